Background: an optimization exercise with open tools, aiming at a short achievable clock period and few clock cycles. Do not read the settings as production practice.
Function was checked by simulation only, so behaviour that the tests miss may differ from the original.
Runs are listed by start time; runs that overlapped did not see each other's results, and the first one shown may already differ from the original design.
Some runs may be left out. An edit can pass the tests and still lose a function that they never use.
Power and IR drop assume default switching activity.

==> design.v <==
module cpu_apb (
	input  logic        clk,
	input  logic        rst_n,
	input  logic        psel,
	input  logic        penable,
	input  logic        pwrite,
	input  logic [11:0] paddr,
	input  logic [15:0] pwdata,
	output logic [15:0] prdata,
	output logic        pready,
	output logic        pslverr
);
	logic [15:0] imem [64];
	logic [15:0] dmem [64];
	logic [15:0] rf [16];
	logic       busy_q;    
	logic       fin_q;     
	logic [1:0] st_q;      
	logic [5:0] hpc_q;     
	logic       fin_nx;
	logic [1:0] st_nx;
	logic [5:0] hpc_nx;
	logic       busy_nx;   
	logic       start;
	logic        setup;
	logic        a_imem, a_dmem, a_ctrl, a_stat, a_bad;
	logic [5:0]  ba_q;
	logic [15:0] bd_q;
	logic        biw_q, bdw_q, bdr_q;
	logic        pready_q, pslverr_q;
	logic [15:0] prdata_q;
	assign setup  = psel & ~penable;
	assign a_imem = paddr[11:6] == 6'h00;
	assign a_dmem = paddr[11:6] == 6'h08;
	assign a_ctrl = paddr == 12'h100;
	assign a_stat = paddr == 12'h104;
	assign a_bad  = ~(a_imem | a_dmem | a_ctrl | a_stat);
	assign busy_nx = busy_q & ~fin_q;
	assign start   = setup & pwrite & a_ctrl & pwdata[0] & ~busy_nx;
	always_ff @(posedge clk or negedge rst_n) begin
		if (!rst_n) begin
			ba_q      <= '0;
			bd_q      <= '0;
			biw_q     <= 1'b0;
			bdw_q     <= 1'b0;
			bdr_q     <= 1'b0;
			pready_q  <= 1'b1;
			pslverr_q <= 1'b0;
			prdata_q  <= '0;
		end else begin
			if (setup) begin
				ba_q      <= paddr[5:0];
				bd_q      <= pwdata;
				biw_q     <= a_imem & pwrite & ~busy_nx;
				bdw_q     <= a_dmem & pwrite & ~busy_nx;
				bdr_q     <= a_dmem & ~pwrite & ~busy_nx;
				pready_q  <= ~(a_dmem & ~pwrite & ~busy_nx);
				pslverr_q <= a_bad | ((a_imem | a_dmem) & busy_nx);
			end else begin
				biw_q    <= 1'b0;
				bdw_q    <= 1'b0;
				bdr_q    <= 1'b0;
				pready_q <= 1'b1;
			end
			if (bdr_q) begin
				prdata_q <= dmem[ba_q];
			end else begin
				prdata_q <= {hpc_nx, 8'b0, st_nx};
			end
		end
	end
	assign prdata  = prdata_q;
	assign pready  = pready_q;
	assign pslverr = pslverr_q;
	logic        fon_q;
	logic [5:0]  pc_q;
	logic [5:0]  pc1_q;    
	logic [15:0] ins;
	logic [15:0] ins1;
	logic [5:0]  nx;
	logic [5:0]  pc0;
	logic        f_jmp, f_hlt, f_nop;
	logic        stall;
	assign ins   = imem[pc_q];
	assign ins1  = imem[pc1_q];
	assign f_jmp = ins[15:12] == 4'd11;
	assign f_hlt = ins[15:12] == 4'd12;
	assign f_nop = ins[15:12] >= 4'd13;
	assign nx    = (ins1[15:12] == 4'd11) ? ins1[5:0] : pc1_q;
	assign pc0   = (imem[0][15:12] == 4'd11) ? imem[0][5:0] : 6'd0;
	always_ff @(posedge clk or negedge rst_n) begin
		if (!rst_n) begin
			fon_q <= 1'b0;
			pc_q  <= '0;
			pc1_q <= 6'd1;
		end else if (start) begin
			fon_q <= 1'b1;
			pc_q  <= pc0;
			pc1_q <= pc0 + 6'd1;
		end else if (fon_q & ~stall) begin
			if (f_jmp) begin
				pc_q  <= ins[5:0];
				pc1_q <= ins[5:0] + 6'd1;
			end else if (f_hlt) begin
				fon_q <= 1'b0;
			end else begin
				pc_q  <= nx;
				pc1_q <= nx + 6'd1;
			end
		end
	end
	logic        r_v;      
	logic        r_hlt;
	logic [15:0] r_ir;
	logic [3:0]  r_op, r_d, r_s1, r_s2, r_sb;
	logic        r_rr, r_sh, r_lw, r_sw, r_lli, r_usea, r_useb;
	logic [15:0] r_a, r_b;
	always_ff @(posedge clk or negedge rst_n) begin
		if (!rst_n) begin
			r_v   <= 1'b0;
			r_hlt <= 1'b0;
			r_ir  <= '0;
		end else if (start | fin_q) begin
			r_v   <= 1'b0;
			r_hlt <= 1'b0;
		end else if (~stall) begin
			r_v   <= fon_q & ~f_jmp & ~f_hlt & ~f_nop;
			r_hlt <= fon_q & f_hlt;
			r_ir  <= ins;
		end
	end
	assign r_op   = r_ir[15:12];
	assign r_d    = r_ir[11:8];
	assign r_s1   = r_ir[7:4];
	assign r_s2   = r_ir[3:0];
	assign r_rr   = r_op <= 4'd4;
	assign r_sh   = (r_op >= 4'd5) & (r_op <= 4'd7);
	assign r_lw   = r_op == 4'd8;
	assign r_sw   = r_op == 4'd9;
	assign r_lli  = r_op == 4'd10;
	assign r_usea = r_rr | r_sh | r_lw | r_sw;
	assign r_useb = r_rr | r_sw;
	assign r_sb   = r_sw ? r_d : r_s2;
	logic        x_wr, x_ld, x_st;
	logic [3:0]  x_d;
	logic [15:0] x_res;
	logic        m_ld, m_st;
	logic [3:0]  m_d;
	logic [5:0]  m_addr;
	logic [15:0] m_res;
	always_comb begin
		if (x_wr && x_d == r_s1) r_a = x_res;
		else if (m_ld && m_d == r_s1) r_a = m_res;
		else r_a = rf[r_s1];
		if (x_wr && x_d == r_sb) r_b = x_res;
		else if (m_ld && m_d == r_sb) r_b = m_res;
		else r_b = rf[r_sb];
	end
	assign stall = r_v & x_ld & ((r_usea & (x_d == r_s1)) | (r_useb & (x_d == r_sb)));
	logic [15:0] x_a, x_b;
	logic        x_cin;
	logic        x_add, x_and, x_or, x_xor, x_sll, x_srl, x_sra;
	logic [3:0]  x_k;       
	logic [15:0] x_sum;
	always_ff @(posedge clk or negedge rst_n) begin
		if (!rst_n) begin
			x_wr  <= 1'b0;
			x_ld  <= 1'b0;
			x_st  <= 1'b0;
			x_d   <= '0;
			x_a   <= '0;
			x_b   <= '0;
			x_cin <= 1'b0;
			x_add <= 1'b0;
			x_and <= 1'b0;
			x_or  <= 1'b0;
			x_xor <= 1'b0;
			x_sll <= 1'b0;
			x_srl <= 1'b0;
			x_sra <= 1'b0;
			x_k   <= '0;
		end else begin
			x_wr  <= r_v & ~stall & (r_rr | r_sh | r_lli);
			x_ld  <= r_v & ~stall & r_lw;
			x_st  <= r_v & ~stall & r_sw;
			x_d   <= r_d;
			x_a   <= r_lli ? 16'd0 : r_a;
			x_b   <= r_lli ? {{8{r_ir[7]}}, r_ir[7:0]} : ((r_op == 4'd1) ? ~r_b : r_b);
			x_cin <= r_op == 4'd1;
			x_add <= r_op <= 4'd1;
			x_and <= r_op == 4'd2;
			x_or  <= (r_op == 4'd3) | r_lli;
			x_xor <= r_op == 4'd4;
			x_sll <= r_op == 4'd5;
			x_srl <= r_op == 4'd6;
			x_sra <= r_op == 4'd7;
			x_k   <= r_s2;
		end
	end
	assign x_sum = x_a + x_b + {15'd0, x_cin};
	assign x_res = ({16{x_add}} & x_sum)
	             | ({16{x_and}} & (x_a & x_b))
	             | ({16{x_or}}  & (x_a | x_b))
	             | ({16{x_xor}} & (x_a ^ x_b))
	             | ({16{x_sll}} & (x_a << x_k))
	             | ({16{x_srl}} & (x_a >> x_k))
	             | ({16{x_sra}} & 16'($signed(x_a) >>> x_k));
	logic [15:0] m_sd;
	always_ff @(posedge clk or negedge rst_n) begin
		if (!rst_n) begin
			m_ld   <= 1'b0;
			m_st   <= 1'b0;
			m_d    <= '0;
			m_addr <= '0;
			m_sd   <= '0;
		end else begin
			m_ld   <= x_ld;
			m_st   <= x_st;
			m_d    <= x_d;
			m_addr <= x_a[5:0] + {2'b00, x_k};
			m_sd   <= x_b;
		end
	end
	assign m_res = dmem[m_addr];
	always_ff @(posedge clk or negedge rst_n) begin
		if (!rst_n) begin
			for (int i = 0; i < 16; i++) rf[i] <= '0;
		end else begin
			if (m_ld) rf[m_d] <= m_res;
			if (x_wr) rf[x_d] <= x_res;
		end
	end
	always_ff @(posedge clk) begin
		if (m_st) dmem[m_addr] <= m_sd;
		else if (bdw_q) dmem[ba_q] <= bd_q;
	end
	always_ff @(posedge clk) begin
		if (biw_q) imem[ba_q] <= bd_q;
	end
	assign fin_nx = busy_q & ~fin_q &
	                ((fon_q & ~stall & f_hlt & ~(r_v & (r_lw | r_sw))) | r_hlt);
	assign st_nx  = start ? 2'd1 : (fin_nx ? 2'd2 : st_q);
	assign hpc_nx = (fon_q & ~stall & f_hlt) ? pc_q : hpc_q;
	always_ff @(posedge clk or negedge rst_n) begin
		if (!rst_n) begin
			busy_q <= 1'b0;
			fin_q  <= 1'b0;
			st_q   <= 2'd0;
			hpc_q  <= '0;
		end else begin
			busy_q <= start | busy_nx;
			fin_q  <= fin_nx;
			st_q   <= st_nx;
			hpc_q  <= hpc_nx;
		end
	end
endmodule
==> run.sh <==
#!/bin/bash
# synth_recipe.tcl (not shown) runs the flow's synth.tcl, then flattens the netlist and writes it again
# the make line also repeats each setting of config.mk as NAME=value (left out here)
make -C /OpenROAD-flow-scripts/flow DESIGN_CONFIG=/design/flow/config.mk WORK_HOME=/design/flow/orfs CLKGATE_MAP_FILE= SYNTH_SCRIPT=/design/flow/synth_recipe.tcl finish
==> config.mk <==
export PLATFORM = sky130hd
export DESIGN_NAME = cpu_apb
export DESIGN_NICKNAME = cpu_apb
export VERILOG_FILES = /design/flow/design.v
export SDC_FILE = /design/flow/constraint.sdc
export NUM_CORES = 4
export LEC_CHECK = 0
export ABC_CLOCK_PERIOD_IN_PS = 2500
export CAP_MARGIN = 20
export CORE_MARGIN = 2
export CORE_UTILIZATION = 40
export PLACE_DENSITY = 0.6
export SETUP_SLACK_MARGIN = 5
export SLEW_MARGIN = 20
==> constraint.sdc <==
create_clock -name core_clock -period 7.5 [get_ports {clk}]
set_input_delay 1.5000 -clock core_clock [delete_from_list [all_inputs] [get_ports {clk}]]
set_output_delay 1.5000 -clock core_clock [all_outputs]
set_load 0.01 [all_outputs]
==> flow_summary.yaml, run 1 <==
worst_setup_path:
  endpoint_kind: "flop"
  cp_cell_sequence: "buf_12, buf_12, buf_16, mux4_2, mux4_2, mux4_2, nand2_1, o211ai_1, o21ai_1, xnor2_1, a21oi_1"
  r2r_slack_ns: 3.79
  reg2reg_depth: 11
  crit_path_start_kind: "flop"
  slowest_stage: "mux4_2"
  required_ns: 8.18
  worstPathArrival_ns: 4.39
  crit_path_start: "m_addr[0]"
  cp_num_buf_inv: 3
  worstReg2RegStart: "m_addr[0]"
  cp_slowest_stage_delay_ns: 0.68
  crit_path_frequent_cell: "mux4_2"
  crit_type: "flop to flop"
  reg2reg_to: "x_b[11]"
  cp_max_fo: 8
  critical-path-top-delay-family: "multiplexers"
synth:
  synth_area_um2: 114000
  ys_warn_count: 2
  synth_edf_count: 2048
  synth.avg_cell_area_um2: 16.0
  synth_top_cells_by_count: "edfxtp_1 (2,048), mux4_2 (746), a22oi_1 (592)"
  synth-main-ff-cell: "edfxtp_1"
  yosys.area.top_type: "edfxtp_1"
  synth_compound_area_share_pct: 9.99
  yosysSeqAreaShare_pct: 63.4
  synth_comb_area_leader: "multiplexers"
  synth_xor_area_share_pct: 0.363
  synthMuxAreaShare_pct: 18.2
  synthesis.nets: 7167
  synth_cells: 7093
  synth-adder-area-share_pct: 0.472
  yosys-top-cells-area: "edfxtp_1 (54%), mux4_2 (15%), dfrtp_1 (9.2%)"
  yosys.area_share.simple_pct: 5.18
  synth-seq-cells: 2467
  yosysMostFrequentCell: "edfxtp_1"
  synth_top_cell_area_share_pct: 54.2
  synth_cell_types: 91
  async_flop_share_pct: 17.0
clocking:
  ctsLongestPathBuffers: 4
  cts.sinks: 2467
  clk_latency_ns: 0.89
  tritoncts: "built"
  cts_buffers: 272
  h-tree-depth: 5
  cts_root_buf: "clkbuf_16"
  clkTransAtPathRegs_ns: 0.07
  cts_hold_buffers: 0
pwr:
  powerDensity_nw_per_um2: 407
  peakVddDrop_mv: 0.262
  p_leak_nw: 47.6
floorplanning:
  dieArea_um2: 288000
  start_util_pct: 40.2
  core_um2: 282000
  die_h_um: 537
  row_count: 195
  die_w_um: 537
  io_pins: 51
routing:
  drt_iter0_markers: 13084
  met1_length_mm: 155
  top_layer: "met5"
  met3_length_mm: 59.8
  route.detailed.drc: 0
  firstDrtPassIters: 10
  wire_per_inst_um: 37.3
  wl_met2_mm: 195
  vias_per_cell: 6.81
  wl_mm: 439
  ant_nets: 0
  vias: 80060
outcome:
  status: "no timing/DRC/antenna violations"
timing:
  fin_skew_ns: 0.0744
  fmax_mhz: 269
  worstMarginPinSlew_ns: 1.19
  post-route-period-util_pct: 49.5
  post-route-min-period_ns: 3.71
  hold_viol_final: 0
  slew_violations: 0
  tns_ns: 0
  setup_viol: 0
  slew-limit-headroom_pct: 20.4
  holdWs_ns: 0.342
  rsz0062_at_grt: "true"
final_layout:
  syn_to_final_growth_pct: 26.3
  multiInputGateArea_um2: 43500
  nets: 7864
  final-seq-area_um2: 72100
  drive_above_1_share_pct: 36.7
  fillers: 22300
placement:
  io_buffers: 50
  gp_congestion: 0.952
  dp_hpwl_mm: 235
min_path:
  worst_hold_path.num_cells: 0
  whs_endpoint: "m_st"
  hp-class: "flop to flop"
  min_from: "x_st"
flow_run:
  maxCapViolCount: 0
global_routing:
  grt_pass1_wl_mm: 600
  track_usage_pct: 29.5
  antenna_found_initial: 29
  grt_max_degree: 171
  grt_pass1_vias: 76461
  overflow: 0
## state kept, by name, summed over array words and instances (netlist names), 16 cells and up
name and cells:
bd_q 16, dmem 1024, imem 1024, m_sd 16, prdata_q 16, r_ir 16
rf 256, x_a 16, x_b 16
## worst max-delay path by stage
stage | cells after the start | to | slack, ns
floorplan | 10 | pc1_q[1] | 4.09
global placement | 11 | prdata_q[15] | 2.31
detailed placement | 11 | prdata_q[15] | 2.37
CTS | 16 | pc1_q[5] | 3.89
global route | 12 | pc1_q[5] | 3.78
finish | 11 | x_b[11] | 3.79
## metrics by stage
stage          instance area [µm²]  setup slack, ns  utilization (%)  instances  total power [mW]
2_1_floorplan               116000             4.09                -       7093              31.1
3_3_place_gp                120000             2.31             42.5      10524              36.9
3_5_place_dp                120000             2.37             42.5      10529              37.1
4_1_cts                     140000             3.89             49.5      11578              55.7
5_1_grt                     143000             3.78             50.8      11747              59.6
6_report                    143000             3.79             50.8      11763              58.3
## cell families (layout without fill, tap and decap cells)
family,Yosys count,count (layout)
flip-flops,2467,2467
AO/OA/AOI/OAI,1625,1627
AND/OR/NAND/NOR,1192,1196
multiplexers,1077,1077
buffers and inverters,644,1546
XOR/XNOR,47,47
adder cells (fa/ha/maj),41,41
other,0,19
## cells in the final DEF (no fill, tap or decap), types with 48 or more instances in the layout
cell type,n
buf_12,272
a211oi_2,62
clkinv_1,51
buf_6,112
mux4_2,750
a22oi_1,563
o21ai_0,52
clkbuf_1,58
a22o_1,100
nand3_1,48
nor2b_1,60
a21oi_1,176
nand4_1,89
mux2i_1,200
nand2_2,49
dfrtp_1,371
nor2_4,152
clkbuf_16,297
buf_16,106
a221oi_1,68
nand2_1,293
nor2_1,155
buf_4,395
o21ai_1,177
nand4b_1,63
edfxtp_1,2048
## per-layer routing
metal | GRT usage [%] | vias to the layer above
met1 | 38.8 | 41034
li1 | - | 30827
met2 | 43.9 | 6623
met5 | 0 | -
met4 | 16.2 | 14
met3 | 8.71 | 1562
## area by class of cell
class | count | share of cell area (%)
multi-input combinational | 3988 | 30.3
clock inverter | 137 | 0.831
sequential | 2467 | 50.3
inverter | 65 | 0.187
timing repair buffer | 996 | 9.98
clock buffer | 348 | 5.11
antenna | 19 | 0.0332
tap | 3743 | 3.27
## power by group
part / switching (mW) / internal, mW / leakage (nW)
clock network: 5.63 / 7.49 / 4.14
registers: 1.30 / 16.6 / 23.9
logic: 15.0 / 12.2 / 19.6
total: 22.0 / 36.4 / 47.6
## repair_timing
action,4_1_cts,5_1_grt
setup endpoints to repair,2990,1644
hold endpoints to repair,0,0
cloned,86,20
setup buffers,478,143
resized for setup,844,391
pin swaps,232,167
Testbench counts, summed over its fixed seeds: cycles 9,866.
==> run 2: changes to the inputs <==
==> design.v (replaced) <==
module cpu_apb (
	input  logic        clk,
	input  logic        rst_n,
	input  logic        psel,
	input  logic        penable,
	input  logic        pwrite,
	input  logic [11:0] paddr,
	input  logic [15:0] pwdata,
	output logic [15:0] prdata,
	output logic        pready,
	output logic        pslverr
);
	localparam int W  = 3;        
	localparam int QS = 2 * W;    
	logic [15:0] imem [64];
	logic [5:0]  succ [64];   
	logic [5:0]  dep [64];    
	logic        depv [64];
	logic [15:0] dmem [64];
	logic [15:0] rf [16];
	logic       busy_q;    
	logic       fin_q;     
	logic [1:0] st_q;      
	logic [5:0] hpc_q;     
	logic       fin_nx;
	logic       hq_nx;
	logic [1:0] st_nx;
	logic [5:0] hpc_nx;
	logic       busy_nx;   
	logic       start;
	logic        setup;
	logic        a_imem, a_dmem, a_ctrl, a_stat, a_bad;
	logic [5:0]  ba_q;
	logic [63:0] ba_oh;
	logic [15:0] bd_q;
	logic        biw_q, bdw_q, bdr_q;
	logic        pready_q, pslverr_q;
	logic [15:0] prdata_q;
	logic [15:0] brd;
	assign setup  = psel & ~penable;
	assign a_imem = paddr[11:6] == 6'h00;
	assign a_dmem = paddr[11:6] == 6'h08;
	assign a_ctrl = paddr == 12'h100;
	assign a_stat = paddr == 12'h104;
	assign a_bad  = ~(a_imem | a_dmem | a_ctrl | a_stat);
	assign busy_nx = busy_q & ~fin_q;
	assign start   = setup & pwrite & a_ctrl & pwdata[0] & ~busy_nx;
	always_comb begin
		for (int i = 0; i < 64; i++) ba_oh[i] = ba_q == 6'(i);
		brd = '0;
		for (int i = 0; i < 64; i++) brd = brd | ({16{ba_oh[i]}} & dmem[i]);
	end
	always_ff @(posedge clk or negedge rst_n) begin
		if (!rst_n) begin
			biw_q <= 1'b0;
			bdw_q <= 1'b0;
			bdr_q <= 1'b0;
		end else begin
			biw_q <= setup & a_imem & pwrite & ~busy_nx;
			bdw_q <= setup & a_dmem & pwrite & ~busy_nx;
			bdr_q <= setup & a_dmem & ~pwrite & ~busy_nx;
		end
	end
	logic [15:0] bm_q;
	logic [15:0] bm_in;
	always_comb begin
		bm_in = '0;
		for (int i = 0; i < 64; i++) bm_in = bm_in | ({16{pwdata[5:0] == 6'(i)}} & imem[i]);
	end
	always_ff @(posedge clk) begin
		if (setup) begin
			ba_q      <= paddr[5:0];
			bd_q      <= pwdata;
			bm_q      <= bm_in;
			pready_q  <= ~(a_dmem & ~pwrite & ~busy_nx);
			pslverr_q <= a_bad | ((a_imem | a_dmem) & busy_nx);
		end else begin
			pready_q  <= 1'b1;
		end
		if (bdr_q) begin
			prdata_q <= brd;
		end else begin
			prdata_q <= {hpc_nx, 8'b0, st_nx};
		end
	end
	assign prdata  = prdata_q;
	assign pready  = pready_q;
	assign pslverr = pslverr_q;
	logic        fon_q;
	logic [5:0]  f_q;
	logic [63:0] f_oh;       
	logic [15:0] w [W];
	logic [5:0]  s [W];      
	logic        fj [W], fh [W];
	logic [5:0]  nf;         
	logic        fe;
	logic [2:0]  fk;         
	logic        fstop;      
	logic [5:0]  fhpc;
	logic [5:0]  succ_nx [64];
	logic        q_v [QS];
	always_comb begin
		for (int k = 0; k < W; k++) begin
			w[k] = '0;
			s[k] = '0;
			for (int i = 0; i < 64; i++) begin
				w[k] = w[k] | ({16{f_oh[(i + 64 - k) % 64]}} & imem[i]);
				s[k] = s[k] | ({6{f_oh[(i + 64 - k) % 64]}} & succ[i]);
			end
			fj[k] = w[k][15:12] == 4'd11;
			fh[k] = w[k][15:12] == 4'd12;
		end
	end
	assign fe = (fon_q & ~q_v[QS - W]) | start;
	always_comb begin
		logic cut;
		cut   = 1'b0;
		fk    = 3'd0;
		fstop = 1'b0;
		nf    = w[0][5:0];
		fhpc  = f_q;
		for (int k = 0; k < W; k++) begin
			if (!cut) begin
				if (fj[k]) begin
					cut = 1'b1;
				end else begin
					fk = 3'(k + 1);
					nf = s[k];
					if (fh[k]) begin
						cut   = 1'b1;
						fstop = 1'b1;
						fhpc  = f_q + 6'(k);
					end
				end
			end
		end
		if (!fe) fk = 3'd0;
	end
	always_ff @(posedge clk or negedge rst_n) begin
		if (!rst_n) begin
			fon_q <= 1'b0;
		end else if (fe) begin
			fon_q <= ~fstop;
		end
	end
	logic [63:0] nf_oh;
	always_comb begin
		logic all;
		nf_oh = '0;
		for (int i = 0; i < 64; i++) nf_oh[i] = fj[0] & (w[0][5:0] == 6'(i));
		all = ~fj[0];
		for (int k = 0; k < W; k++) begin
			if (k > 0) all = all & ~fj[k];
			for (int i = 0; i < 64; i++) begin
				nf_oh[i] = nf_oh[i] | (all & ((k == W - 1) || fj[(k + 1) % W]) & (s[k] == 6'(i)));
			end
		end
	end
	always_ff @(posedge clk) begin
		if (fe) begin
			f_q  <= nf;
			f_oh <= nf_oh;
		end else if (~fon_q) begin
			f_q <= succ_nx[63];
			for (int i = 0; i < 64; i++) f_oh[i] <= succ_nx[63] == 6'(i);
		end
	end
	logic [15:0] q_w [QS];
	logic        q_h [QS];    
	logic [15:0] sh_w [QS];
	logic        sh_h [QS];
	logic        sh_v [QS];
	logic [15:0] nq_w [QS];
	logic        nq_h [QS];
	logic        nq_v [QS];
	logic        iss [W];
	logic [2:0]  nis;
	always_comb begin
		nis = 3'd0;
		for (int k = 0; k < W; k++) if (iss[k]) nis = 3'(k + 1);
		for (int i = 0; i < QS; i++) begin
			sh_w[i] = q_w[i];
			sh_h[i] = q_h[i];
			sh_v[i] = q_v[i] & ~fin_q;
			for (int k = 1; k <= W; k++) begin
				if (nis == 3'(k)) begin
					sh_w[i] = q_w[(i + k) % QS];
					sh_h[i] = q_h[(i + k) % QS];
					sh_v[i] = (i + k < QS) ? q_v[(i + k) % QS] : 1'b0;
				end
			end
		end
		for (int i = 0; i < QS; i++) begin
			nq_w[i] = sh_w[i];
			nq_h[i] = sh_h[i];
			nq_v[i] = sh_v[i];
			if (!sh_v[i]) begin
				for (int k = 0; k < W; k++) begin
					if (i >= k) begin
						if ((i == k || sh_v[(i - k + QS - 1) % QS]) && !sh_v[(i - k) % QS]) begin
							nq_w[i] = w[k];
							nq_h[i] = fh[k];
							nq_v[i] = fk > 3'(k);
						end
					end
				end
			end
		end
	end
	always_ff @(posedge clk or negedge rst_n) begin
		if (!rst_n) begin
			for (int i = 0; i < QS; i++) q_v[i] <= 1'b0;
		end else begin
			for (int i = 0; i < QS; i++) q_v[i] <= nq_v[i];
		end
	end
	always_ff @(posedge clk) begin
		for (int i = 0; i < QS; i++) begin
			q_w[i] <= nq_w[i];
			q_h[i] <= nq_h[i];
		end
	end
	logic [3:0]  r_op [W];
	logic [3:0]  r_d [W];
	logic [3:0]  r_s1 [W];
	logic [3:0]  r_sb [W];
	logic        r_v [W], r_rr [W], r_sh [W], r_lw [W], r_sw [W], r_lli [W];
	logic        r_usea [W], r_useb [W], r_wr [W], r_lu [W], r_ok [W];
	logic [15:0] r_a [W];
	logic [15:0] r_b [W];
	logic        x_wr [W], x_ld [W], x_st [W];
	logic [3:0]  x_d [W];
	logic [15:0] x_res [W];
	logic        m_ld [W], m_st [W];
	logic [3:0]  m_d [W];
	logic [5:0]  m_addr [W];
	logic [63:0] m_oh [W];
	logic [15:0] m_sd [W];
	logic [15:0] m_res [W];
	always_comb begin
		for (int i = 0; i < W; i++) begin
			r_op[i]   = q_w[i][15:12];
			r_d[i]    = q_w[i][11:8];
			r_s1[i]   = q_w[i][7:4];
			r_v[i]    = q_v[i] & ~q_h[i];
			r_rr[i]   = r_op[i] <= 4'd4;
			r_sh[i]   = (r_op[i] >= 4'd5) & (r_op[i] <= 4'd7);
			r_lw[i]   = r_op[i] == 4'd8;
			r_sw[i]   = r_op[i] == 4'd9;
			r_lli[i]  = r_op[i] == 4'd10;
			r_usea[i] = r_rr[i] | r_sh[i] | r_lw[i] | r_sw[i];
			r_useb[i] = r_rr[i] | r_sw[i];
			r_wr[i]   = r_rr[i] | r_sh[i] | r_lli[i] | r_lw[i];
			r_sb[i]   = r_sw[i] ? q_w[i][11:8] : q_w[i][3:0];
		end
		for (int i = 0; i < W; i++) begin
			r_lu[i] = 1'b0;
			for (int j = 0; j < W; j++) begin
				r_lu[i] = r_lu[i] | (x_ld[j] & ((r_usea[i] & (x_d[j] == r_s1[i])) | (r_useb[i] & (x_d[j] == r_sb[i]))));
			end
			r_ok[i] = r_v[i] & ~r_lu[i];
			for (int j = 0; j < i; j++) begin
				r_ok[i] = r_ok[i]
				        & ~(r_wr[j] & ((r_usea[i] & (r_d[j] == r_s1[i])) | (r_useb[i] & (r_d[j] == r_sb[i]))))
				        & ~(r_lw[j] & r_wr[i] & (r_d[j] == r_d[i]));
			end
			iss[i] = r_ok[i];
			if (i > 0) iss[i] = iss[i] & iss[i - 1];
		end
	end
	logic [15:0] rfa [W];
	logic [15:0] rfb [W];
	always_comb begin
		for (int i = 0; i < W; i++) begin
			rfa[i] = '0;
			rfb[i] = '0;
			for (int k = 0; k < 16; k++) begin
				rfa[i] = rfa[i] | ({16{r_s1[i] == 4'(k)}} & rf[k]);
				rfb[i] = rfb[i] | ({16{r_sb[i] == 4'(k)}} & rf[k]);
			end
			r_a[i] = rfa[i];
			r_b[i] = rfb[i];
			for (int j = 0; j < W; j++) begin
				if (m_ld[j] && m_d[j] == r_s1[i]) r_a[i] = m_res[j];
				if (m_ld[j] && m_d[j] == r_sb[i]) r_b[i] = m_res[j];
			end
			for (int j = 0; j < W; j++) begin
				if (x_wr[j] && x_d[j] == r_s1[i]) r_a[i] = x_res[j];
				if (x_wr[j] && x_d[j] == r_sb[i]) r_b[i] = x_res[j];
			end
		end
	end
	logic [15:0] x_a [W];
	logic [15:0] x_b [W];
	logic        x_cin [W];
	logic        x_add [W], x_and [W], x_or [W], x_xor [W], x_sll [W], x_srl [W], x_sra [W];
	logic [3:0]  x_k [W];       
	logic [15:0] x_sum [W];
	logic [5:0]  x_ma [W];
	always_ff @(posedge clk or negedge rst_n) begin
		if (!rst_n) begin
			for (int i = 0; i < W; i++) begin
				x_wr[i] <= 1'b0;
				x_ld[i] <= 1'b0;
				x_st[i] <= 1'b0;
			end
		end else begin
			for (int i = 0; i < W; i++) begin
				x_wr[i] <= iss[i] & (r_rr[i] | r_sh[i] | r_lli[i]);
				x_ld[i] <= iss[i] & r_lw[i];
				x_st[i] <= iss[i] & r_sw[i];
			end
		end
	end
	always_ff @(posedge clk) begin
		for (int i = 0; i < W; i++) begin
			x_d[i]   <= r_d[i];
			x_a[i]   <= r_lli[i] ? 16'd0 : r_a[i];
			x_b[i]   <= r_lli[i] ? {{8{q_w[i][7]}}, q_w[i][7:0]} : ((r_op[i] == 4'd1) ? ~r_b[i] : r_b[i]);
			x_cin[i] <= r_op[i] == 4'd1;
			x_add[i] <= r_op[i] <= 4'd1;
			x_and[i] <= r_op[i] == 4'd2;
			x_or[i]  <= (r_op[i] == 4'd3) | r_lli[i];
			x_xor[i] <= r_op[i] == 4'd4;
			x_sll[i] <= r_op[i] == 4'd5;
			x_srl[i] <= r_op[i] == 4'd6;
			x_sra[i] <= r_op[i] == 4'd7;
			x_k[i]   <= q_w[i][3:0];
		end
	end
	always_comb begin
		for (int i = 0; i < W; i++) begin
			x_sum[i] = x_a[i] + x_b[i] + {15'd0, x_cin[i]};
			x_res[i] = ({16{x_add[i]}} & x_sum[i])
			         | ({16{x_and[i]}} & (x_a[i] & x_b[i]))
			         | ({16{x_or[i]}}  & (x_a[i] | x_b[i]))
			         | ({16{x_xor[i]}} & (x_a[i] ^ x_b[i]))
			         | ({16{x_sll[i]}} & (x_a[i] << x_k[i]))
			         | ({16{x_srl[i]}} & (x_a[i] >> x_k[i]))
			         | ({16{x_sra[i]}} & 16'($signed(x_a[i]) >>> x_k[i]));
			x_ma[i]  = x_a[i][5:0] + {2'b00, x_k[i]};
		end
	end
	always_ff @(posedge clk or negedge rst_n) begin
		if (!rst_n) begin
			for (int i = 0; i < W; i++) begin
				m_ld[i] <= 1'b0;
				m_st[i] <= 1'b0;
			end
		end else begin
			for (int i = 0; i < W; i++) begin
				m_ld[i] <= x_ld[i];
				m_st[i] <= x_st[i];
			end
		end
	end
	always_ff @(posedge clk) begin
		for (int i = 0; i < W; i++) begin
			m_d[i]    <= x_d[i];
			m_addr[i] <= x_ma[i];
			for (int k = 0; k < 64; k++) m_oh[i][k] <= x_ma[i] == 6'(k);
			m_sd[i]   <= x_b[i];
		end
	end
	logic [15:0] mrd [W];
	always_comb begin
		for (int i = 0; i < W; i++) begin
			mrd[i] = '0;
			for (int k = 0; k < 64; k++) mrd[i] = mrd[i] | ({16{m_oh[i][k]}} & dmem[k]);
			m_res[i] = mrd[i];
			for (int j = 0; j < i; j++) begin
				if (m_st[j] && m_addr[j] == m_addr[i]) m_res[i] = m_sd[j];
			end
		end
	end
	always_ff @(posedge clk or negedge rst_n) begin
		if (!rst_n) begin
			for (int k = 0; k < 16; k++) rf[k] <= '0;
		end else begin
			for (int k = 0; k < 16; k++) begin
				for (int j = 0; j < W; j++) begin
					if (m_ld[j] && m_d[j] == 4'(k)) rf[k] <= m_res[j];
				end
				for (int j = 0; j < W; j++) begin
					if (x_wr[j] && x_d[j] == 4'(k)) rf[k] <= x_res[j];
				end
			end
		end
	end
	always_ff @(posedge clk) begin
		for (int k = 0; k < 64; k++) begin
			if (bdw_q && ba_oh[k]) dmem[k] <= bd_q;
			for (int j = 0; j < W; j++) begin
				if (m_st[j] && m_oh[j][k]) dmem[k] <= m_sd[j];
			end
		end
	end
	logic [5:0]  bt;
	logic        bj;
	assign bt = bd_q[5:0];
	assign bj = bd_q[15:12] == 4'd11;
	always_comb begin
		for (int a = 0; a < 64; a++) begin
			succ_nx[a] = succ[a];
			if (biw_q && ba_oh[(a + 1) % 64]) begin
				succ_nx[a] = bj ? (((bm_q[15:12] == 4'd11) && (bt != ba_q)) ? bm_q[5:0] : bt) : ba_q;
			end else if (biw_q && depv[a] && dep[a] == ba_q) begin
				succ_nx[a] = bj ? bt : ba_q;
			end
		end
	end
	always_ff @(posedge clk) begin
		for (int a = 0; a < 64; a++) begin
			succ[a] <= succ_nx[a];
			if (biw_q && ba_oh[a]) imem[a] <= bd_q;
			if (biw_q && ba_oh[(a + 1) % 64]) begin
				dep[a]  <= bt;
				depv[a] <= bj;
			end
		end
	end
	logic xmem_nx;
	always_comb begin
		xmem_nx = 1'b0;
		for (int i = 0; i < W; i++) xmem_nx = xmem_nx | (iss[i] & (r_lw[i] | r_sw[i]));
	end
	assign hq_nx  = busy_q & nq_v[0] & nq_h[0];
	assign fin_nx = busy_q & ~fin_q & hq_nx & ~xmem_nx;
	assign st_nx  = start ? 2'd1 : (hq_nx ? 2'd2 : st_q);
	assign hpc_nx = (fe & fstop) ? fhpc : hpc_q;
	always_ff @(posedge clk or negedge rst_n) begin
		if (!rst_n) begin
			busy_q <= 1'b0;
			fin_q  <= 1'b0;
			st_q   <= 2'd0;
			hpc_q  <= '0;
		end else begin
			busy_q <= start | busy_nx;
			fin_q  <= fin_nx;
			st_q   <= st_nx;
			hpc_q  <= hpc_nx;
		end
	end
endmodule
==> flow_summary.yaml, run 2 <==
outcome:
  status: "stopped before the end"
  stop_stage: "global routing (5_1_grt)"
  error: "[ERROR GRT-0116] Global routing finished with congestion. Check the congestion regions in the DRC Viewer."
synth:
  synth_area_um2: 243000
  synth.avg_cell_area_um2: 8.58
  synth_edf_count: 2609
  yosys.area.top_type: "edfxtp_1"
  yosys-top-cells-area: "edfxtp_1 (32%), a221oi_1 (8.2%), a22o_1 (8.0%)"
  yosysSeqAreaShare_pct: 39.6
  synth_top_cells_by_count: "nand2_1 (3,223), clkbuf_1 (2,854), o21ai_0 (2,666)"
  synth_top_cell_area_share_pct: 32.3
  ys_warn_count: 67
  synth-seq-cells: 3423
  synth_cell_types: 87
  synthesis.nets: 28433
  async_flop_share_pct: 8.50
  synth_cells: 28278
  yosysMostFrequentCell: "nand2_1"
  synth-main-ff-cell: "edfxtp_1"
floorplanning:
  start_util_pct: 40.2
  die_w_um: 783
  io_pins: 51
  die_h_um: 783
  row_count: 285
global_routing:
  track_usage_pct: 106
  overflow: 45976
  grt_pass1_vias: 401100
  grt_max_degree: 90
  grt_pass1_wl_mm: 4490
placement:
  gp_congestion: 1.42
  dp_hpwl_mm: 1770
  io_buffers: 50
clocking:
  cts_root_buf: "clkbuf_16"
  ctsLongestPathBuffers: 4
  cts_buffers: 408
  cts.sinks: 3423
  h-tree-depth: 5
  cts_hold_buffers: 0
-- run 2: logic make-up after synthesis --
family,after synthesis,share of synthesized area [%]
AND/OR/NAND/NOR,9196,17.3
flip-flops,3423,39.6
adder cells (fa/ha/maj),122,0.657
buffers and inverters,3594,5.58
multiplexers,502,2.42
XOR/XNOR,612,2.21
AO/OA/AOI/OAI,10829,32.2
-- run 2: power groups by stage --
stage	combinational (mW)	sequential, mW	clock (mW)
after floorplan	54.6	24.5	0
after detailed placement	103	32.0	0
after CTS	155	30.0	21.6
after global placement	104	32.1	0
-- run 2: worst max-delay path by stage --
stage / end / start
2_1_floorplan: f_oh[51] / psel
3_3_place_gp: q_w[3][5] / x_d[1][1]
3_5_place_dp: prdata_q[10] / psel
4_1_cts: x_b[0][13] / q_w[0][13]
-- run 2: layer usage --
layer	overflow	GRT usage (%)
met1	6038	99.9
met2	25115	118
met3	5264	99.0
met4	8938	108
met5	621	93.4
-- run 2: metrics by stage --
stage	hold slack, ns	instance area [µm²]	setup WS [ns]	instances	utilization (%)
floorplan	0.326	253000	3.73	28278	-
detailed placement	0.341	265000	1.55	34978	43.9
CTS	0.350	353000	3.08	39315	58.6
global placement	0.336	264000	1.09	34947	43.8
-- run 2: repair_timing --
| action | 4_1_cts |
|---|---|
| pin swaps | 1521 |
| gates resized for setup | 7754 |
| setup endpoints to repair | 4862 |
| hold endpoints to repair | 0 |
| setup buffers | 3158 |
| gates cloned | 416 |
Testbench counts for the RTL of run 2, summed over its fixed seeds: cycles 4,644.
==> run 3: changes to the inputs <==
--- a/design.v
+++ b/design.v
@@ -13,3 +13,4 @@
 	localparam int W  = 3;        
-	localparam int QS = 2 * W;    
+	localparam int FW = 3;        
+	localparam int QS = 8;        
 	logic [15:0] imem [64];
@@ -91,5 +92,5 @@
 	logic [63:0] f_oh;       
-	logic [15:0] w [W];
-	logic [5:0]  s [W];      
-	logic        fj [W], fh [W];
+	logic [15:0] w [FW];
+	logic [5:0]  s [FW];     
+	logic        fj [FW], fh [FW];
 	logic [5:0]  nf;         
@@ -100,5 +101,5 @@
 	logic [5:0]  succ_nx [64];
-	logic        q_v [QS];
+	logic [3:0]  cnt_q;      
 	always_comb begin
-		for (int k = 0; k < W; k++) begin
+		for (int k = 0; k < FW; k++) begin
 			w[k] = '0;
@@ -113,3 +114,3 @@
 	end
-	assign fe = (fon_q & ~q_v[QS - W]) | start;
+	assign fe = (fon_q & (cnt_q <= 4'(QS - FW))) | start;
 	always_comb begin
@@ -121,3 +122,3 @@
 		fhpc  = f_q;
-		for (int k = 0; k < W; k++) begin
+		for (int k = 0; k < FW; k++) begin
 			if (!cut) begin
@@ -151,6 +152,6 @@
 		all = ~fj[0];
-		for (int k = 0; k < W; k++) begin
+		for (int k = 0; k < FW; k++) begin
 			if (k > 0) all = all & ~fj[k];
 			for (int i = 0; i < 64; i++) begin
-				nf_oh[i] = nf_oh[i] | (all & ((k == W - 1) || fj[(k + 1) % W]) & (s[k] == 6'(i)));
+				nf_oh[i] = nf_oh[i] | (all & ((k == FW - 1) || fj[(k + 1) % FW]) & (s[k] == 6'(i)));
 			end
@@ -167,43 +168,80 @@
 	end
-	logic [15:0] q_w [QS];
-	logic        q_h [QS];    
-	logic [15:0] sh_w [QS];
-	logic        sh_h [QS];
-	logic        sh_v [QS];
-	logic [15:0] nq_w [QS];
-	logic        nq_h [QS];
-	logic        nq_v [QS];
-	logic        iss [W];
-	logic [2:0]  nis;
-	always_comb begin
-		nis = 3'd0;
-		for (int k = 0; k < W; k++) if (iss[k]) nis = 3'(k + 1);
-		for (int i = 0; i < QS; i++) begin
-			sh_w[i] = q_w[i];
-			sh_h[i] = q_h[i];
-			sh_v[i] = q_v[i] & ~fin_q;
-			for (int k = 1; k <= W; k++) begin
-				if (nis == 3'(k)) begin
-					sh_w[i] = q_w[(i + k) % QS];
-					sh_h[i] = q_h[(i + k) % QS];
-					sh_v[i] = (i + k < QS) ? q_v[(i + k) % QS] : 1'b0;
-				end
-			end
-		end
-		for (int i = 0; i < QS; i++) begin
-			nq_w[i] = sh_w[i];
-			nq_h[i] = sh_h[i];
-			nq_v[i] = sh_v[i];
-			if (!sh_v[i]) begin
-				for (int k = 0; k < W; k++) begin
-					if (i >= k) begin
-						if ((i == k || sh_v[(i - k + QS - 1) % QS]) && !sh_v[(i - k) % QS]) begin
-							nq_w[i] = w[k];
-							nq_h[i] = fh[k];
-							nq_v[i] = fk > 3'(k);
-						end
-					end
-				end
-			end
-		end
+	localparam int E_H    = 16;   
+	localparam int E_WR   = 17;   
+	localparam int E_XW   = 18;   
+	localparam int E_LW   = 19;
+	localparam int E_SW   = 20;
+	localparam int E_USEA = 21;   
+	localparam int E_USEB = 22;   
+	localparam int E_LLI  = 23;
+	localparam int E_SUB  = 24;
+	localparam int E_ADD  = 25;   
+	localparam int E_AND  = 26;
+	localparam int E_OR   = 27;   
+	localparam int E_XOR  = 28;
+	localparam int E_SLL  = 29;
+	localparam int E_SRL  = 30;
+	localparam int E_SRA  = 31;
+	localparam int E_SB   = 32;   
+	localparam int E_S1OH = 36;   
+	localparam int E_SBOH = 52;   
+	localparam int EB     = 68;
+	logic [EB-1:0] fe_e [FW];    
+	logic [EB-1:0] q_e [QS];     
+	logic [QS-1:0] hd_oh;        
+	logic [QS-1:0] tl_oh;        
+	logic [EB-1:0] re [W];       
+	logic          re_v [W];
+	logic          re_h [W + 1];
+	logic          iss [W];
+	logic          nsel [W + 1];   
+	logic          rem_gt0;        
+	always_comb begin
+		for (int k = 0; k < FW; k++) begin
+			logic [3:0] op;
+			logic [3:0] sbr;
+			op = w[k][15:12];
+			sbr = (op == 4'd9) ? w[k][11:8] : w[k][3:0];
+			fe_e[k] = '0;
+			fe_e[k][15:0]   = w[k];
+			fe_e[k][E_H]    = op == 4'd12;
+			fe_e[k][E_WR]   = (op <= 4'd8) | (op == 4'd10);
+			fe_e[k][E_XW]   = (op <= 4'd7) | (op == 4'd10);
+			fe_e[k][E_LW]   = op == 4'd8;
+			fe_e[k][E_SW]   = op == 4'd9;
+			fe_e[k][E_USEA] = op <= 4'd9;
+			fe_e[k][E_USEB] = (op <= 4'd4) | (op == 4'd9);
+			fe_e[k][E_LLI]  = op == 4'd10;
+			fe_e[k][E_SUB]  = op == 4'd1;
+			fe_e[k][E_ADD]  = op <= 4'd1;
+			fe_e[k][E_AND]  = op == 4'd2;
+			fe_e[k][E_OR]   = (op == 4'd3) | (op == 4'd10);
+			fe_e[k][E_XOR]  = op == 4'd4;
+			fe_e[k][E_SLL]  = op == 4'd5;
+			fe_e[k][E_SRL]  = op == 4'd6;
+			fe_e[k][E_SRA]  = op == 4'd7;
+			fe_e[k][E_SB +: 4] = sbr;
+			for (int r = 0; r < 16; r++) begin
+				fe_e[k][E_S1OH + r] = w[k][7:4] == 4'(r);
+				fe_e[k][E_SBOH + r] = sbr == 4'(r);
+			end
+		end
+	end
+	always_comb begin
+		for (int i = 0; i <= W; i++) begin
+			logic [EB-1:0] e;
+			e = '0;
+			for (int p = 0; p < QS; p++) e = e | ({EB{hd_oh[(p + QS - i) % QS]}} & q_e[p]);
+			if (i < W) begin
+				re[i]   = e;
+				re_v[i] = cnt_q > 4'(i);
+			end
+			re_h[i] = e[E_H];
+		end
+		for (int k = 0; k <= W; k++) begin
+			nsel[k] = ((k == 0) ? 1'b1 : iss[(k + W - 1) % W]) & ((k == W) ? 1'b1 : ~iss[k % W]);
+		end
+		rem_gt0 = 1'b0;
+		for (int k = 0; k <= W; k++) rem_gt0 = rem_gt0 | (nsel[k] & (cnt_q > 4'(k)));
+		rem_gt0 = rem_gt0 & ~fin_q;
 	end
@@ -211,5 +249,18 @@
 		if (!rst_n) begin
-			for (int i = 0; i < QS; i++) q_v[i] <= 1'b0;
+			cnt_q <= '0;
+			hd_oh <= QS'(1);
+			tl_oh <= QS'(1);
 		end else begin
-			for (int i = 0; i < QS; i++) q_v[i] <= nq_v[i];
+			if (fin_q) begin
+				cnt_q <= 4'(fk);
+				hd_oh <= {hd_oh[QS-2:0], hd_oh[QS-1]};
+			end else begin
+				cnt_q <= cnt_q + 4'(fk) - (nsel[1] ? 4'd1 : nsel[2] ? 4'd2 : nsel[3] ? 4'd3 : 4'd0);
+				for (int k = 0; k <= W; k++) begin
+					if (nsel[k]) hd_oh <= (hd_oh << k) | (hd_oh >> (QS - k));
+				end
+			end
+			for (int k = 1; k <= FW; k++) begin
+				if (fk == 3'(k)) tl_oh <= (tl_oh << k) | (tl_oh >> (QS - k));
+			end
 		end
@@ -217,8 +268,8 @@
 	always_ff @(posedge clk) begin
-		for (int i = 0; i < QS; i++) begin
-			q_w[i] <= nq_w[i];
-			q_h[i] <= nq_h[i];
+		for (int p = 0; p < QS; p++) begin
+			for (int k = 0; k < FW; k++) begin
+				if (fk > 3'(k) && tl_oh[(p + QS - k) % QS]) q_e[p] <= fe_e[k];
+			end
 		end
 	end
-	logic [3:0]  r_op [W];
 	logic [3:0]  r_d [W];
@@ -226,4 +277,3 @@
 	logic [3:0]  r_sb [W];
-	logic        r_v [W], r_rr [W], r_sh [W], r_lw [W], r_sw [W], r_lli [W];
-	logic        r_usea [W], r_useb [W], r_wr [W], r_lu [W], r_ok [W];
+	logic        r_v [W], r_lu [W], r_ok [W];
 	logic [15:0] r_a [W];
@@ -241,15 +291,6 @@
 		for (int i = 0; i < W; i++) begin
-			r_op[i]   = q_w[i][15:12];
-			r_d[i]    = q_w[i][11:8];
-			r_s1[i]   = q_w[i][7:4];
-			r_v[i]    = q_v[i] & ~q_h[i];
-			r_rr[i]   = r_op[i] <= 4'd4;
-			r_sh[i]   = (r_op[i] >= 4'd5) & (r_op[i] <= 4'd7);
-			r_lw[i]   = r_op[i] == 4'd8;
-			r_sw[i]   = r_op[i] == 4'd9;
-			r_lli[i]  = r_op[i] == 4'd10;
-			r_usea[i] = r_rr[i] | r_sh[i] | r_lw[i] | r_sw[i];
-			r_useb[i] = r_rr[i] | r_sw[i];
-			r_wr[i]   = r_rr[i] | r_sh[i] | r_lli[i] | r_lw[i];
-			r_sb[i]   = r_sw[i] ? q_w[i][11:8] : q_w[i][3:0];
+			r_d[i]  = re[i][11:8];
+			r_s1[i] = re[i][7:4];
+			r_sb[i] = re[i][E_SB +: 4];
+			r_v[i]  = re_v[i] & ~re[i][E_H];
 		end
@@ -258,3 +299,3 @@
 			for (int j = 0; j < W; j++) begin
-				r_lu[i] = r_lu[i] | (x_ld[j] & ((r_usea[i] & (x_d[j] == r_s1[i])) | (r_useb[i] & (x_d[j] == r_sb[i]))));
+				r_lu[i] = r_lu[i] | (x_ld[j] & ((re[i][E_USEA] & (x_d[j] == r_s1[i])) | (re[i][E_USEB] & (x_d[j] == r_sb[i]))));
 			end
@@ -263,4 +304,4 @@
 				r_ok[i] = r_ok[i]
-				        & ~(r_wr[j] & ((r_usea[i] & (r_d[j] == r_s1[i])) | (r_useb[i] & (r_d[j] == r_sb[i]))))
-				        & ~(r_lw[j] & r_wr[i] & (r_d[j] == r_d[i]));
+				        & ~(re[j][E_WR] & ((re[i][E_USEA] & (r_d[j] == r_s1[i])) | (re[i][E_USEB] & (r_d[j] == r_sb[i]))))
+				        & ~(re[j][E_LW] & re[i][E_WR] & (r_d[j] == r_d[i]));
 			end
@@ -274,2 +315,7 @@
 		for (int i = 0; i < W; i++) begin
+			logic       hxa [W];
+			logic       hxb [W];
+			logic       hma [W];
+			logic       hmb [W];
+			logic       ta, tb;
 			rfa[i] = '0;
@@ -277,15 +323,29 @@
 			for (int k = 0; k < 16; k++) begin
-				rfa[i] = rfa[i] | ({16{r_s1[i] == 4'(k)}} & rf[k]);
-				rfb[i] = rfb[i] | ({16{r_sb[i] == 4'(k)}} & rf[k]);
+				rfa[i] = rfa[i] | ({16{re[i][E_S1OH + k]}} & rf[k]);
+				rfb[i] = rfb[i] | ({16{re[i][E_SBOH + k]}} & rf[k]);
 			end
-			r_a[i] = rfa[i];
-			r_b[i] = rfb[i];
 			for (int j = 0; j < W; j++) begin
-				if (m_ld[j] && m_d[j] == r_s1[i]) r_a[i] = m_res[j];
-				if (m_ld[j] && m_d[j] == r_sb[i]) r_b[i] = m_res[j];
-			end
-			for (int j = 0; j < W; j++) begin
-				if (x_wr[j] && x_d[j] == r_s1[i]) r_a[i] = x_res[j];
-				if (x_wr[j] && x_d[j] == r_sb[i]) r_b[i] = x_res[j];
+				hxa[j] = x_wr[j] & (x_d[j] == r_s1[i]);
+				hxb[j] = x_wr[j] & (x_d[j] == r_sb[i]);
+				hma[j] = m_ld[j] & (m_d[j] == r_s1[i]);
+				hmb[j] = m_ld[j] & (m_d[j] == r_sb[i]);
+			end
+			ta = 1'b0;
+			tb = 1'b0;
+			r_a[i] = '0;
+			r_b[i] = '0;
+			for (int j = W - 1; j >= 0; j--) begin
+				r_a[i] = r_a[i] | ({16{hxa[j] & ~ta}} & x_res[j]);
+				r_b[i] = r_b[i] | ({16{hxb[j] & ~tb}} & x_res[j]);
+				ta = ta | hxa[j];
+				tb = tb | hxb[j];
+			end
+			for (int j = W - 1; j >= 0; j--) begin
+				r_a[i] = r_a[i] | ({16{hma[j] & ~ta}} & m_res[j]);
+				r_b[i] = r_b[i] | ({16{hmb[j] & ~tb}} & m_res[j]);
+				ta = ta | hma[j];
+				tb = tb | hmb[j];
 			end
+			r_a[i] = r_a[i] | ({16{~ta}} & rfa[i]);
+			r_b[i] = r_b[i] | ({16{~tb}} & rfb[i]);
 		end
@@ -308,5 +368,5 @@
 			for (int i = 0; i < W; i++) begin
-				x_wr[i] <= iss[i] & (r_rr[i] | r_sh[i] | r_lli[i]);
-				x_ld[i] <= iss[i] & r_lw[i];
-				x_st[i] <= iss[i] & r_sw[i];
+				x_wr[i] <= iss[i] & re[i][E_XW];
+				x_ld[i] <= iss[i] & re[i][E_LW];
+				x_st[i] <= iss[i] & re[i][E_SW];
 			end
@@ -317,13 +377,13 @@
 			x_d[i]   <= r_d[i];
-			x_a[i]   <= r_lli[i] ? 16'd0 : r_a[i];
-			x_b[i]   <= r_lli[i] ? {{8{q_w[i][7]}}, q_w[i][7:0]} : ((r_op[i] == 4'd1) ? ~r_b[i] : r_b[i]);
-			x_cin[i] <= r_op[i] == 4'd1;
-			x_add[i] <= r_op[i] <= 4'd1;
-			x_and[i] <= r_op[i] == 4'd2;
-			x_or[i]  <= (r_op[i] == 4'd3) | r_lli[i];
-			x_xor[i] <= r_op[i] == 4'd4;
-			x_sll[i] <= r_op[i] == 4'd5;
-			x_srl[i] <= r_op[i] == 4'd6;
-			x_sra[i] <= r_op[i] == 4'd7;
-			x_k[i]   <= q_w[i][3:0];
+			x_a[i]   <= {16{~re[i][E_LLI]}} & r_a[i];
+			x_b[i]   <= re[i][E_LLI] ? {{8{re[i][7]}}, re[i][7:0]} : ({16{re[i][E_SUB]}} ^ r_b[i]);
+			x_cin[i] <= re[i][E_SUB];
+			x_add[i] <= re[i][E_ADD];
+			x_and[i] <= re[i][E_AND];
+			x_or[i]  <= re[i][E_OR];
+			x_xor[i] <= re[i][E_XOR];
+			x_sll[i] <= re[i][E_SLL];
+			x_srl[i] <= re[i][E_SRL];
+			x_sra[i] <= re[i][E_SRA];
+			x_k[i]   <= re[i][3:0];
 		end
@@ -424,5 +484,9 @@
 		xmem_nx = 1'b0;
-		for (int i = 0; i < W; i++) xmem_nx = xmem_nx | (iss[i] & (r_lw[i] | r_sw[i]));
+		for (int i = 0; i < W; i++) xmem_nx = xmem_nx | (iss[i] & (re[i][E_LW] | re[i][E_SW]));
+	end
+	always_comb begin
+		hq_nx = 1'b0;
+		for (int k = 0; k <= W; k++) hq_nx = hq_nx | (nsel[k] & re_h[k]);
+		hq_nx = busy_q & (rem_gt0 ? hq_nx : ((fk != 3'd0) & fh[0]));
 	end
-	assign hq_nx  = busy_q & nq_v[0] & nq_h[0];
 	assign fin_nx = busy_q & ~fin_q & hq_nx & ~xmem_nx;
--- a/config.mk
+++ b/config.mk
@@ -10,5 +10,6 @@
 export CORE_MARGIN = 2
-export CORE_UTILIZATION = 40
-export PLACE_DENSITY = 0.6
+export CORE_UTILIZATION = 32
+export PLACE_DENSITY = 0.55
 export SETUP_SLACK_MARGIN = 5
 export SLEW_MARGIN = 20
+export TNS_END_PERCENT = 5
==> flow_summary.yaml, run 3 <==
outcome:
  error: "[ERROR GRT-0116] Global routing finished with congestion. Check the congestion regions in the DRC Viewer."
  stop_stage: "global routing (5_1_grt)"
  status: "stopped before the end"
synth:
  synth_cells: 30527
  yosys.area.top_type: "edfxtp_1"
  yosysSeqAreaShare_pct: 40.5
  synth_cell_types: 120
  ys_warn_count: 67
  synth_area_um2: 271000
  async_flop_share_pct: 7.93
  yosys-top-cells-area: "edfxtp_1 (34%), a221oi_1 (7.1%), a22o_1 (6.8%)"
  synth-seq-cells: 3847
  synth_edf_count: 3105
  synthesis.nets: 30691
  synth.avg_cell_area_um2: 8.87
  yosysMostFrequentCell: "nand2_1"
  synth_top_cell_area_share_pct: 34.4
  synth-main-ff-cell: "edfxtp_1"
  synth_top_cells_by_count: "nand2_1 (3,708), edfxtp_1 (3,105), o21ai_0 (2,884)"
placement:
  gp_congestion: 1.35
  dp_hpwl_mm: 2030
  place_area_um2: 293000
  io_buffers: 50
  place_inst: 40478
floorplanning:
  io_pins: 51
  start_util_pct: 32.1
  row_count: 337
  die_h_um: 924
  die_w_um: 924
clocking:
  cts.sinks: 3847
  cts_root_buf: "clkbuf_16"
  h-tree-depth: 5
  cts_hold_buffers: 0
  cts_buffers: 478
  ctsLongestPathBuffers: 4
global_routing:
  grt_pass1_vias: 342608
  grt_max_degree: 160
  grt_pass1_wl_mm: 4010
  track_usage_pct: 71.8
  overflow: 232
-- run 3: changes by cell type after synthesis, sizes merged, moves of 213 or more --
cell and change:
a22oi +862, o21ai +354, mux2i +395, clkbuf -336, buf +497, mux2 +213, nand2 +488, edfxtp +496
-- run 3: per-stage QoR --
step / power [mW] / setup slack (ns)
after floorplan: 46.9 / 2.82
after global placement: 69.2 / 0.734
after detailed placement: 69.5 / 1.27
after CTS: 97.1 / 3.11
-- run 3: worst max path at each step --
stage                     slack (ns)     start  cells past startpoint      endpoint
after floorplan                 2.82      psel                     17      cnt_q[3]
after global placement          0.73  f_oh[53]                     10      f_oh[13]
after detailed placement        1.27   f_oh[0]                     11  prdata_q[11]
after CTS                       3.11  f_oh[31]                     18      cnt_q[3]
-- run 3: layer usage --
metal,global-route usage (%),overflow
met3,62.1,40
met1,75.5,36
met2,82.3,76
met4,62.0,76
met5,44.2,4
-- run 3: kinds of logic after synthesis --
family	share of synthesized area, %
xor+xnor	2.12
fa+ha+maj	0.636
mux	4.55
simple gates	16.5
flops	40.5
compound gates	30.0
buf+inv	5.74
-- run 3: repair_timing --
action                     4_1_cts
gates resized for setup       1108
cloned                         112
setup buffers                  691
pin swaps                      205
hold endpoints to repair         0
setup endpoints to repair     5882
-- run 3: power by group through the flow --
stage	combinational, mW	clock [mW]	sequential (mW)
3_3_place_gp	40.0	0	29.2
4_1_cts	43.7	25.1	28.3
3_5_place_dp	40.3	0	29.2
2_1_floorplan	21.5	0	25.3
Testbench counts for the RTL of run 3, summed over its fixed seeds: cycles 4,408.
==> run 4: changes to the inputs <==
--- a/design.v
+++ b/design.v
@@ -91,3 +91,6 @@
 	logic [5:0]  f_q;
-	logic [63:0] f_oh;       
+	logic [15:0] f_row;      
+	logic [3:0]  f_col;      
+	logic [15:0] bw [4];     
+	logic [5:0]  bs [4];
 	logic [15:0] w [FW];
@@ -101,4 +104,17 @@
 	logic [5:0]  succ_nx [64];
-	logic [3:0]  cnt_q;      
+	logic        fspace;     
 	always_comb begin
+		for (int b = 0; b < 4; b++) begin
+			logic        ge;      
+			logic [15:0] row;
+			ge = 1'b0;
+			for (int c = 0; c <= b; c++) ge = ge | f_col[c];
+			row = ge ? f_row : {f_row[14:0], f_row[15]};
+			bw[b] = '0;
+			bs[b] = '0;
+			for (int r = 0; r < 16; r++) begin
+				bw[b] = bw[b] | ({16{row[r]}} & imem[4 * r + b]);
+				bs[b] = bs[b] | ({6{row[r]}} & succ[4 * r + b]);
+			end
+		end
 		for (int k = 0; k < FW; k++) begin
@@ -106,5 +122,5 @@
 			s[k] = '0;
-			for (int i = 0; i < 64; i++) begin
-				w[k] = w[k] | ({16{f_oh[(i + 64 - k) % 64]}} & imem[i]);
-				s[k] = s[k] | ({6{f_oh[(i + 64 - k) % 64]}} & succ[i]);
+			for (int c = 0; c < 4; c++) begin
+				w[k] = w[k] | ({16{f_col[c]}} & bw[(c + k) % 4]);
+				s[k] = s[k] | ({6{f_col[c]}} & bs[(c + k) % 4]);
 			end
@@ -114,3 +130,3 @@
 	end
-	assign fe = (fon_q & (cnt_q <= 4'(QS - FW))) | start;
+	assign fe = (fon_q & fspace) | start;
 	always_comb begin
@@ -146,7 +162,10 @@
 	end
-	logic [63:0] nf_oh;
+	logic [15:0] nf_row;
+	logic [3:0]  nf_col;
 	always_comb begin
-		logic all;
-		nf_oh = '0;
-		for (int i = 0; i < 64; i++) nf_oh[i] = fj[0] & (w[0][5:0] == 6'(i));
+		logic all, pk;
+		nf_row = '0;
+		nf_col = '0;
+		for (int r = 0; r < 16; r++) nf_row[r] = fj[0] & (w[0][5:2] == 4'(r));
+		for (int c = 0; c < 4; c++)  nf_col[c] = fj[0] & (w[0][1:0] == 2'(c));
 		all = ~fj[0];
@@ -154,5 +173,5 @@
 			if (k > 0) all = all & ~fj[k];
-			for (int i = 0; i < 64; i++) begin
-				nf_oh[i] = nf_oh[i] | (all & ((k == FW - 1) || fj[(k + 1) % FW]) & (s[k] == 6'(i)));
-			end
+			pk = all & ((k == FW - 1) || fj[(k + 1) % FW]);
+			for (int r = 0; r < 16; r++) nf_row[r] = nf_row[r] | (pk & (s[k][5:2] == 4'(r)));
+			for (int c = 0; c < 4; c++)  nf_col[c] = nf_col[c] | (pk & (s[k][1:0] == 2'(c)));
 		end
@@ -161,7 +180,9 @@
 		if (fe) begin
-			f_q  <= nf;
-			f_oh <= nf_oh;
+			f_q   <= nf;
+			f_row <= nf_row;
+			f_col <= nf_col;
 		end else if (~fon_q) begin
 			f_q <= succ_nx[63];
-			for (int i = 0; i < 64; i++) f_oh[i] <= succ_nx[63] == 6'(i);
+			for (int r = 0; r < 16; r++) f_row[r] <= succ_nx[63][5:2] == 4'(r);
+			for (int c = 0; c < 4; c++)  f_col[c] <= succ_nx[63][1:0] == 2'(c);
 		end
@@ -198,2 +219,4 @@
 	logic          rem_gt0;        
+	logic [QS-1:0] q_vb;           
+	logic          re_vv [W + 1];
 	always_comb begin
@@ -234,5 +257,7 @@
 			for (int p = 0; p < QS; p++) e = e | ({EB{hd_oh[(p + QS - i) % QS]}} & q_e[p]);
+			re_vv[i] = 1'b0;
+			for (int p = 0; p < QS; p++) re_vv[i] = re_vv[i] | (hd_oh[(p + QS - i) % QS] & q_vb[p]);
 			if (i < W) begin
 				re[i]   = e;
-				re_v[i] = cnt_q > 4'(i);
+				re_v[i] = re_vv[i];
 			end
@@ -240,2 +265,4 @@
 		end
+		fspace = 1'b0;
+		for (int p = 0; p < QS; p++) fspace = fspace | (tl_oh[(p + QS - (FW - 1)) % QS] & ~q_vb[p]);
 		for (int k = 0; k <= W; k++) begin
@@ -244,3 +271,3 @@
 		rem_gt0 = 1'b0;
-		for (int k = 0; k <= W; k++) rem_gt0 = rem_gt0 | (nsel[k] & (cnt_q > 4'(k)));
+		for (int k = 0; k <= W; k++) rem_gt0 = rem_gt0 | (nsel[k] & re_vv[k]);
 		rem_gt0 = rem_gt0 & ~fin_q;
@@ -249,3 +276,3 @@
 		if (!rst_n) begin
-			cnt_q <= '0;
+			q_vb  <= '0;
 			hd_oh <= QS'(1);
@@ -253,7 +280,15 @@
 		end else begin
+			for (int p = 0; p < QS; p++) begin
+				logic used, wr;
+				used = fin_q & hd_oh[p];
+				for (int k = 1; k <= W; k++) begin
+					for (int j = 0; j < k; j++) used = used | (~fin_q & nsel[k] & hd_oh[(p + QS - j) % QS]);
+				end
+				wr = 1'b0;
+				for (int k = 0; k < FW; k++) wr = wr | ((fk > 3'(k)) & tl_oh[(p + QS - k) % QS]);
+				q_vb[p] <= (q_vb[p] & ~used) | wr;
+			end
 			if (fin_q) begin
-				cnt_q <= 4'(fk);
 				hd_oh <= {hd_oh[QS-2:0], hd_oh[QS-1]};
 			end else begin
-				cnt_q <= cnt_q + 4'(fk) - (nsel[1] ? 4'd1 : nsel[2] ? 4'd2 : nsel[3] ? 4'd3 : 4'd0);
 				for (int k = 0; k <= W; k++) begin
--- a/config.mk
+++ b/config.mk
@@ -10,6 +10,6 @@
 export CORE_MARGIN = 2
-export CORE_UTILIZATION = 32
-export PLACE_DENSITY = 0.55
+export CORE_UTILIZATION = 28
+export PLACE_DENSITY = 0.5
 export SETUP_SLACK_MARGIN = 5
 export SLEW_MARGIN = 20
-export TNS_END_PERCENT = 5
+export TNS_END_PERCENT = 10
==> flow_summary.yaml, run 4 <==
outcome:
  status: "stopped before the end"
  stop_stage: "global routing (5_1_grt)"
  error: "[ERROR GRT-0232] Routing congestion too high. Check the congestion heatmap in the GUI."
clocking:
  h-tree-depth: 5
  ctsLongestPathBuffers: 5
  cts_root_buf: "clkbuf_16"
  cts.sinks: 3807
  cts_buffers: 499
  cts_hold_buffers: 0
synth:
  async_flop_share_pct: 8.12
  yosys.area.top_type: "edfxtp_1"
  ys_warn_count: 70
  synth-seq-cells: 3807
  synth.avg_cell_area_um2: 8.72
  synth_area_um2: 257000
  synth_xor_area_share_pct: 2.22
  yosys.area_share.simple_pct: 17.4
  yosysMostFrequentCell: "nand2_1"
  synth_top_cells_by_count: "nand2_1 (3,619), o21ai_0 (3,267), edfxtp_1 (3,061)"
  synth_cells: 29497
  synth_comb_area_leader: "compound AO/OA/AOI/OAI gates"
  synth_top_cell_area_share_pct: 35.7
  synthesis.nets: 29652
  yosys-top-cells-area: "edfxtp_1 (36%), o21ai_0 (6.4%), nand2_1 (5.3%)"
  yosysSeqAreaShare_pct: 42.2
  synth_compound_area_share_pct: 28.4
  synth_cell_types: 107
  synth-main-ff-cell: "edfxtp_1"
  synthMuxAreaShare_pct: 3.70
  synth_edf_count: 3061
  synth-adder-area-share_pct: 0.620
placement:
  dp_hpwl_mm: 2030
  dp_slack_ns: 0.442
  place_inst: 40533
  place_area_um2: 282000
  gp_congestion: 1.27
  io_buffers: 50
global_routing:
  grt_max_degree: 130
  overflow: 7
  track_usage_pct: 62.7
floorplanning:
  die_w_um: 962
  start_util_pct: 28.0
  die_h_um: 962
  io_pins: 51
  row_count: 352
[run 4: repair_timing]
item                       4_1_cts
setup endpoints to repair     5733
pin swaps                      153
resized for setup              623
cloned                         109
setup buffers                  390
[run 4: cells by family after synthesis]
logic type	count (synthesis)
xor+xnor	653
buf+inv	3609
compound gates	10729
simple gates	9739
flops	3807
mux	838
fa+ha+maj	122
[run 4: how the worst min path moves through the flow]
stage / from / to / slack (ns)
3_3_place_gp: x_st[2] / m_st[2] / 0.34
4_1_cts: x_b[1][2] / m_sd[1][2] / 0.36
3_5_place_dp: x_st[2] / m_st[2] / 0.34
2_1_floorplan: x_d[0][0] / m_d[0][0] / 0.33
[run 4: power by group through the flow]
stage          Sequential (mW)  Clock [mW]  Combinational (mW)
2_1_floorplan             26.4           0                48.1
3_3_place_gp              34.0           0                 107
3_5_place_dp              33.9           0                 107
4_1_cts                   33.2        25.6                 110
[run 4: metal layers]
| metal | overflow | global-route usage (%) |
|---|---|---|
| met1 | 0 | 67.8 |
| met2 | 3 | 76.1 |
| met3 | 2 | 47.1 |
| met4 | 0 | 53.7 |
| met5 | 2 | 29.4 |
Testbench counts for the RTL of run 4, summed over its fixed seeds: cycles 4,408.
==> run 5: changes to the inputs <==
--- a/design.v
+++ b/design.v
@@ -13,4 +13,5 @@
 	localparam int W  = 3;        
-	localparam int FW = 3;        
-	localparam int QS = 8;        
+	localparam int FW = 4;        
+	localparam int QS = 10;       
+	localparam int MP = 2;        
 	logic [15:0] imem [64];
@@ -39,3 +40,3 @@
 	logic [15:0] prdata_q;
-	logic [15:0] brd;
+	logic        bsi, bsr;   
 	assign setup  = psel & ~penable;
@@ -50,4 +51,2 @@
 		for (int i = 0; i < 64; i++) ba_oh[i] = ba_q == 6'(i);
-		brd = '0;
-		for (int i = 0; i < 64; i++) brd = brd | ({16{ba_oh[i]}} & dmem[i]);
 	end
@@ -64,8 +63,4 @@
 	end
-	logic [15:0] bm_q;
-	logic [15:0] bm_in;
-	always_comb begin
-		bm_in = '0;
-		for (int i = 0; i < 64; i++) bm_in = bm_in | ({16{pwdata[5:0] == 6'(i)}} & imem[i]);
-	end
+	assign bsi = setup & a_imem & pwrite & ~busy_nx;
+	assign bsr = setup & a_dmem & ~pwrite & ~busy_nx;
 	always_ff @(posedge clk) begin
@@ -74,3 +69,2 @@
 			bd_q      <= pwdata;
-			bm_q      <= bm_in;
 			pready_q  <= ~(a_dmem & ~pwrite & ~busy_nx);
@@ -81,3 +75,3 @@
 		if (bdr_q) begin
-			prdata_q <= brd;
+			prdata_q <= m_res[0];
 		end else begin
@@ -91,3 +85,3 @@
 	logic [5:0]  f_q;
-	logic [15:0] f_row;      
+	logic [15:0] f_rs [4];   
 	logic [3:0]  f_col;      
@@ -107,7 +101,2 @@
 		for (int b = 0; b < 4; b++) begin
-			logic        ge;      
-			logic [15:0] row;
-			ge = 1'b0;
-			for (int c = 0; c <= b; c++) ge = ge | f_col[c];
-			row = ge ? f_row : {f_row[14:0], f_row[15]};
 			bw[b] = '0;
@@ -115,4 +104,4 @@
 			for (int r = 0; r < 16; r++) begin
-				bw[b] = bw[b] | ({16{row[r]}} & imem[4 * r + b]);
-				bs[b] = bs[b] | ({6{row[r]}} & succ[4 * r + b]);
+				bw[b] = bw[b] | ({16{f_rs[b][r]}} & imem[4 * r + b]);
+				bs[b] = bs[b] | ({6{f_rs[b][r]}} & succ[4 * r + b]);
 			end
@@ -162,3 +151,9 @@
 	end
-	logic [15:0] nf_row;
+	function automatic logic [15:0] rowsel(input logic [5:0] a, input integer b);
+		logic [15:0] d;
+		for (int r = 0; r < 16; r++) d[r] = a[5:2] == r[3:0];
+		if ({30'd0, a[1:0]} <= b) rowsel = d;
+		else rowsel = {d[14:0], d[15]};
+	endfunction
+	logic [15:0] nf_rs [4];
 	logic [3:0]  nf_col;
@@ -166,6 +161,4 @@
 		logic all, pk;
-		nf_row = '0;
-		nf_col = '0;
-		for (int r = 0; r < 16; r++) nf_row[r] = fj[0] & (w[0][5:2] == 4'(r));
-		for (int c = 0; c < 4; c++)  nf_col[c] = fj[0] & (w[0][1:0] == 2'(c));
+		for (int bk = 0; bk < 4; bk++) nf_rs[bk] = {16{fj[0]}} & rowsel(w[0][5:0], bk);
+		for (int c = 0; c < 4; c++) nf_col[c] = fj[0] & (w[0][1:0] == 2'(c));
 		all = ~fj[0];
@@ -174,4 +167,4 @@
 			pk = all & ((k == FW - 1) || fj[(k + 1) % FW]);
-			for (int r = 0; r < 16; r++) nf_row[r] = nf_row[r] | (pk & (s[k][5:2] == 4'(r)));
-			for (int c = 0; c < 4; c++)  nf_col[c] = nf_col[c] | (pk & (s[k][1:0] == 2'(c)));
+			for (int bk = 0; bk < 4; bk++) nf_rs[bk] = nf_rs[bk] | ({16{pk}} & rowsel(s[k], bk));
+			for (int c = 0; c < 4; c++) nf_col[c] = nf_col[c] | (pk & (s[k][1:0] == 2'(c)));
 		end
@@ -181,8 +174,12 @@
 			f_q   <= nf;
-			f_row <= nf_row;
+			for (int bk = 0; bk < 4; bk++) f_rs[bk] <= nf_rs[bk];
 			f_col <= nf_col;
+		end else if (bsi) begin
+			f_q <= pwdata[5:0];
+			for (int bk = 0; bk < 4; bk++) f_rs[bk] <= rowsel(pwdata[5:0], bk);
+			for (int c = 0; c < 4; c++) f_col[c] <= pwdata[1:0] == 2'(c);
 		end else if (~fon_q) begin
 			f_q <= succ_nx[63];
-			for (int r = 0; r < 16; r++) f_row[r] <= succ_nx[63][5:2] == 4'(r);
-			for (int c = 0; c < 4; c++)  f_col[c] <= succ_nx[63][1:0] == 2'(c);
+			for (int bk = 0; bk < 4; bk++) f_rs[bk] <= rowsel(succ_nx[63], bk);
+			for (int c = 0; c < 4; c++) f_col[c] <= succ_nx[63][1:0] == 2'(c);
 		end
@@ -318,8 +315,8 @@
 	logic [15:0] x_res [W];
-	logic        m_ld [W], m_st [W];
-	logic [3:0]  m_d [W];
-	logic [5:0]  m_addr [W];
-	logic [63:0] m_oh [W];
-	logic [15:0] m_sd [W];
-	logic [15:0] m_res [W];
+	logic        m_ld [MP], m_st [MP];
+	logic [3:0]  m_d [MP];
+	logic [5:0]  m_addr [MP];
+	logic [63:0] m_oh [MP];
+	logic [15:0] m_sd [MP];
+	logic [15:0] m_res [MP];
 	always_comb begin
@@ -342,2 +339,5 @@
 			end
+			if (i == W - 1) begin
+				r_ok[i] = r_ok[i] & ~((re[0][E_LW] | re[0][E_SW]) & (re[1][E_LW] | re[1][E_SW]) & (re[2][E_LW] | re[2][E_SW]));
+			end
 			iss[i] = r_ok[i];
@@ -346,41 +346,20 @@
 	end
-	logic [15:0] rfa [W];
-	logic [15:0] rfb [W];
+	logic [15:0] rf_nx [16];
 	always_comb begin
-		for (int i = 0; i < W; i++) begin
-			logic       hxa [W];
-			logic       hxb [W];
-			logic       hma [W];
-			logic       hmb [W];
-			logic       ta, tb;
-			rfa[i] = '0;
-			rfb[i] = '0;
-			for (int k = 0; k < 16; k++) begin
-				rfa[i] = rfa[i] | ({16{re[i][E_S1OH + k]}} & rf[k]);
-				rfb[i] = rfb[i] | ({16{re[i][E_SBOH + k]}} & rf[k]);
+		for (int k = 0; k < 16; k++) begin
+			rf_nx[k] = rf[k];
+			for (int j = 0; j < MP; j++) begin
+				if (m_ld[j] && m_d[j] == 4'(k)) rf_nx[k] = m_res[j];
 			end
 			for (int j = 0; j < W; j++) begin
-				hxa[j] = x_wr[j] & (x_d[j] == r_s1[i]);
-				hxb[j] = x_wr[j] & (x_d[j] == r_sb[i]);
-				hma[j] = m_ld[j] & (m_d[j] == r_s1[i]);
-				hmb[j] = m_ld[j] & (m_d[j] == r_sb[i]);
+				if (x_wr[j] && x_d[j] == 4'(k)) rf_nx[k] = x_res[j];
 			end
-			ta = 1'b0;
-			tb = 1'b0;
+		end
+		for (int i = 0; i < W; i++) begin
 			r_a[i] = '0;
 			r_b[i] = '0;
-			for (int j = W - 1; j >= 0; j--) begin
-				r_a[i] = r_a[i] | ({16{hxa[j] & ~ta}} & x_res[j]);
-				r_b[i] = r_b[i] | ({16{hxb[j] & ~tb}} & x_res[j]);
-				ta = ta | hxa[j];
-				tb = tb | hxb[j];
-			end
-			for (int j = W - 1; j >= 0; j--) begin
-				r_a[i] = r_a[i] | ({16{hma[j] & ~ta}} & m_res[j]);
-				r_b[i] = r_b[i] | ({16{hmb[j] & ~tb}} & m_res[j]);
-				ta = ta | hma[j];
-				tb = tb | hmb[j];
+			for (int k = 0; k < 16; k++) begin
+				r_a[i] = r_a[i] | ({16{re[i][E_S1OH + k]}} & rf_nx[k]);
+				r_b[i] = r_b[i] | ({16{re[i][E_SBOH + k]}} & rf_nx[k]);
 			end
-			r_a[i] = r_a[i] | ({16{~ta}} & rfa[i]);
-			r_b[i] = r_b[i] | ({16{~tb}} & rfb[i]);
 		end
@@ -438,5 +417,17 @@
 	end
+	logic [1:0] xp [MP];      
+	logic       xpv [MP];
+	always_comb begin
+		logic m0, m1, m2;
+		m0 = x_ld[0] | x_st[0];
+		m1 = x_ld[1] | x_st[1];
+		m2 = x_ld[2] | x_st[2];
+		xp[0]  = m0 ? 2'd0 : m1 ? 2'd1 : 2'd2;
+		xpv[0] = 1'b1;
+		xp[1]  = (m0 & m1) ? 2'd1 : 2'd2;
+		xpv[1] = m0 | m1;
+	end
 	always_ff @(posedge clk or negedge rst_n) begin
 		if (!rst_n) begin
-			for (int i = 0; i < W; i++) begin
+			for (int i = 0; i < MP; i++) begin
 				m_ld[i] <= 1'b0;
@@ -445,5 +436,5 @@
 		end else begin
-			for (int i = 0; i < W; i++) begin
-				m_ld[i] <= x_ld[i];
-				m_st[i] <= x_st[i];
+			for (int i = 0; i < MP; i++) begin
+				m_ld[i] <= xpv[i] & x_ld[xp[i]];
+				m_st[i] <= xpv[i] & x_st[xp[i]];
 			end
@@ -452,12 +443,12 @@
 	always_ff @(posedge clk) begin
-		for (int i = 0; i < W; i++) begin
-			m_d[i]    <= x_d[i];
-			m_addr[i] <= x_ma[i];
-			for (int k = 0; k < 64; k++) m_oh[i][k] <= x_ma[i] == 6'(k);
-			m_sd[i]   <= x_b[i];
+		for (int i = 0; i < MP; i++) begin
+			m_d[i]    <= x_d[xp[i]];
+			m_addr[i] <= x_ma[xp[i]];
+			for (int k = 0; k < 64; k++) m_oh[i][k] <= (i == 0 && bsr) ? (paddr[5:0] == 6'(k)) : (x_ma[xp[i]] == 6'(k));
+			m_sd[i]   <= x_b[xp[i]];
 		end
 	end
-	logic [15:0] mrd [W];
+	logic [15:0] mrd [MP];
 	always_comb begin
-		for (int i = 0; i < W; i++) begin
+		for (int i = 0; i < MP; i++) begin
 			mrd[i] = '0;
@@ -474,10 +465,3 @@
 		end else begin
-			for (int k = 0; k < 16; k++) begin
-				for (int j = 0; j < W; j++) begin
-					if (m_ld[j] && m_d[j] == 4'(k)) rf[k] <= m_res[j];
-				end
-				for (int j = 0; j < W; j++) begin
-					if (x_wr[j] && x_d[j] == 4'(k)) rf[k] <= x_res[j];
-				end
-			end
+			for (int k = 0; k < 16; k++) rf[k] <= rf_nx[k];
 		end
@@ -487,3 +471,3 @@
 			if (bdw_q && ba_oh[k]) dmem[k] <= bd_q;
-			for (int j = 0; j < W; j++) begin
+			for (int j = 0; j < MP; j++) begin
 				if (m_st[j] && m_oh[j][k]) dmem[k] <= m_sd[j];
@@ -500,3 +484,3 @@
 			if (biw_q && ba_oh[(a + 1) % 64]) begin
-				succ_nx[a] = bj ? (((bm_q[15:12] == 4'd11) && (bt != ba_q)) ? bm_q[5:0] : bt) : ba_q;
+				succ_nx[a] = bj ? (((w[0][15:12] == 4'd11) && (bt != ba_q)) ? w[0][5:0] : bt) : ba_q;
 			end else if (biw_q && depv[a] && dep[a] == ba_q) begin
--- a/config.mk
+++ b/config.mk
@@ -9,7 +9,9 @@
 export CAP_MARGIN = 20
+export CELL_PAD_IN_SITES_DETAIL_PLACEMENT = 1
+export CELL_PAD_IN_SITES_GLOBAL_PLACEMENT = 2
 export CORE_MARGIN = 2
-export CORE_UTILIZATION = 28
-export PLACE_DENSITY = 0.5
+export CORE_UTILIZATION = 22
+export PLACE_DENSITY = 0.45
 export SETUP_SLACK_MARGIN = 5
 export SLEW_MARGIN = 20
-export TNS_END_PERCENT = 10
+export TNS_END_PERCENT = 5
==> flow_summary.yaml, run 5 <==
outcome:
  status: "no timing/DRC/antenna violations"
final_layout:
  regMostFlops: "dmem"
  mostFrequentLayoutCell: "edfxtp_1"
  largest_reg_flops: 1024
  drive_above_1_share_pct: 26.1
  fillers: 123548
  top_regs: "dmem: 1024 flops, imem: 844 flops, q_e: 640 flops"
  mostFrequentLayoutCells: "edfxtp_1 (3,227), buf_4 (3,187), nand2_1 (2,764)"
  instances_no_fill: 43705
  nets: 28202
  syn_to_final_growth_pct: 33.8
global_routing:
  grt_pass1_wl_mm: 3270
  grt_max_degree: 105
  antenna_found_initial: 575
  overflow: 0
  grt_pass1_vias: 253398
  track_usage_pct: 45.6
synth:
  synth_cell_types: 118
  yosys.area.top_type: "edfxtp_1"
  synth_edf_count: 3227
  yosysSeqAreaShare_pct: 45.7
  yosys-top-cells-area: "edfxtp_1 (40%), mux2i_1 (5.8%), o21ai_0 (4.8%)"
  synth.avg_cell_area_um2: 9.38
  synthesis.nets: 26229
  async_flop_share_pct: 8.05
  synth_area_um2: 245000
  synth-main-ff-cell: "edfxtp_1"
  ys_warn_count: 61
  synth_top_cell_area_share_pct: 39.6
  synth_top_cells_by_count: "edfxtp_1 (3,227), nand2_1 (2,883), clkbuf_1 (2,344)"
  yosysMostFrequentCell: "edfxtp_1"
  synth-seq-cells: 3887
  synth_cells: 26072
floorplanning:
  die_h_mm: 1.06
  dieArea_um2: 1120000
  die_w_mm: 1.06
  io_pins: 51
  start_util_pct: 22.0
  row_count: 387
  core_um2: 1110000
clocking:
  cts_hold_buffers: 0
  h-tree-depth: 6
  clk_latency_ns: 1.23
  ctsLongestPathBuffers: 5
  clkTransAtPathRegs_ns: 0.06
  cts_root_buf: "clkbuf_16"
  cts.sinks: 3887
  cts_buffers: 550
  tritoncts: "built"
timing:
  post-route-min-period_ns: 6.23
  slew-limit-headroom_pct: 2.10
  post-route-period-util_pct: 83.0
  fin_skew_ns: 0.160
  hold_viol_final: 0
  rsz0062_at_grt: "true"
  worstMarginPinSlew_ns: 1.47
  setup_viol: 0
  fmax_mhz: 161
  holdWs_ns: 0.251
  slew_violations: 0
worst_setup_path:
  cp_max_fo: 4
  r2r_slack_ns: 1.27
  worstPathArrival_ns: 7.21
  reg2reg_depth: 12
  crit_path_start_kind: "flop"
  worstReg2RegStart: "dmem[51][0]"
  endpoint_kind: "flop"
  reg2reg_to: "x_b[1][0]"
  required_ns: 8.49
  crit_type: "flop to flop"
routing:
  ant_nets: 0
  wl_mm: 2750
  vias_per_cell: 6.58
  vias: 287678
  wire_per_inst_um: 63.0
  firstDrtPassIters: 8
  route.detailed.drc: 0
  drt_iter0_markers: 46863
flow_run:
  maxCapViolCount: 0
placement:
  dp_hpwl_mm: 2010
  io_buffers: 50
  gp_congestion: 1.13
  place_inst: 40934
min_path:
  hp-class: "primary input to asynchronous set/reset pin"
-- run 5: routing by layer --
layer	track usage, %	vias up	wire length, µm
li1	-	105450	-
met1	60.3	154224	1120000
met2	63.3	22375	1080000
met3	16.1	5491	322000
met4	27.6	138	221000
met5	0.590	-	3470
-- run 5: how the worst max path moves through the flow --
stage,start,to,slack [ns]
6_report,dmem[51][0],x_b[1][0],1.27
4_1_cts,m_oh[0][20],x_a[0][12],1.67
5_1_grt,m_oh[0][31],x_b[1][0],1.70
3_5_place_dp,m_oh[0][1],x_b[1][0],-0.09
3_3_place_gp,m_oh[0][31],x_b[2][9],-0.25
2_1_floorplan,psel,q_e[0][0],2.89
-- run 5: layout make-up --
| type | count | area (µm²) | area share (%) |
|---|---|---|---|
| Clock buffer | 723 | 14800 | 4.51 |
| Multi-Input combinational cell | 18982 | 134000 | 41.0 |
| Tap cell | 14782 | 18500 | 5.65 |
| Antenna cell | 456 | 1140 | 0.349 |
| Inverter | 383 | 1490 | 0.454 |
| Sequential cell | 3887 | 112000 | 34.3 |
| Timing Repair Buffer | 4241 | 42200 | 12.9 |
| Clock inverter | 251 | 2760 | 0.844 |
-- run 5: critical path, cell delays in order (launching register included) --
cell and delay [ns]:
edfxtp_1 0.68, a22o_1 0.31, a221oi_2 0.32, nand4_1 0.34
or4_4 0.73, o211ai_1 0.56, a31oi_4 0.34, a32oi_4 0.39
o2111ai_4 0.21, nor4_2 0.18, nand4_1 1.08, xor2_2 0.53
mux2_4 0.36
-- run 5: stage by stage --
step	utilization (%)	area [µm²]	setup TNS (ns)	worst slack [ns]
after detailed placement	25.3	281000	-0.0863	-0.0863
after floorplan	-	245000	0	2.89
after CTS	27.4	304000	0	1.67
after global routing	29.4	326000	0	1.70
after global placement	25.3	280000	-0.863	-0.252
final	29.5	327000	0	1.27
-- run 5: cells by family (layout without fill, tap and decap cells) --
group                    count (synthesis)  count (layout)  share of synthesized area (%)
flip-flops                            3887            3887                           45.7
buffers and inverters                 3210            5598                           5.07
multiplexers                          1562            1562                           6.80
other                                    0             456                              0
XOR/XNOR                               533             533                           1.91
AO/OA/AOI/OAI                         9344            9344                           26.1
adder cells (fa/ha/maj)                124             124                          0.662
AND/OR/NAND/NOR                       7412            7419                           13.8
-- run 5: what timing repair did --
item	CTS	global route
gates resized for setup	644	2385
gates cloned	5	128
setup buffers	291	908
setup endpoints to repair	5808	5869
hold endpoints to repair	0	0
pin swaps	150	454
Testbench counts for the RTL of run 5, summed over its fixed seeds: cycles 4,414.
Power of run 5 is not shown: the default activity estimate is doubtful for this run.

[re-timing with driven ports]
In the flow no input, the clock included, has a driving cell. The finished layouts below were timed again as built, in two steps.
Step 1 assumes that a clkbuf_16 drives the clock port and a buf_2 every other input.
Step 2 times the ports against the registers' clock, not the clock port: input delays grow and output delays shrink by t, the midpoint of the rising clock arrivals with the driver on.
Slacks: ideal ports / drivers / drivers and shift; pairs: ideal ports / drivers.
| run | shift t [ns] | setup WS [ns] | hold slack, ns | clock arrival spread, ns | worst slew at a driven data input, ns |
|---|---|---|---|---|---|
| run 1 | 0.943 | 3.787 / 3.787 / 3.227 | 0.342 / 0.342 / 0.342 | 0.082 / 0.081 | 0.16 |
| run 5 | 1.305 | 1.272 / 1.272 / 0.891 | 0.251 / 0.143 / 0.478 | 0.163 / 0.164 | 0.28 |
After both steps every run listed still meets setup and hold. The setup slack of run 1, which loses most, moves by 0.000 ns with the drivers and by -0.560 ns with both steps.
